This is an optimization exercise on Yosys and OpenROAD, whose aim is small area, not a production implementation.
At most, simulation tests tie the RTL to the original design; equivalence was not proved.
Order is by start time. A run may have started before the one above it ended, and the first run may already hold edits.
Some runs may be left out. An edit can pass the tests and still lose a function that they never use.
Only the layout flow was run in runs 2 and 3; the RTL was not checked for function there.
Power figures rest on the tool's default switching activity, not on a simulated workload. The flow treats the clock pin as an ideal source, which a real chip does not have.

==> design.v <==
`timescale 1ns/100ps
package rv_pkg;
	typedef struct packed {
		logic [6:0]	funct7;
		logic [4:0]	rs2;
		logic [4:0]	rs1;
		logic [2:0]	funct3;
		logic [4:0]	rd;
		logic [6:0]	opcode;
	} r_fmt_t;
	typedef struct packed {
		logic [11:0]	imm;
		logic [4:0]		rs1;
		logic [2:0]		funct3;
		logic [4:0]		rd;
		logic [6:0]		opcode;
	} i_fmt_t;
	typedef struct packed {
		logic [6:0]	imm_hi;
		logic [4:0]	rs2;
		logic [4:0]	rs1;
		logic [2:0]	funct3;
		logic [4:0]	imm_lo;
		logic [6:0]	opcode;
	} s_fmt_t;
	typedef struct packed {
		logic		imm12;
		logic [5:0]	imm10_5;
		logic [4:0]	rs2;
		logic [4:0]	rs1;
		logic [2:0]	funct3;
		logic [3:0]	imm4_1;
		logic		imm11;
		logic [6:0]	opcode;
	} b_fmt_t;
	typedef struct packed {
		logic [19:0]	imm;
		logic [4:0]		rd;
		logic [6:0]		opcode;
	} u_fmt_t;
	typedef struct packed {
		logic		imm20;
		logic [9:0]	imm10_1;
		logic		imm11;
		logic [7:0]	imm19_12;
		logic [4:0]	rd;
		logic [6:0]	opcode;
	} j_fmt_t;
	typedef union packed {
		r_fmt_t	r_fmt;
		i_fmt_t	i_fmt;
		s_fmt_t	s_fmt;
		b_fmt_t	b_fmt;
		u_fmt_t	u_fmt;
		j_fmt_t	j_fmt;
	} instr_u;
	typedef enum logic [3:0] {
		ALU_ADD, ALU_SUB, ALU_AND, ALU_OR, ALU_XOR,
		ALU_SLL, ALU_SRL, ALU_SRA, ALU_SLT, ALU_SLTU
	} alu_op_e;
	typedef struct packed {
		alu_op_e	alu_op;
		logic		src_a_pc;
		logic		src_b_imm;
		logic		reg_we;
		logic		mem_we;
		logic		mem_re;
		logic		is_branch;
		logic		is_jal;
		logic		is_jalr;
		logic		wb_link;
		logic [2:0]	funct3;
	} ex_ctrl_t;
	typedef struct packed {
		logic				valid;
		logic [32-1:0]	pc;
		logic [32-1:0]	rs1_data;
		logic [32-1:0]	rs2_data;
		logic [32-1:0]	imm;
		logic [4:0]			rs1;
		logic [4:0]			rs2;
		logic [4:0]			rd;
		ex_ctrl_t			ctrl;
	} de_stage_t;
	typedef struct packed {
		logic				valid;
		logic [32-1:0]	pc;
		logic [4:0]			rd;
		logic				reg_we;
		logic				is_load;
		logic [32-1:0]	value;
	} ew_stage_t;
	typedef struct packed {
		logic				re;
		logic				we;
		logic [32-1:0]	addr;
		logic [32-1:0]	wdata;
	} dmem_req_t;
	typedef struct packed {
		logic				valid;
		logic [32-1:0]	pc;
		logic [4:0]			rd;
		logic				we;
		logic [32-1:0]	value;
	} retire_t;
	typedef struct packed {
		logic				we;
		logic [4:0]			rd;
		logic [32-1:0]	value;
	} wb_fwd_t;
endpackage
`timescale 1ns/100ps
module rv_regfile (
	input  logic		i_clk,
	input  logic [4:0]	i_rs1,
	input  logic [4:0]	i_rs2,
	input  logic [4:0]	i_rd,
	input  logic		i_we,
	input  logic		i_wbit,
	output logic		o_rs1_bit,
	output logic		o_rs2_bit
);
	logic [31:1][31:0]	regs;
	logic [31:0]		lsb;
	always_ff @(posedge i_clk) begin
		for (int r = 1; r < 32; r++)
			regs[r] <= {(i_we && i_rd == 5'(r)) ? i_wbit : regs[r][0], regs[r][31:1]};
	end
	always_comb begin
		lsb[0] = 1'b0;
		for (int r = 1; r < 32; r++)
			lsb[r] = regs[r][0];
	end
	assign o_rs1_bit = lsb[i_rs1];
	assign o_rs2_bit = lsb[i_rs2];
endmodule
`timescale 1ns/100ps
module rv_core (
	input  logic				i_clk,
	input  logic				i_rstn,
	output logic [32-1:0]	o_imem_addr,
	input  logic [32-1:0]	i_imem_data,
	output logic				o_dmem_re,
	output logic				o_dmem_we,
	output logic [32-1:0]	o_dmem_addr,
	output logic [32-1:0]	o_dmem_wdata,
	input  logic [32-1:0]	i_dmem_rdata,
	output logic				o_retire_valid,
	output logic [32-1:0]	o_retire_pc,
	output logic [4:0]			o_retire_rd,
	output logic				o_retire_we,
	output logic [32-1:0]	o_retire_value
);
	logic [4:0]		cnt;
	logic [1:0]		ph;
	logic [31:0]	pc;
	logic [31:0]	a;
	logic [31:0]	b;
	logic			c_alu;
	logic			c_n;
	logic			f;
	logic [4:0]		shr;
	logic [31:0]	ins;
	logic [6:0]		opc;
	logic [2:0]		f3;
	logic [4:0]		rd;
	assign ins	= i_imem_data;
	assign opc	= ins[6:0];
	assign f3	= ins[14:12];
	assign rd	= ins[11:7];
	logic is_op, is_opimm, is_lui, is_auipc, is_load, is_store, is_branch, is_jal, is_jalr;
	assign is_op		= opc == 7'b0110011;
	assign is_opimm		= opc == 7'b0010011;
	assign is_lui		= opc == 7'b0110111;
	assign is_auipc		= opc == 7'b0010111;
	assign is_load		= opc == 7'b0000011;
	assign is_store		= opc == 7'b0100011;
	assign is_branch	= opc == 7'b1100011;
	assign is_jal		= opc == 7'b1101111;
	assign is_jalr		= opc == 7'b1100111;
	logic is_alu, is_sh, is_slt, is_lw, is_sw, we;
	assign is_alu	= is_op | is_opimm;
	assign is_sh	= is_alu & (f3[1:0] == 2'b01);
	assign is_slt	= is_alu & (f3[2:1] == 2'b01);
	assign is_lw	= is_load & (f3 == 3'b010);
	assign is_sw	= is_store & (f3 == 3'b010);
	assign we		= (is_alu | is_lui | is_auipc | is_jal | is_jalr | is_lw) & (rd != 5'd0);
	logic p1, p2, p3, c0, c31, fin;
	assign p1	= ph == 2'd0;
	assign p2	= ph == 2'd1;
	assign p3	= ph == 2'd2;
	assign c0	= cnt == 5'd0;
	assign c31	= cnt == 5'd31;
	assign fin	= c31 & (is_sh ? p3 : (is_slt | is_branch | is_lw | is_sw) ? p2 : p1);
	logic [31:0] imm;
	always_comb begin
		if (is_store)
			imm = {{20{ins[31]}}, ins[31:25], ins[11:7]};
		else if (is_branch)
			imm = {{20{ins[31]}}, ins[7], ins[30:25], ins[11:8], 1'b0};
		else if (is_lui | is_auipc)
			imm = {ins[31:12], 12'b0};
		else if (is_jal)
			imm = {{12{ins[31]}}, ins[19:12], ins[20], ins[30:21], 1'b0};
		else
			imm = {{20{ins[31]}}, ins[31:20]};
	end
	logic r1, r2, pcb, immb, four;
	assign pcb	= pc[cnt];
	assign immb	= imm[cnt];
	assign four	= cnt == 5'd2;
	logic opa, opb, sub, bx, cin, sum, cout, alu;
	assign opa	= (is_auipc | is_jal | is_jalr) ? pcb :
		(is_lui | is_sw | is_sh) ? 1'b0 : r1;
	assign opb	= (is_jal | is_jalr) ? four : (is_op | is_branch | is_sw) ? r2 : immb;
	assign sub	= (is_op & f3 == 3'b000 & ins[30]) | is_slt | is_branch | (is_sh & !f3[2]);
	assign bx	= opb ^ sub;
	assign cin	= c0 ? sub : c_alu;
	assign sum	= opa ^ bx ^ cin;
	assign cout	= (opa & bx) | (opa & cin) | (bx & cin);
	always_comb begin
		alu = sum;
		if (is_alu) begin
			case (f3)
				3'b100:	alu = opa ^ opb;
				3'b110:		alu = opa | opb;
				3'b111:	alu = opa & opb;
				default:	alu = sum;
			endcase
		end
	end
	logic uns, lt, ne, cond;
	assign uns	= is_branch ? f3[1] : f3[0];
	assign lt	= (opa ^ opb) ? (uns ? opb : opa) : !cout;
	assign ne	= (!c0 & f) | (opa ^ opb);
	always_comb begin
		cond = lt;
		if (is_branch) begin
			case (f3)
				3'b000:				cond = !ne;
				3'b001:				cond = ne;
				3'b100, 3'b110:		cond = lt;
				3'b101, 3'b111:		cond = !lt;
				default:				cond = 1'b0;
			endcase
		end
	end
	logic nbase, noff, ncin, nsum, a_in;
	assign nbase	= (p1 & (is_sh | is_jalr | is_lw | is_sw)) ? r1 : pcb;
	assign noff		= (p1 ? (is_jal | is_jalr | is_lw | is_sw) : (is_branch & f)) ? immb :
		(p1 & is_sh) ? 1'b0 : four;
	assign ncin		= !c0 & c_n;
	assign nsum		= nbase ^ noff ^ ncin;
	assign a_in		= ((p1 & is_branch) | (p2 & (is_sh | is_slt))) ? a[0] :
		nsum & !(p1 & is_jalr & c0);
	logic [5:0]	spos;
	logic		src, sval, shbit;
	assign src		= a[shr];
	assign spos		= {1'b0, cnt} + {1'b0, shr};
	assign sval		= f3[2] ? !spos[5] : (spos[5] | shr == 5'd0);
	assign shbit	= sval ? src : (f3[2] & ins[30] & f);
	logic commit, val, b_in;
	assign commit	= p1 ? !(is_slt | is_sh | is_branch | is_lw | is_sw) :
		p2 & (is_slt | is_sh | is_lw);
	always_comb begin
		if (p1)
			val = alu;
		else if (is_slt)
			val = c0 & f;
		else if (is_sh)
			val = shbit;
		else
			val = c0 ? i_dmem_rdata[0] : b[0];
	end
	assign b_in	= commit ? (val & we) : (p1 & is_sw) ? alu : (p3 & is_sh) ? b[0] : 1'b0;
	rv_regfile u_regfile (
		.i_clk		(i_clk			),
		.i_rs1		(ins[19:15]		),
		.i_rs2		(ins[24:20]		),
		.i_rd		(rd				),
		.i_we		(commit & we	),
		.i_wbit		(val			),
		.o_rs1_bit	(r1				),
		.o_rs2_bit	(r2				)
	);
	logic ldp;
	assign ldp = p2 & is_lw & c0;
	always_ff @(posedge i_clk) begin
		if (!i_rstn) begin
			cnt	<= 5'd0;
			ph	<= 2'd0;
			pc	<= 32'h0000_0000;
		end else begin
			cnt	<= cnt + 5'd1;
			if (c31)
				ph <= fin ? 2'd0 : ph + 2'd1;
			if (fin)
				pc <= {a_in, a[31:1]};
		end
	end
	always_ff @(posedge i_clk) begin
		c_alu	<= cout;
		c_n		<= (nbase & noff) | (nbase & ncin) | (noff & ncin);
		a		<= {a_in, a[31:1]};
		b		<= {b_in, b[31:1] | ({31{ldp}} & i_dmem_rdata[31:1])};
		if (p1)
			f <= c31 ? cond : ne;
		else if (p2 & is_sh & sval)
			f <= src;
		if (p1 & (cnt < 5'd5))
			shr <= {alu, shr[4:1]};
	end
	assign o_imem_addr		= pc;
	assign o_dmem_re		= p1 & c31 & is_lw;
	assign o_dmem_we		= p1 & c31 & is_sw;
	assign o_dmem_addr		= {a_in, a[31:1]};
	assign o_dmem_wdata		= {b_in, b[31:1]};
	assign o_retire_valid	= fin;
	assign o_retire_pc		= pc;
	assign o_retire_rd		= rd;
	assign o_retire_we		= we;
	assign o_retire_value	= {b_in, b[31:1]};
endmodule
==> run.sh <==
#!/bin/bash
# synth_recipe.tcl (not shown) runs the flow's synth.tcl, then flattens the netlist and writes it again
# the make line also repeats each setting of config.mk as NAME=value (left out here)
make -C /OpenROAD-flow-scripts/flow DESIGN_CONFIG=/design/flow/config.mk WORK_HOME=/design/flow/orfs CLKGATE_MAP_FILE= SYNTH_SCRIPT=/design/flow/synth_recipe.tcl finish
==> config.mk <==
export PLATFORM = sky130hd
export DESIGN_NAME = rv_core
export DESIGN_NICKNAME = rv_core
export VERILOG_FILES = /design/flow/design.v
export SDC_FILE = /design/flow/constraint.sdc
export NUM_CORES = 4
export LEC_CHECK = 0
export CAP_MARGIN = 20
export CORE_MARGIN = 2
export CORE_UTILIZATION = 40
export SETUP_SLACK_MARGIN = 0.2
export SLEW_MARGIN = 20
==> constraint.sdc <==
create_clock -name core_clock -period 10.0 [get_ports {i_clk}]
set_input_delay 2.0000 -clock core_clock [delete_from_list [all_inputs] [get_ports {i_clk}]]
set_output_delay 2.0000 -clock core_clock [all_outputs]
set_load 0.01 [all_outputs]
==> flow_summary.json, run 1 <==
{
  "status": "timing/DRC/antenna clean",
  "power_density_nw_per_um2": 263,
  "grt_max_degree": 40,
  "die_w_um": 265,
  "final_nets": 2051,
  "clock-root-buffer": "clkbuf_16",
  "finalNonFillerCells": 2924,
  "path_max_fanout": 12,
  "synth_area_per_cell_sq_um": 15.1,
  "hpwlAfterDp_um": 34100,
  "worst_setup_path_end_kind": "primary output",
  "clock_skew_ns": 0.0431,
  "core_sq_um": 67300,
  "syn_area_sq_um": 27200,
  "grt_pass1_wl_um": 76500,
  "worst_hold_slack_ns": 0.295,
  "setup_viol": 0,
  "avgViaCountPerCell": 4.40,
  "power_mw": 8.65,
  "synth-xor-area-share_pct": 0.161,
  "cts-resized-gates": 0,
  "multiInputGateArea_sq_um": 3810,
  "die_h_um": 265,
  "num_vias": 12869,
  "hp-class": "flip-flop to flip-flop",
  "grt_use_total_pct": 14.4,
  "num_io_pins": 235,
  "fin_crit_sh_pct": 89.3,
  "drive_gt1_share_pct": 12.6,
  "clk_path_buf_depth": 3,
  "top_usage_layer": "met2",
  "period_minus_slack_ns": 8.93,
  "routed_wirelength_um": 50500,
  "synth_mux_area_share_pct": 4.89,
  "wire_per_inst_um": 17.3,
  "max_slew_margin_pct": 41.7,
  "regArea_sq_um": 22100,
  "met2_usage_pct": 22.5,
  "finalSetupTns_ns": 0,
  "synth_top_flop_cell": "dfxtp_1",
  "drt.antenna.violating_nets": 0,
  "synth-compound-area-share_pct": 3.68,
  "cts_made_buffers": 96,
  "crit_arrival_ns": 6.93,
  "clock_latency_ns": 0.66,
  "yosys.area_share.simple_pct": 4.52,
  "r2r.worst_path.cells": 17,
  "drt_iter0_markers": 700,
  "synth_top_area_cell": "dfxtp_1",
  "first_pass_iters": 5,
  "timing.final.ws_setup_ns": 1.07,
  "start_util_pct": 40.5,
  "crit_required_ns": 8.00,
  "vdd_ir_drop_max_mv": 0.152,
  "synth_edf_count": 6,
  "final_util_pct": 49.0,
  "place_ws_ns": 1.02,
  "gr-total-overflow": 0,
  "ys_async_sr_fraction_pct": 0,
  "synth_cells": 1805,
  "use_met3_pct": 3.16,
  "critPathLaunchType": "input port",
  "die-area_sq_um": 70200,
  "ys_seq_area_share_pct": 81.3,
  "yosysTopAreaCellShare_pct": 80.6,
  "cts.sinks": 1103,
  "ys_ff_latch": 1103,
  "clock.fmax_ghz": 0.112,
  "grt_use_met1_pct": 18.8,
  "rsz0062_at_grt": "false",
  "holdPathStages": 0,
  "synth_fa_ha_area_share_pct": 0.744,
  "first_global_vias": 12776,
  "cts_setup_buffers": 0,
  "crit_type": "input port to primary output",
  "slew_violations": 0,
  "port-buffer-count": 234,
  "antenna_found_initial": 4,
  "htreeDepth": 3,
  "yosysWarnings": 2,
  "cts_hold_buf": 0,
  "fillers": 5630,
  "route.detailed.drc": 0,
  "max-cap-violations": 0,
  "place_area_sq_um": 29600,
  "worstMarginPinSlew_ns": 0.873,
  "fin_area_sq_um": 33000,
  "yosys.cell_types.count": 67,
  "p_leak_nw": 13.0,
  "synth_comb_area_leader": "multiplexers",
  "hold_viol_final": 0,
  "clk_pin_slew_worst_paths_ns": 0.06,
  "dp.cells": 2745,
  "syn_to_final_growth_pct": 21.0,
  "netlist_top_cells_area": "dfxtp_1 (81%), buf_4 (3.7%), mux4_2 (2.9%), nand2_1 (1.5%), mux2_2 (1.4%)",
  "gp_congestion": 0.864,
  "syn_nets": 1886,
  "placementRows": 95,
  "cts_tree": "built"
}
## state kept, by name, summed over array words and instances (netlist names)
signal and flops:
u_regfile.regs 992, a 32, b 32, pc 32
cnt 5, shr 5, ph 2, c_alu 1
c_n 1, f 1
## Yosys cell counts, types with 4 or more instances
| cell type | number |
|---|---|
| a211oi_1 | 4 |
| a21boi_0 | 27 |
| a21boi_1 | 4 |
| a21o_1 | 35 |
| a21oi_1 | 13 |
| a311oi_1 | 4 |
| a31oi_1 | 9 |
| and2_1 | 5 |
| and3_1 | 5 |
| buf_1 | 4 |
| buf_2 | 19 |
| buf_4 | 135 |
| clkbuf_1 | 25 |
| dfxtp_1 | 1097 |
| edfxtp_1 | 6 |
| ha_1 | 13 |
| inv_1 | 17 |
| mux2_2 | 34 |
| mux2i_1 | 16 |
| mux4_2 | 35 |
| nand2_1 | 106 |
| nand2b_1 | 10 |
| nand3_1 | 21 |
| nand4_1 | 10 |
| nor2_1 | 44 |
| nor2b_1 | 8 |
| nor3_1 | 21 |
| o21ai_0 | 12 |
| or2_2 | 4 |
## routing by layer
metal	vias up	wire length, um
met5	-	22
met1	6175	23200
met3	131	2530
met4	4	2130
met2	407	22600
li1	6152	-
## final cells by class
cell class                 instances  share of cell area [%]
multi-input combinational        501                    11.6
antenna                            1                 0.00759
inverter                          18                   0.205
tap                              873                    3.31
clock buffer                     136                    8.41
timing repair buffer             250                    7.45
clock inverter                    42                    1.87
sequential                      1103                    67.2
## critical path, cell delays in order
cell	delay, ns
clkdlybuf4s50_1	0.60
nand4bb_1	0.69
o41ai_1	0.52
a41oi_1	0.08
nor4_1	0.41
o311ai_2	0.24
a31oi_1	0.23
nor2_2	0.08
ha_1	0.46
mux2i_1	0.11
nor2_1	0.10
a311oi_1	0.05
a21oi_1	0.28
a21oi_1	0.13
o21ai_2	0.11
a22o_1	0.25
clkdlybuf4s50_1	0.57
## path summary, 6_finish.rpt
kind | startpoint | to | slack (ns)
setup reg to reg | cnt[0]$_SDFF_PN0_ | u_regfile.regs[191]$_DFF_P_ | 5.20
setup / recovery | i_imem_data[3] | o_dmem_wdata[31] | 1.07
hold / removal | u_regfile.regs[469]$_DFF_P_ | u_regfile.regs[468]$_DFF_P_ | 0.29
hold reg to reg | u_regfile.regs[469]$_DFF_P_ | u_regfile.regs[468]$_DFF_P_ | 0.29
## where the power goes
part | total [mW] | internal, mW | switching, mW
clock | 3.80 | 2.22 | 1.58
combinational | 0.323 | 0.171 | 0.152
sequential | 4.53 | 4.45 | 0.0770
total | 8.65 | 6.85 | 1.81
## cell families (layout without fill, tap and decap cells)
kind of cell	count (synthesis)	count (layout)
flip-flops	1103	1103
AND/OR/NAND/NOR	257	257
buffers and inverters	201	446
AO/OA/AOI/OAI	139	139
multiplexers	85	85
adder cells (fa/ha/maj)	15	15
XOR/XNOR	5	5
other	0	1
## placed cells by master (no fill, tap or decap), types with 14 or more instances in the layout
cell type	netlist	routed
mux2_2	34	34
nor3_1	21	21
inv_1	17	17
nor2_1	44	44
a21o_1	35	35
clkinv_2	0	14
clkbuf_1	25	19
a21boi_0	27	27
nand2_1	106	106
mux2i_1	16	16
mux4_2	35	35
nand3_1	21	21
buf_4	135	16
clkbuf_8	0	20
clkbuf_16	0	97
clkdlybuf4s50_1	0	233
dfxtp_1	1097	1097
==> inputs of run 2 (changes only) <==
--- a/design.v
+++ b/design.v
@@ -112,13 +112,11 @@
 `timescale 1ns/100ps
 module rv_regfile (
 	input  logic		i_clk,
-	input  logic [4:0]	i_rs1,
-	input  logic [4:0]	i_rs2,
+	input  logic [4:0]	i_rs,
 	input  logic [4:0]	i_rd,
 	input  logic		i_we,
 	input  logic		i_wbit,
-	output logic		o_rs1_bit,
-	output logic		o_rs2_bit
+	output logic		o_rs_bit
 );
 	logic [31:1][31:0]	regs;
 	logic [31:0]		lsb;
@@ -131,8 +129,7 @@
 		for (int r = 1; r < 32; r++)
 			lsb[r] = regs[r][0];
 	end
-	assign o_rs1_bit = lsb[i_rs1];
-	assign o_rs2_bit = lsb[i_rs2];
+	assign o_rs_bit = lsb[i_rs];
 endmodule
 `timescale 1ns/100ps
 module rv_core (
@@ -185,10 +182,14 @@
 	assign is_lw	= is_load & (f3 == 3'b010);
 	assign is_sw	= is_store & (f3 == 3'b010);
 	assign we		= (is_alu | is_lui | is_auipc | is_jal | is_jalr | is_lw) & (rd != 5'd0);
-	logic p1, p2, p3, c0, c31, fin;
-	assign p1	= ph == 2'd0;
-	assign p2	= ph == 2'd1;
-	assign p3	= ph == 2'd2;
+	logic pre, pp, p1, p2, p3, c0, c31, fin;
+	logic [1:0] eph;
+	assign pre	= is_op | is_branch | is_sw;
+	assign eph	= ph - {1'b0, pre};
+	assign pp	= pre & (ph == 2'd0);
+	assign p1	= !pp & (eph == 2'd0);
+	assign p2	= eph == 2'd1;
+	assign p3	= eph == 2'd2;
 	assign c0	= cnt == 5'd0;
 	assign c31	= cnt == 5'd31;
 	assign fin	= c31 & (is_sh ? p3 : (is_slt | is_branch | is_lw | is_sw) ? p2 : p1);
@@ -205,7 +206,9 @@
 		else
 			imm = {{20{ins[31]}}, ins[31:20]};
 	end
-	logic r1, r2, pcb, immb, four;
+	logic r1, r2, rr, pcb, immb, four;
+	assign r1	= rr;
+	assign r2	= b[0];
 	assign pcb	= pc[cnt];
 	assign immb	= imm[cnt];
 	assign four	= cnt == 5'd2;
@@ -272,16 +275,14 @@
 		else
 			val = c0 ? i_dmem_rdata[0] : b[0];
 	end
-	assign b_in	= commit ? (val & we) : (p1 & is_sw) ? alu : (p3 & is_sh) ? b[0] : 1'b0;
+	assign b_in	= commit ? (val & we) : pp ? rr : ((p1 & is_sw) | (p3 & is_sh)) ? b[0] : 1'b0;
 	rv_regfile u_regfile (
 		.i_clk		(i_clk			),
-		.i_rs1		(ins[19:15]		),
-		.i_rs2		(ins[24:20]		),
+		.i_rs		(pp ? ins[24:20] : ins[19:15]),
 		.i_rd		(rd				),
 		.i_we		(commit & we	),
 		.i_wbit		(val			),
-		.o_rs1_bit	(r1				),
-		.o_rs2_bit	(r2				)
+		.o_rs_bit	(rr				)
 	);
 	logic ldp;
 	assign ldp = p2 & is_lw & c0;
==> flow/run.sh (new file) <==
#!/bin/bash
cp standard.sh standard_sh_copy.txt 2>/dev/null
cp config.mk config_mk_copy.txt 2>/dev/null
export BUFFER_PORTS_ARGS="-buffer_cell sky130_fd_sc_hd__buf_1"
export CTS_ARGS="-sink_clustering_enable -repair_clock_nets -dont_use_dummy_load -buf_list sky130_fd_sc_hd__clkbuf_8 -sink_clustering_size 18 -sink_clustering_max_diameter 50"
bash standard.sh > standard.log 2>&1
==> standard.sh (new file) <==
#!/bin/bash
# synth_recipe.tcl (not shown) runs the flow's synth.tcl, then flattens the netlist and writes it again
# the make line also repeats each setting of config.mk as NAME=value (left out here)
make -C /OpenROAD-flow-scripts/flow DESIGN_CONFIG=/design/flow/config.mk WORK_HOME=/design/flow/orfs CLKGATE_MAP_FILE= SYNTH_SCRIPT=/design/flow/synth_recipe.tcl "${@:-finish}"
--- a/config.mk
+++ b/config.mk
@@ -7,6 +7,6 @@
 export LEC_CHECK = 0
 export CAP_MARGIN = 20
 export CORE_MARGIN = 2
-export CORE_UTILIZATION = 40
+export CORE_UTILIZATION = 65
 export SETUP_SLACK_MARGIN = 0.2
 export SLEW_MARGIN = 20
removed: run.sh
==> run 2 against run 1 <==
  * Fmax shrank 1.8%
  * Design area shrank 13%
  * Worst setup slack lost 0.16 ns
  * Largest cell class unchanged
  * Power shrank 23%
==> flow_summary.json, run 2 <==
{
  "period_minus_slack_ns": 9.09,
  "gp_congestion": 0.851,
  "clk_path_buf_depth": 3,
  "cts_made_buffers": 74,
  "ys_async_sr_fraction_pct": 0,
  "worst_setup_path_end_kind": "primary output",
  "p_leak_nw": 11.2,
  "cts_hold_buf": 0,
  "power_density_nw_per_um2": 232,
  "placementRows": 74,
  "worst_hold_slack_ns": 0.280,
  "routed_wirelength_um": 52300,
  "crit_path_start": "i_imem_data[14]",
  "die_h_um": 208,
  "largest_reg_flops": 992,
  "crit_arrival_ns": 7.09,
  "cts.sinks": 1103,
  "route.detailed.drc": 0,
  "endpoint": "o_retire_value[31]",
  "cts-resized-gates": 0,
  "largest_register": "u_regfile.regs",
  "start_util_pct": 66.0,
  "gr-total-overflow": 0,
  "yosysWarnings": 2,
  "die-area_sq_um": 43200,
  "cts_setup_buffers": 0,
  "layout_common_cells": "dfxtp_1 (1097), buf_1 (234), nand2_1 (133)",
  "grt_pass1_wl_um": 79500,
  "reg2reg_to": "u_regfile.regs[607]$_DFF_P_",
  "grt_max_degree": 40,
  "max_slew_margin_pct": 27.3,
  "yosysTopAreaCellShare_pct": 81.3,
  "avgViaCountPerCell": 5.13,
  "timing.final.ws_setup_ns": 0.911,
  "slew_violations": 0,
  "port-buffer-count": 234,
  "hold_viol_final": 0,
  "synth.most_common_cell": "dfxtp_1",
  "synth_edf_count": 6,
  "netlist_top_cells_area": "dfxtp_1 (81%), buf_4 (2.9%), nand2_1 (1.8%), mux4_2 (1.6%), a21o_1 (0.92%)",
  "synth_area_per_cell_sq_um": 14.7,
  "drive_gt1_share_pct": 5.83,
  "final_util_pct": 70.1,
  "grt_use_total_pct": 24.3,
  "reg2reg_from": "cnt[0]$_SDFF_PN0_",
  "core_sq_um": 40900,
  "max-cap-violations": 0,
  "critPathLaunchType": "input port",
  "clk_pin_slew_worst_paths_ns": 0.10,
  "status": "timing/DRC/antenna clean",
  "htreeDepth": 3,
  "cts_tree": "built",
  "wire_per_inst_um": 20.5,
  "fillers": 2489,
  "worstMarginPinSlew_ns": 1.09,
  "clock-root-buffer": "clkbuf_8",
  "drt.antenna.violating_nets": 0,
  "r2r.worst_path.cells": 15,
  "syn_nets": 1916,
  "fin_crit_sh_pct": 90.9,
  "final_nets": 2088,
  "hp-class": "flip-flop to flip-flop",
  "num_vias": 13063,
  "synth_top_flop_cell": "dfxtp_1",
  "yosys.cell_types.count": 78,
  "die_w_um": 208,
  "place_ws_ns": 0.893,
  "min_from": "u_regfile.regs[707]$_DFF_P_",
  "num_io_pins": 235,
  "syn_area_sq_um": 27000,
  "crit_required_ns": 8.00,
  "ys_ff_latch": 1103,
  "drt_iter0_markers": 1005,
  "antenna_found_initial": 12,
  "ys_seq_area_share_pct": 81.9,
  "first_pass_iters": 6,
  "clock.fmax_ghz": 0.110,
  "vdd_ir_drop_max_mv": 0.205,
  "first_global_vias": 13490,
  "rsz0062_at_grt": "false",
  "clock_skew_ns": 0.104,
  "crit_type": "input port to primary output",
  "mostFrequentLayoutCell": "dfxtp_1",
  "synth_top_area_cell": "dfxtp_1",
  "clock_latency_ns": 0.63,
  "path_max_fanout": 32,
  "hpwlAfterDp_um": 34400,
  "syn_to_final_growth_pct": 6.24,
  "setup_viol": 0,
  "finalSetupTns_ns": 0,
  "synth_cells": 1838,
  "rrSetupSlack_ns": 4.96,
  "synth_commonest_cells": "dfxtp_1 (1097), nand2_1 (133), buf_4 (103)"
}
[run 2: per-layer routing]
metal | GRT usage [%] | routed length, um
met1 | 30.7 | 22300
met2 | 40.9 | 25600
met3 | 5.60 | 2840
met4 | 9.29 | 1490
met5 | 0 | 69
[run 2: worst min-delay path by stage]
stage | end | slack (ns) | cells after the start
floorplan | u_regfile.regs[0]$_DFF_P_ | 0.31 | 0
finish | u_regfile.regs[706]$_DFF_P_ | 0.28 | 0
CTS | u_regfile.regs[706]$_DFF_P_ | 0.27 | 0
detailed placement | u_regfile.regs[352]$_DFF_P_ | 0.31 | 0
global route | u_regfile.regs[706]$_DFF_P_ | 0.27 | 0
global placement | u_regfile.regs[212]$_DFF_P_ | 0.31 | 0
[run 2: report_power, final]
part           internal (mW)  switching, mW  total [mW]
logic                  0.113          0.159       0.272
registers               4.44         0.0681        4.51
clock network          0.669           1.21        1.88
[run 2: final cells by class]
cell class	instances	area, sq um	area share [%]
Antenna cell	7	17.5	0.0610
Clock buffer	74	1020	3.55
Inverter	20	77.6	0.270
Multi-Input combinational cell	568	3840	13.4
Sequential cell	1103	22100	77.1
Tap cell	532	666	2.32
Timing Repair Buffer	243	946	3.30
[run 2: cell families (layout without fill, tap and decap cells)]
kind of cell / Yosys count / count (layout) / synth area share [%]
other cells: 0 / 7 / 0
mux: 45 / 45 / 2.57
fa+ha+maj: 13 / 13 / 0.621
flops: 1103 / 1103 / 81.9
compound gates: 225 / 225 / 5.85
xor+xnor: 7 / 7 / 0.227
simple gates: 278 / 278 / 4.92
buf+inv: 167 / 337 / 3.87
[run 2: through the flow]
| step | power [mW] | cells | cell area [sq um] |
|---|---|---|---|
| 3_3_place_gp | 4.88 | 2466 | 27700 |
| 6_report | 6.67 | 2547 | 28700 |
| 2_1_floorplan | 4.81 | 1838 | 27000 |
| 3_5_place_dp | 4.88 | 2466 | 27700 |
| 4_1_cts | 6.72 | 2540 | 28700 |
| 5_1_grt | 6.88 | 2542 | 28700 |
[run 2: worst max-delay path, stage by stage]
cell,delay [ns]
buf_1,0.44
nor3b_2,0.12
o311ai_4,0.53
inv_4,0.14
nand3_1,0.21
nand2_1,0.22
or4_1,0.59
a31o_1,0.24
a221o_1,0.44
a22oi_4,0.27
ha_1,0.35
o31a_1,0.26
o32a_1,0.37
o21ai_4,0.13
buf_4,0.36
o22ai_1,0.20
buf_1,0.19
==> inputs of run 3 (changes only) <==
==> flow/run.sh (replaced) <==
#!/bin/bash
cp standard.sh standard_sh_copy.txt 2>/dev/null
cp config.mk config_mk_copy.txt 2>/dev/null
export BUFFER_PORTS_ARGS="-buffer_cell sky130_fd_sc_hd__buf_1"
export CTS_ARGS="-sink_clustering_enable -repair_clock_nets -dont_use_dummy_load -buf_list sky130_fd_sc_hd__clkbuf_16 -sink_clustering_size 30 -sink_clustering_max_diameter 80"
bash standard.sh > standard.log 2>&1
==> run 3 against run 2 <==
  * Combinational power hardly changed
  * Flip-flop and latch count unchanged
  * Clock power is 7% higher
  * Die area is the same
  * Global-route usage is 0.91 points higher
  * Count of clock-buffer cells in the layout is 30 lower
  * Core utilization is 0.18 points higher
  * First-iteration DRC count grew 5.7%
  * Synthesized area unchanged
  * Cell count fell by 1.3%
  * Critical endpoint unchanged
==> flow_summary.json, run 3 <==
{
  "cts_made_buffers": 44,
  "period_minus_slack_ns": 9.14,
  "avgViaCountPerCell": 5.22,
  "netlist_top_cells_area": "dfxtp_1 (81%), buf_4 (2.9%), nand2_1 (1.8%), mux4_2 (1.6%), a21o_1 (0.92%)",
  "mostFrequentLayoutCell": "dfxtp_1",
  "regArea_sq_um": 22100,
  "clk_pin_slew_worst_paths_ns": 0.11,
  "rrSetupSlack_ns": 5.00,
  "grt_pass1_wl_um": 82200,
  "largest_reg_flops": 992,
  "yosysTopAreaCellShare_pct": 81.3,
  "syn_to_final_growth_pct": 6.52,
  "route.detailed.drc": 0,
  "synth.most_common_cell": "dfxtp_1",
  "synth_cells": 1838,
  "rsz0062_at_grt": "false",
  "combPwrFrac_pct": 4.0,
  "fillers": 2490,
  "cts-resized-gates": 0,
  "synth_top_flop_cell": "dfxtp_1",
  "p_seq_share_pct": 66.4,
  "max_slew_margin_pct": 27.0,
  "final_nets": 2058,
  "synth_comb_area_leader": "compound AO/OA/AOI/OAI gates",
  "switching_share_pct": 21.3,
  "drt.antenna.violating_nets": 0,
  "cts_setup_buffers": 0,
  "first_pass_iters": 5,
  "vdd_ir_drop_max_mv": 0.211,
  "clock.fmax_ghz": 0.109,
  "synth_fa_ha_area_share_pct": 0.621,
  "cts_hold_buf": 0,
  "cts_tree": "built",
  "switching_power_mw": 1.45,
  "placementRows": 74,
  "p_leak_nw": 11.3,
  "layout_common_cells": "dfxtp_1 (1097), buf_1 (234), nand2_1 (133)",
  "power_frac_clock_pct": 29.6,
  "hpwlAfterDp_um": 34400,
  "cts.sinks": 1103,
  "hold_viol_final": 0,
  "drive_gt1_share_pct": 4.40,
  "ys_async_sr_fraction_pct": 0,
  "htreeDepth": 2,
  "gp_congestion": 0.851,
  "syn_area_sq_um": 27000,
  "internal_power_mw": 5.35,
  "synth-compound-area-share_pct": 5.85,
  "num_vias": 13126,
  "power_density_nw_per_um2": 236,
  "grt_max_degree": 40,
  "die_h_um": 208,
  "ys_ff_latch": 1103,
  "routed_wirelength_um": 54200,
  "fin_crit_sh_pct": 91.4,
  "path_max_fanout": 32,
  "finalSetupTns_ns": 0,
  "die-area_sq_um": 43200,
  "max-cap-violations": 0,
  "crit_required_ns": 8.00,
  "port-buffer-count": 234,
  "crit_type": "input port to primary output",
  "synth_edf_count": 6,
  "multiInputGateArea_sq_um": 3840,
  "synth_mux_area_share_pct": 2.57,
  "grt_use_total_pct": 25.2,
  "synth_top_area_cell": "dfxtp_1",
  "status": "timing/DRC/antenna clean",
  "drt_iter0_markers": 1062,
  "first_global_vias": 13440,
  "ys_seq_area_share_pct": 81.9,
  "clock_skew_ns": 0.121,
  "clk_path_buf_depth": 3,
  "gr-total-overflow": 0,
  "die_w_um": 208,
  "wire_per_inst_um": 21.6,
  "yosys.area_share.simple_pct": 4.92,
  "syn_nets": 1916,
  "clock_latency_ns": 0.62,
  "largest_register": "u_regfile.regs",
  "start_util_pct": 66.0,
  "synth_commonest_cells": "dfxtp_1 (1097), nand2_1 (133), buf_4 (103)",
  "clock-root-buffer": "clkbuf_16",
  "setup_viol": 0,
  "antenna_found_initial": 6,
  "yosys.cell_types.count": 78,
  "worst_setup_path_end_kind": "primary output",
  "finalNonFillerCells": 2514,
  "core_sq_um": 40900,
  "dp.cells": 2466,
  "critPathLaunchType": "input port",
  "yosysWarnings": 2,
  "slew_violations": 0,
  "crit_arrival_ns": 7.14,
  "worstMarginPinSlew_ns": 1.09,
  "synth_area_per_cell_sq_um": 14.7,
  "hp-class": "flip-flop to flip-flop",
  "num_io_pins": 235,
  "synth-xor-area-share_pct": 0.227
}
run 3: layout make-up:
cell class	count	area share [%]
Timing Repair Buffer	243	3.29
Antenna cell	4	0.0348
Tap cell	532	2.31
Sequential cell	1103	76.9
Inverter	20	0.270
Multi-Input combinational cell	568	13.3
Clock buffer	44	3.83
run 3: kinds of logic after synthesis:
| kind of cell | Yosys count |
|---|---|
| buffers and inverters | 167 |
| multiplexers | 45 |
| AND/OR/NAND/NOR | 278 |
| adder cells (fa/ha/maj) | 13 |
| flip-flops | 1103 |
| AO/OA/AOI/OAI | 225 |
| XOR/XNOR | 7 |
run 3: worst max-delay path: stages:
cell	delay (ns)
buf_1	0.45
nor3b_2	0.13
o311ai_4	0.53
inv_4	0.14
nand3_1	0.22
nand2_1	0.23
or4_1	0.59
a31o_1	0.24
a221o_1	0.44
a22oi_4	0.28
ha_1	0.36
o31a_1	0.26
o32a_1	0.37
o21ai_4	0.13
buf_4	0.36
o22ai_1	0.20
buf_1	0.19
run 3: power by group through the flow:
| stage | Clock, mW | Sequential [mW] | Combinational [mW] |
|---|---|---|---|
| finish | 2.01 | 4.51 | 0.273 |
| global route | 2.17 | 4.52 | 0.293 |
| CTS | 2.05 | 4.51 | 0.273 |
| detailed placement | 0 | 4.61 | 0.270 |
| global placement | 0 | 4.61 | 0.269 |
| floorplan | 0 | 4.57 | 0.233 |
run 3: path summary, 6_finish.rpt:
kind,start,to,cells past startpoint
worst max register to register,cnt[0]$_SDFF_PN0_,u_regfile.regs[319]$_DFF_P_,15
worst min register to register,u_regfile.regs[795]$_DFF_P_,u_regfile.regs[794]$_DFF_P_,0
worst max-delay path,i_imem_data[14],o_retire_value[31],17
worst min-delay path,u_regfile.regs[795]$_DFF_P_,u_regfile.regs[794]$_DFF_P_,0
run 3: stage by stage:
stage / setup WS, ns / power (mW) / hold slack (ns) / cell area (sq um) / utilization (%)
2_1_floorplan: 2.02 / 4.81 / 0.310 / 27000 / -
3_3_place_gp: 0.923 / 4.88 / 0.310 / 27700 / 67.6
3_5_place_dp: 0.893 / 4.88 / 0.312 / 27700 / 67.6
6_report: 0.862 / 6.80 / 0.290 / 28800 / 70.3
5_1_grt: 0.575 / 6.99 / 0.298 / 28800 / 70.3
4_1_cts: 0.864 / 6.83 / 0.297 / 28800 / 70.3
run 3: routing by layer:
metal / routed length (um) / part of all wire (%) / global-route usage (%) / up-vias
met5: 27 / 0.050 / 0 / -
met4: 1930 / 3.6 / 10.0 / 4
met3: 2620 / 4.8 / 3.66 / 108
met2: 26600 / 49 / 43.1 / 469
met1: 23100 / 43 / 32.5 / 6325
li1: - / - / - / 6220
==> inputs of run 4 (changes only) <==
--- a/design.v
+++ b/design.v
@@ -150,6 +150,8 @@
 );
 	logic [4:0]		cnt;
 	logic [1:0]		ph;
+	logic			upd;		 
+	logic			ufrom_a;	 
 	logic [31:0]	pc;
 	logic [31:0]	a;
 	logic [31:0]	b;
@@ -182,17 +184,16 @@
 	assign is_lw	= is_load & (f3 == 3'b010);
 	assign is_sw	= is_store & (f3 == 3'b010);
 	assign we		= (is_alu | is_lui | is_auipc | is_jal | is_jalr | is_lw) & (rd != 5'd0);
-	logic pre, pp, p1, p2, p3, c0, c31, fin;
+	logic pre, pp, p1, p2, c0, c31, fin;
 	logic [1:0] eph;
 	assign pre	= is_op | is_branch | is_sw;
 	assign eph	= ph - {1'b0, pre};
 	assign pp	= pre & (ph == 2'd0);
 	assign p1	= !pp & (eph == 2'd0);
 	assign p2	= eph == 2'd1;
-	assign p3	= eph == 2'd2;
 	assign c0	= cnt == 5'd0;
 	assign c31	= cnt == 5'd31;
-	assign fin	= c31 & (is_sh ? p3 : (is_slt | is_branch | is_lw | is_sw) ? p2 : p1);
+	assign fin	= c31 & !upd & ((is_sh | is_slt | is_branch | is_lw | is_sw) ? p2 : p1);
 	logic [31:0] imm;
 	always_comb begin
 		if (is_store)
@@ -209,7 +210,7 @@
 	logic r1, r2, rr, pcb, immb, four;
 	assign r1	= rr;
 	assign r2	= b[0];
-	assign pcb	= pc[cnt];
+	assign pcb	= a[0];
 	assign immb	= imm[cnt];
 	assign four	= cnt == 5'd2;
 	logic opa, opb, sub, bx, cin, sum, cout, alu;
@@ -249,13 +250,19 @@
 		end
 	end
 	logic nbase, noff, ncin, nsum, a_in;
-	assign nbase	= (p1 & (is_sh | is_jalr | is_lw | is_sw)) ? r1 : pcb;
-	assign noff		= (p1 ? (is_jal | is_jalr | is_lw | is_sw) : (is_branch & f)) ? immb :
-		(p1 & is_sh) ? 1'b0 : four;
+	assign nbase	= upd ? pc[0] : (p1 & (is_sh | is_jalr | is_lw | is_sw)) ? r1 : pcb;
+	assign noff		= upd ? four : p1 ? ((is_jal | is_jalr | is_lw | is_sw) & immb) :
+		f ? immb : four;
 	assign ncin		= !c0 & c_n;
 	assign nsum		= nbase ^ noff ^ ncin;
-	assign a_in		= ((p1 & is_branch) | (p2 & (is_sh | is_slt))) ? a[0] :
-		nsum & !(p1 & is_jalr & c0);
+	always_comb begin
+		if (upd)
+			a_in = (ph != 2'd3) & (ufrom_a ? a[0] : nsum);
+		else if ((p1 & (is_sh | is_jal | is_jalr | is_lw | is_sw)) | (p2 & is_branch))
+			a_in = nsum & !(p1 & is_jalr & c0);
+		else
+			a_in = a[0];
+	end
 	logic [5:0]	spos;
 	logic		src, sval, shbit;
 	assign src		= a[shr];
@@ -263,8 +270,8 @@
 	assign sval		= f3[2] ? !spos[5] : (spos[5] | shr == 5'd0);
 	assign shbit	= sval ? src : (f3[2] & ins[30] & f);
 	logic commit, val, b_in;
-	assign commit	= p1 ? !(is_slt | is_sh | is_branch | is_lw | is_sw) :
-		p2 & (is_slt | is_sh | is_lw);
+	assign commit	= !upd & (p1 ? !(is_slt | is_sh | is_branch | is_lw | is_sw) :
+		p2 & (is_slt | is_sh | is_lw));
 	always_comb begin
 		if (p1)
 			val = alu;
@@ -275,7 +282,7 @@
 		else
 			val = c0 ? i_dmem_rdata[0] : b[0];
 	end
-	assign b_in	= commit ? (val & we) : pp ? rr : ((p1 & is_sw) | (p3 & is_sh)) ? b[0] : 1'b0;
+	assign b_in	= commit ? (val & we) : pp ? rr : (p1 & is_sw) ? b[0] : 1'b0;
 	rv_regfile u_regfile (
 		.i_clk		(i_clk			),
 		.i_rs		(pp ? ins[24:20] : ins[19:15]),
@@ -289,17 +296,27 @@
 	always_ff @(posedge i_clk) begin
 		if (!i_rstn) begin
 			cnt	<= 5'd0;
-			ph	<= 2'd0;
-			pc	<= 32'h0000_0000;
+			ph	<= 2'd3;
+			upd	<= 1'b1;
 		end else begin
 			cnt	<= cnt + 5'd1;
-			if (c31)
-				ph <= fin ? 2'd0 : ph + 2'd1;
-			if (fin)
-				pc <= {a_in, a[31:1]};
+			if (c31) begin
+				if (upd | fin) begin
+					ph	<= 2'd0;
+					upd	<= !upd;
+				end else begin
+					ph	<= ph + 2'd1;
+				end
+			end
 		end
 	end
 	always_ff @(posedge i_clk) begin
+		if (fin)
+			ufrom_a <= is_jal | is_jalr | is_branch;
+		if (upd)
+			pc <= {a_in, pc[31:1]};
+	end
+	always_ff @(posedge i_clk) begin
 		c_alu	<= cout;
 		c_n		<= (nbase & noff) | (nbase & ncin) | (noff & ncin);
 		a		<= {a_in, a[31:1]};
@@ -312,8 +329,8 @@
 			shr <= {alu, shr[4:1]};
 	end
 	assign o_imem_addr		= pc;
-	assign o_dmem_re		= p1 & c31 & is_lw;
-	assign o_dmem_we		= p1 & c31 & is_sw;
+	assign o_dmem_re		= p1 & c31 & is_lw & !upd;
+	assign o_dmem_we		= p1 & c31 & is_sw & !upd;
 	assign o_dmem_addr		= {a_in, a[31:1]};
 	assign o_dmem_wdata		= {b_in, b[31:1]};
 	assign o_retire_valid	= fin;
==> flow/run.sh (replaced) <==
#!/bin/bash
cp standard.sh standard_sh_copy.txt 2>/dev/null
cp config.mk config_mk_copy.txt 2>/dev/null
export BUFFER_PORTS_ARGS="-buffer_cell sky130_fd_sc_hd__buf_1"
export CTS_ARGS="-sink_clustering_enable -repair_clock_nets -dont_use_dummy_load -buf_list sky130_fd_sc_hd__clkbuf_8 -sink_clustering_size 18 -sink_clustering_max_diameter 50"
bash standard.sh > standard.log 2>&1
==> run 4 against run 3 <==
  * Critical path type unchanged
  * Fmax fell by 0.21%
  * Worst setup slack worse by 0.019 ns
  * Cell count shrank 3.4%
  * Critical path depth up 2
  * Sequential share of layout area rose by 1.5 points
  * Non-clock buffer count down 1
  * Sequential power is 2% lower
  * Highest routed layer is now met4
==> flow_summary.json, run 4 <==
{
  "status": "timing/DRC/antenna clean",
  "critPathLaunchType": "input port",
  "drive_gt1_share_pct": 7.23,
  "path_max_fanout": 14,
  "die-area_sq_um": 42800,
  "rsz0062_at_grt": "false",
  "power_mw": 6.41,
  "final_util_pct": 70.4,
  "syn_nets": 1769,
  "antennaDiodeCount": 0,
  "multiInputGateArea_sq_um": 3470,
  "start_util_pct": 65.7,
  "drt_iter0_markers": 767,
  "first_global_vias": 12495,
  "vdd_ir_drop_max_mv": 0.169,
  "port-buffer-count": 234,
  "hp-class": "flip-flop to flip-flop",
  "fin_crit_sh_pct": 91.6,
  "cts_hold_buf": 0,
  "hold_viol_final": 0,
  "grt_use_total_pct": 22.1,
  "slew_violations": 0,
  "wire_per_inst_um": 19.8,
  "yosysWarnings": 2,
  "die_w_um": 207,
  "antenna_found_initial": 3,
  "rrSetupSlack_ns": 4.94,
  "cts_setup_buffers": 0,
  "fin_area_sq_um": 28700,
  "avgViaCountPerCell": 5.13,
  "power_density_nw_per_um2": 224,
  "crit_arrival_ns": 7.16,
  "yosysTopAreaCellShare_pct": 79.7,
  "synth_cells": 1690,
  "finalSetupTns_ns": 0,
  "clock.fmax_ghz": 0.109,
  "clock-root-buffer": "clkbuf_8",
  "worst_setup_path_end_kind": "primary output",
  "syn_area_sq_um": 26800,
  "synth_top_flop_cell": "dfxtp_1",
  "layout_common_cells": "dfxtp_1 (1066), buf_1 (234), clkbuf_8 (75)",
  "die_h_um": 207,
  "clock_latency_ns": 0.66,
  "timing.final.ws_setup_ns": 0.843,
  "crit_required_ns": 8.00,
  "synth.most_common_cell": "dfxtp_1",
  "route.detailed.drc": 0,
  "setup_viol": 0,
  "cts_made_buffers": 75,
  "hpwlAfterDp_um": 32800,
  "synth_area_per_cell_sq_um": 15.8,
  "reg2reg_to": "u_regfile.regs[671]$_DFF_P_",
  "period_minus_slack_ns": 9.16,
  "netlist_top_cells_area": "dfxtp_1 (80%), edfxtp_1 (4.4%), buf_4 (2.0%), mux4_2 (1.3%), o21ai_0 (1.2%)",
  "htreeDepth": 3,
  "ys_ff_latch": 1105,
  "first_pass_iters": 5,
  "max_slew_margin_pct": 27.1,
  "crit_type": "input port to primary output",
  "final_nets": 1977,
  "largest_reg_flops": 992,
  "ys_seq_area_share_pct": 84.0,
  "p_leak_nw": 11.4,
  "place_ws_ns": 0.929,
  "holdPathEnd": "u_regfile.regs[853]$_DFF_P_",
  "cts.sinks": 1105,
  "holdPathStages": 0,
  "synth_top_area_cell": "dfxtp_1",
  "ys_async_sr_fraction_pct": 0,
  "yosys.cell_types.count": 79,
  "min_from": "u_regfile.regs[854]$_DFF_P_",
  "synth_edf_count": 39,
  "synth_commonest_cells": "dfxtp_1 (1066), buf_4 (73), o21ai_0 (62)",
  "regArea_sq_um": 22500,
  "routed_wirelength_um": 48000,
  "grt_max_degree": 44,
  "clk_pin_slew_worst_paths_ns": 0.10,
  "gr-total-overflow": 0,
  "core_sq_um": 40700,
  "largest_register": "u_regfile.regs",
  "placementRows": 74,
  "mostFrequentLayoutCell": "dfxtp_1",
  "num_vias": 12459,
  "num_io_pins": 235,
  "fillers": 2432,
  "clock_skew_ns": 0.0990,
  "r2r.worst_path.cells": 18,
  "worstMarginPinSlew_ns": 1.08,
  "place_area_sq_um": 27700,
  "reg2reg_from": "ph[0]$_SDFFE_PN1N_",
  "max-cap-violations": 0,
  "cts_tree": "built",
  "clk_path_buf_depth": 3,
  "drt.antenna.violating_nets": 0,
  "gp_congestion": 0.874,
  "grt_pass1_wl_um": 70700,
  "cts-resized-gates": 0,
  "syn_to_final_growth_pct": 7.11
}
==> run 4: how the worst max path moves through the flow <==
| stage | from | endpoint | slack [ns] | depth (start not counted) |
|---|---|---|---|---|
| floorplan | i_imem_data[6] | o_dmem_wdata[31] | 2.38 | 20 |
| global placement | i_imem_data[14] | o_dmem_wdata[31] | 0.88 | 19 |
| detailed placement | i_imem_data[14] | o_dmem_wdata[31] | 0.93 | 19 |
| CTS | i_imem_data[14] | o_dmem_wdata[31] | 0.87 | 19 |
| finish | i_imem_data[12] | o_dmem_wdata[31] | 0.84 | 19 |
| global route | i_imem_data[12] | o_dmem_wdata[31] | 0.49 | 19 |
==> run 4: critical path, stage by stage <==
cell	delay, ns
buf_1	0.50
nor3b_1	0.17
o311ai_4	0.58
inv_2	0.28
a21oi_1	0.74
o21ai_0	0.17
a32oi_1	0.23
nand4_1	0.17
a31oi_1	0.33
or2_4	0.19
inv_1	0.08
ha_1	0.40
o31ai_1	0.23
nand3_1	0.13
a41oi_1	0.33
a41oi_4	0.07
a21oi_4	0.17
o21ai_1	0.18
buf_1	0.18
==> run 4: cell families after synthesis <==
family	share of synthesized area, %
flops	84.0
compound gates	6.10
xor+xnor	0.131
simple gates	4.01
fa+ha+maj	0.635
mux	2.06
buf+inv	3.03
==> run 4: area by class of cell <==
| cell class | instances | area share [%] |
|---|---|---|
| sequential | 1105 | 78.5 |
| multi-input combinational | 454 | 12.1 |
| clock buffer | 75 | 3.60 |
| timing repair buffer | 242 | 3.27 |
| tap | 532 | 2.32 |
| inverter | 20 | 0.262 |
==> run 4: routing by layer <==
metal | vias up | global-route usage (%) | part of all wire (%)
li1 | 5972 | - | -
met1 | 5999 | 29.8 | 45
met2 | 396 | 35.8 | 47
met3 | 92 | 4.18 | 5.4
met4 | 0 | 8.94 | 2.8
met5 | - | 0 | 0
==> run 4: through the flow <==
step	std cells	hold slack [ns]
floorplan	1690	0.310
finish	2428	0.274
global route	2428	0.274
CTS	2428	0.273
detailed placement	2353	0.312
global placement	2353	0.311
==> run 4: report_power, final <==
part	internal [mW]	total, mW	leakage (nW)	switching (mW)
clock network	0.677	1.86	0.539	1.18
registers	4.42	4.43	9.04	0.00545
logic	0.0415	0.128	1.80	0.0867
==> inputs of run 5 (changes only) <==
--- a/config.mk
+++ b/config.mk
@@ -10,3 +10,4 @@
 export CORE_UTILIZATION = 65
 export SETUP_SLACK_MARGIN = 0.2
 export SLEW_MARGIN = 20
+export SYNTH_HIERARCHICAL = 1
==> run 5 against run 4 <==
  * Still clean
  * Clock skew is 0.018 ns lower
  * Die area is 2.0% lower
  * First-iteration DRC count is 6.5% lower
  * Hold slack better by 0.036 ns
  * Combinational power is 23% lower
  * Core utilization is 0.40 points higher
  * Flip-flop and latch count stayed put
  * Design area is 1.7% lower
  * Synthesized area is 2.1% lower
  * Critical path type unchanged
  * Critical endpoint unchanged
==> flow_summary.json, run 5 <==
{
  "ys_ff_latch": 1105,
  "synth_top_flop_cell": "dfxtp_1",
  "crit_chain": "buf_1 -> nor4b_4 -> nor3_1 -> a211oi_2 -> nand2_1 -> inv_1 -> nand2_1 -> nand2_1 -> mux2i_1 -> mux4_1 -> nor3_1 -> or4_1 -> nand3_1 -> o21ai_1 -> inv_1 -> ha_1 -> nor2_1 -> a211oi_1 -> a311oi_1 -> a21oi_1 -> nor2_1 -> a31oi_2 -> o2bb2ai_1 -> buf_1",
  "setup_viol": 0,
  "rsz0062_at_grt": "false",
  "power_mw": 6.36,
  "yosysWarnings": 8,
  "grt_use_met1_pct": 28.8,
  "crit_required_ns": 8.00,
  "yosysTopAreaCellShare_pct": 81.4,
  "gp_congestion": 0.893,
  "max-cap-violations": 0,
  "num_io_pins": 235,
  "synth_area_per_cell_sq_um": 16.4,
  "power_frac_clock_pct": 28.9,
  "antenna_found_initial": 2,
  "cpMaxStageDelayCell": "mux4_1",
  "placementRows": 73,
  "port-buffer-count": 234,
  "wire_per_inst_um": 19.4,
  "routed_wirelength_um": 45500,
  "clock_latency_ns": 0.65,
  "netlist_top_cells_area": "dfxtp_1 (81%), edfxtp_1 (4.5%), buf_4 (2.1%), mux4_2 (1.5%), mux2_2 (1.3%)",
  "grt_pass1_wl_um": 68100,
  "syn_to_final_growth_pct": 7.52,
  "clock-root-buffer": "clkbuf_8",
  "die_w_um": 205,
  "first_global_vias": 11631,
  "syn_nets": 1681,
  "hold_viol_final": 0,
  "cts_made_buffers": 74,
  "synth_cells": 1600,
  "htreeDepth": 3,
  "die-area_sq_um": 42000,
  "ys_async_sr_fraction_pct": 0,
  "largest_register": "u_regfile.regs",
  "cp_num_buf_inv": 4,
  "gr-total-overflow": 0,
  "internal_power_mw": 5.12,
  "layout_common_cells": "dfxtp_1 (1065), buf_1 (234), clkbuf_8 (74)",
  "ys_seq_area_share_pct": 85.8,
  "power_density_nw_per_um2": 226,
  "grt_use_total_pct": 22.0,
  "vdd_ir_drop_max_mv": 0.170,
  "top_usage_layer": "met2",
  "drive_gt1_share_pct": 7.97,
  "critPathLaunchType": "input port",
  "die_h_um": 205,
  "first_pass_iters": 5,
  "avgViaCountPerCell": 4.92,
  "start_util_pct": 65.9,
  "synth_commonest_cells": "dfxtp_1 (1066), buf_4 (75), nand2_1 (49)",
  "hpwlAfterDp_um": 31500,
  "met2_usage_pct": 36.4,
  "path_delay_family": "simple AND/OR/NAND/NOR gates",
  "clk_path_buf_depth": 3,
  "num_vias": 11526,
  "switching_share_pct": 19.5,
  "use_met3_pct": 4.74,
  "synth_top_area_cell": "dfxtp_1",
  "period_minus_slack_ns": 9.17,
  "fin_crit_sh_pct": 91.7,
  "cts_tree": "built",
  "core_sq_um": 39800,
  "cpMostUsedCell": "nand2_1",
  "hp-class": "flip-flop to flip-flop",
  "switching_power_mw": 1.24,
  "max_slew_margin_pct": 33.5,
  "final_nets": 1902,
  "worst_setup_path_end_kind": "primary output",
  "worst_hold_slack_ns": 0.311,
  "path_max_fanout": 11,
  "yosys.cell_types.count": 73,
  "clock_skew_ns": 0.0807,
  "grt_max_degree": 43,
  "mostFrequentLayoutCell": "dfxtp_1",
  "synth.most_common_cell": "dfxtp_1",
  "final_util_pct": 70.8,
  "crit_arrival_ns": 7.17,
  "combPwrFrac_pct": 1.5,
  "slew_violations": 0,
  "drt.antenna.violating_nets": 0,
  "route.detailed.drc": 0,
  "finalSetupTns_ns": 0,
  "p_seq_share_pct": 69.5,
  "worstMarginPinSlew_ns": 0.997,
  "crit_type": "input port to primary output",
  "largest_reg_flops": 992,
  "critPathMaxStageDelay_ns": 0.52,
  "syn_area_sq_um": 26200,
  "clock.fmax_ghz": 0.109,
  "drt_iter0_markers": 717,
  "p_leak_nw": 11.3,
  "status": "timing/DRC/antenna clean",
  "cts.sinks": 1105,
  "fillers": 2329,
  "synth_edf_count": 39,
  "clk_pin_slew_worst_paths_ns": 0.10
}
## run 5: kinds of logic (layout without fill, tap and decap cells)
kind of cell             Yosys count  count (layout)  share of synthesized area, %
buffers and inverters            114             333                          2.79
XOR/XNOR                           6               6                         0.200
AND/OR/NAND/NOR                  187             187                          3.82
adder cells (fa/ha/maj)           15              15                         0.773
AO/OA/AOI/OAI                    105             105                          2.92
other                              0               1                             0
multiplexers                      68              68                          3.68
flip-flops                      1105            1105                          85.8
## run 5: path summary, 6_finish.rpt
path	slack [ns]	from	end	depth (start not counted)
max reg2reg	5.14	ph[0]$_SDFFE_PN1N_	u_regfile.regs[991]$_DFF_P_	22
min reg2reg	0.31	u_regfile.regs[47]$_DFF_P_	u_regfile.regs[46]$_DFF_P_	0
min	0.31	u_regfile.regs[47]$_DFF_P_	u_regfile.regs[46]$_DFF_P_	0
max	0.83	i_imem_data[6]	o_dmem_wdata[31]	24
## run 5: per-layer routing
layer / routed length [um] / share of wire [%]
met1: 20200 / 44
met2: 21500 / 47
met3: 2440 / 5.4
met4: 1260 / 2.8
met5: 0 / 0
## run 5: power groups by stage
| stage | clock (mW) | sequential (mW) | combinational (mW) |
|---|---|---|---|
| final | 1.84 | 4.42 | 0.0980 |
| after global routing | 2.03 | 4.43 | 0.107 |
| after CTS | 1.89 | 4.42 | 0.0978 |
| after detailed placement | 0 | 4.53 | 0.0971 |
| after global placement | 0 | 4.53 | 0.0976 |
| after floorplan | 0 | 4.52 | 0.0604 |
## run 5: per-module statistics from Yosys, one instance, submodules excluded
module      cells  cell area [sq um]
rv_core       495               5480
rv_regfile   1105              20800
## run 5: worst register-to-register path, cell delays in order, from the launching register on
cell and delay [ns]:
dfxtp_1 0.35, inv_1 0.09, ha_1 0.24, nand2_1 0.22, inv_1 0.16, nand2_1 0.10
nand2_1 0.27, mux2i_1 0.21, mux4_1 0.52, nor3_1 0.13, or4_1 0.22, nand3_1 0.09
o21ai_1 0.32, inv_1 0.14, ha_1 0.38, nor2_1 0.06, a211oi_1 0.24, a311oi_1 0.08
a21oi_1 0.19, nor2_1 0.07, a31oi_2 0.16, buf_4 0.35, mux2_2 0.30
## run 5: per-stage QoR
| stage | instance area, sq um | cells | worst slack (ns) |
|---|---|---|---|
| after global placement | 27200 | 2270 | 0.887 |
| after CTS | 28200 | 2344 | 0.652 |
| after detailed placement | 27200 | 2270 | 0.667 |
| final | 28200 | 2345 | 0.833 |
| after global routing | 28200 | 2345 | 0.305 |
| after floorplan | 26200 | 1600 | 1.78 |
## run 5: repair_timing
action | 4_1_cts | 5_1_grt
hold buffers | 0 | 0
resized for setup | 0 | 2
setup buffers | 0 | 0
setup endpoints to repair | 0 | 2
## run 5: area by class of cell
class / count / area [sq um] / area share, %
inverter: 16 / 60.1 / 0.213
antenna: 1 / 2.50 / 0.00887
sequential: 1105 / 22500 / 79.8
multi-input combinational: 381 / 3010 / 10.7
clock buffer: 74 / 1020 / 3.61
tap: 525 / 657 / 2.33
timing repair buffer: 243 / 946 / 3.35
==> inputs of run 6 (changes only) <==
==> flow/run.sh (replaced) <==
#!/bin/bash
export BUFFER_PORTS_ARGS="-buffer_cell sky130_fd_sc_hd__buf_1"
export CTS_ARGS="-sink_clustering_enable -repair_clock_nets -dont_use_dummy_load -buf_list sky130_fd_sc_hd__clkbuf_4 -sink_clustering_size 10 -sink_clustering_max_diameter 30"
bash standard.sh > standard.log 2>&1
==> run 6 against run 5 <==
  * Critical endpoint unchanged
  * Highest routed layer is now met5
  * Die area did not move
  * Flip-flop and latch count did not move
  * Still clean on timing, DRC and antenna
  * Hold slack got worse by 0.043 ns
  * Critical path depth did not move
  * Count of clock-buffer cells in the layout rose by 69
==> flow_summary.json, run 6 <==
{
  "layout_common_cells": "dfxtp_1 (1065), buf_1 (234), clkbuf_4 (143)",
  "synth_edf_count": 39,
  "num_vias": 11892,
  "path_delay_family": "compound AO/OA/AOI/OAI gates",
  "hpwlAfterDp_um": 31500,
  "synth_top_area_cell": "dfxtp_1",
  "avgViaCountPerCell": 4.92,
  "worst_hold_slack_ns": 0.268,
  "drive_gt1_share_pct": 11.3,
  "gp_congestion": 0.893,
  "cts.sinks": 1105,
  "synth.most_common_cell": "dfxtp_1",
  "syn_nets": 1681,
  "p_leak_nw": 11.4,
  "critPathLaunchType": "input port",
  "crit_chain": "buf_1 -> nor4b_4 -> nor3_1 -> a211oi_2 -> nand2_1 -> inv_1 -> nand2_1 -> nand2_1 -> mux4_2 -> inv_1 -> a2111oi_0 -> or4_1 -> nand3_1 -> o21ai_1 -> inv_1 -> ha_1 -> nor2_1 -> a211oi_1 -> a311oi_1 -> a21oi_1 -> nor2_1 -> a31oi_2 -> o2bb2ai_1 -> buf_1",
  "hold_viol_final": 0,
  "final_nets": 1971,
  "crit_required_ns": 8.00,
  "crit_arrival_ns": 7.21,
  "fillers": 2398,
  "clock.fmax_ghz": 0.109,
  "synth_area_per_cell_sq_um": 16.4,
  "grt_use_total_pct": 22.4,
  "largest_register": "u_regfile.regs",
  "setup_viol": 0,
  "num_io_pins": 235,
  "vdd_ir_drop_max_mv": 0.177,
  "worst_setup_path_end_kind": "primary output",
  "rsz0062_at_grt": "false",
  "route.detailed.drc": 0,
  "place_ws_ns": 0.667,
  "path_max_fanout": 11,
  "yosysTopAreaCellShare_pct": 81.4,
  "clk_path_buf_depth": 3,
  "wire_per_inst_um": 19.1,
  "timing.final.ws_setup_ns": 0.786,
  "drt.antenna.violating_nets": 0,
  "die_w_um": 205,
  "finalNonFillerCells": 2415,
  "cp_num_buf_inv": 5,
  "cts_made_buffers": 143,
  "yosys.cell_types.count": 73,
  "drt_iter0_markers": 647,
  "crit_type": "input port to primary output",
  "first_global_vias": 12087,
  "final_util_pct": 71.0,
  "cts_tree": "built",
  "clk_pin_slew_worst_paths_ns": 0.09,
  "htreeDepth": 4,
  "cts_hold_buf": 0,
  "clock_skew_ns": 0.110,
  "finalSetupTns_ns": 0,
  "port-buffer-count": 234,
  "status": "timing/DRC/antenna clean",
  "slew_violations": 0,
  "power_density_nw_per_um2": 226,
  "period_minus_slack_ns": 9.21,
  "netlist_top_cells_area": "dfxtp_1 (81%), edfxtp_1 (4.5%), buf_4 (2.1%), mux4_2 (1.5%), mux2_2 (1.3%)",
  "ys_seq_area_share_pct": 85.8,
  "ys_ff_latch": 1105,
  "max-cap-violations": 0,
  "die-area_sq_um": 42000,
  "max_slew_margin_pct": 31.9,
  "hp-class": "flip-flop to flip-flop",
  "largest_reg_flops": 992,
  "fin_crit_sh_pct": 92.1,
  "antenna_found_initial": 3,
  "power_mw": 6.39,
  "first_pass_iters": 5,
  "syn_to_final_growth_pct": 7.74,
  "grt_pass1_wl_um": 69500,
  "syn_area_sq_um": 26200,
  "start_util_pct": 65.9,
  "dp.cells": 2270,
  "cpMaxStageDelayCell": "nor4b_4",
  "core_sq_um": 39800,
  "ys_async_sr_fraction_pct": 0,
  "die_h_um": 205,
  "clock-root-buffer": "clkbuf_4",
  "place_area_sq_um": 27200,
  "placementRows": 73,
  "critPathMaxStageDelay_ns": 0.43,
  "yosysWarnings": 8,
  "mostFrequentLayoutCell": "dfxtp_1",
  "grt_max_degree": 43,
  "fin_area_sq_um": 28300,
  "clock_latency_ns": 0.82,
  "worstMarginPinSlew_ns": 1.02,
  "synth_top_flop_cell": "dfxtp_1",
  "synth_cells": 1600,
  "routed_wirelength_um": 46000,
  "gr-total-overflow": 0,
  "synth_commonest_cells": "dfxtp_1 (1066), buf_4 (75), nand2_1 (49)"
}
-- run 6: cell families (layout without fill, tap and decap cells) --
family          count (synthesis)  after routing  share of synthesized area [%]
fa+ha+maj                      15             15                          0.773
other cells                     0              2                              0
mux                            68             68                           3.68
xor+xnor                        6              6                          0.200
simple gates                  187            187                           3.82
buf+inv                       114            402                           2.79
flops                        1105           1105                           85.8
compound gates                105            105                           2.92
-- run 6: path summary, 6_finish.rpt --
path	start	end	slack, ns	depth (start not counted)
hold / removal	u_regfile.regs[535]$_DFF_P_	u_regfile.regs[534]$_DFF_P_	0.27	0
hold reg to reg	u_regfile.regs[535]$_DFF_P_	u_regfile.regs[534]$_DFF_P_	0.27	0
setup / recovery	i_imem_data[6]	o_dmem_wdata[31]	0.79	24
setup reg to reg	ph[1]$_SDFFE_PN1N_	u_regfile.regs[991]$_DFF_P_	5.11	22
-- run 6: repair_timing --
| item | CTS | global route |
|---|---|---|
| setup endpoints to repair | 0 | 2 |
| setup buffers | 0 | 0 |
| gates resized for setup | 0 | 2 |
| endpoints found under the hold margin | 0 | 0 |
-- run 6: Yosys stat by module (local to each module, per instance) --
module,times used,flops+latches
rv_core,1,113
rv_regfile,1,992
-- run 6: worst register-to-register path: cells and delay by family, from the launching register on --
kind	cells	cell delay (ns)
flip-flops	1	0.38
AO/OA/AOI/OAI	5	0.98
multiplexers	3	1.04
buffers and inverters	4	0.72
adder cells (fa/ha/maj)	2	0.59
AND/OR/NAND/NOR	8	1.16
-- run 6: where the power goes --
group	internal (mW)	switching (mW)	total [mW]
Sequential	4.42	0.00459	4.42
Combinational	0.0360	0.0626	0.0986
Clock	0.659	1.20	1.86
-- run 6: layout make-up --
| cell class | instances | area [sq um] | share of cell area (%) |
|---|---|---|---|
| diodes | 2 | 5.00 | 0.0177 |
| clock buffers | 143 | 1070 | 3.80 |
| inverters | 16 | 60.1 | 0.212 |
| multi-input cells | 381 | 3010 | 10.6 |
| flip-flops and latches | 1105 | 22500 | 79.7 |
| well taps | 525 | 657 | 2.32 |
| repair buffers | 243 | 946 | 3.35 |
-- run 6: metal layers --
| metal | vias up | part of all wire (%) | GRT usage (%) | routed length (um) |
|---|---|---|---|---|
| met3 | 93 | 5.9 | 6.25 | 2700 |
| met4 | 2 | 2.5 | 8.20 | 1170 |
| li1 | 5753 | - | - | - |
| met2 | 375 | 47 | 36.5 | 21800 |
| met5 | - | 0.028 | 0 | 13 |
| met1 | 5669 | 44 | 28.7 | 20400 |
==> inputs of run 7 (changes only) <==
==> flow/run.sh (replaced) <==
#!/bin/bash
export BUFFER_PORTS_ARGS="-buffer_cell sky130_fd_sc_hd__buf_1"
export CTS_ARGS="-sink_clustering_enable -repair_clock_nets -dont_use_dummy_load -buf_list sky130_fd_sc_hd__clkbuf_8 -sink_clustering_size 20 -sink_clustering_max_diameter 40"
bash standard.sh > standard.log 2>&1
==> run 7 against run 6 <==
  * Synthesized area stayed put
  * Sequential share of layout area decreased by 0.39 points
  * Largest cell class unchanged
  * Still clean on timing, DRC and antenna
  * Sequential power about the same
  * Cell count decreased by 2.3%
  * Clock power up 6%
  * Critical endpoint unchanged
  * Critical path depth did not move
  * Register-to-register slack better by 0.06 ns
  * Global-route usage is 0.49 points lower
  * Count of clock-buffer cells in the layout decreased by 55
==> flow_summary.json, run 7 <==
{
  "syn_area_sq_um": 26200,
  "route.detailed.drc": 0,
  "setup_viol": 0,
  "yosysWarnings": 8,
  "yosysTopAreaCellShare_pct": 81.4,
  "cp_num_buf_inv": 4,
  "crit_required_ns": 8.00,
  "drive_gt1_share_pct": 8.67,
  "clock-root-buffer": "clkbuf_8",
  "cts.sinks": 1105,
  "max_slew_margin_pct": 33.3,
  "cts_tree": "built",
  "crit_type": "input port to primary output",
  "drt.antenna.violating_nets": 0,
  "regArea_sq_um": 22500,
  "synth_top_flop_cell": "dfxtp_1",
  "period_minus_slack_ns": 9.14,
  "synth_edf_count": 39,
  "grt_pass1_wl_um": 67800,
  "cts-resized-gates": 0,
  "layout_common_cells": "dfxtp_1 (1065), buf_1 (234), clkbuf_8 (88)",
  "synth_commonest_cells": "dfxtp_1 (1066), buf_4 (75), nand2_1 (49)",
  "start_util_pct": 65.9,
  "power_density_nw_per_um2": 229,
  "ys_async_sr_fraction_pct": 0,
  "gp_congestion": 0.893,
  "largest_register": "u_regfile.regs",
  "yosys.cell_types.count": 73,
  "drt_iter0_markers": 659,
  "die_h_um": 205,
  "dp.cells": 2270,
  "critPathMaxStageDelay_ns": 0.52,
  "ys_ff_latch": 1105,
  "mostFrequentLayoutCell": "dfxtp_1",
  "htreeDepth": 3,
  "max-cap-violations": 0,
  "hold_viol_final": 0,
  "final_nets": 1916,
  "cts_hold_buf": 0,
  "routed_wirelength_um": 45200,
  "critPathLaunchType": "input port",
  "fin_area_sq_um": 28400,
  "die_w_um": 205,
  "num_io_pins": 235,
  "cts_made_buffers": 88,
  "status": "timing/DRC/antenna clean",
  "wire_per_inst_um": 19.2,
  "vdd_ir_drop_max_mv": 0.195,
  "cts_setup_buffers": 0,
  "clock_latency_ns": 0.68,
  "clk_pin_slew_worst_paths_ns": 0.10,
  "worstMarginPinSlew_ns": 1.00,
  "clk_path_buf_depth": 3,
  "rsz0062_at_grt": "false",
  "hpwlAfterDp_um": 31500,
  "path_delay_family": "simple AND/OR/NAND/NOR gates",
  "clock_skew_ns": 0.0998,
  "fillers": 2308,
  "multiInputGateArea_sq_um": 3010,
  "synth.most_common_cell": "dfxtp_1",
  "gr-total-overflow": 0,
  "finalSetupTns_ns": 0,
  "avgViaCountPerCell": 4.88,
  "num_vias": 11512,
  "finalNonFillerCells": 2360,
  "die-area_sq_um": 42000,
  "grt_max_degree": 43,
  "first_global_vias": 11678,
  "grt_use_total_pct": 21.9,
  "synth_top_area_cell": "dfxtp_1",
  "hp-class": "flip-flop to flip-flop",
  "ys_seq_area_share_pct": 85.8,
  "p_leak_nw": 11.4,
  "largest_reg_flops": 992,
  "port-buffer-count": 234,
  "core_sq_um": 39800,
  "path_max_fanout": 11,
  "cpMostUsedCell": "nand2_1",
  "fin_crit_sh_pct": 91.4,
  "placementRows": 73,
  "synth_cells": 1600,
  "cpMaxStageDelayCell": "mux4_1",
  "slew_violations": 0,
  "place_area_sq_um": 27200,
  "crit_chain": "buf_1 -> nor4b_4 -> nor3_1 -> a211oi_2 -> nand2_1 -> inv_1 -> nand2_1 -> nand2_1 -> mux2i_1 -> mux4_1 -> nor3_1 -> or4_1 -> nand3_1 -> o21ai_1 -> inv_1 -> ha_1 -> nor2_1 -> a211oi_1 -> a311oi_1 -> a21oi_1 -> nor2_1 -> a31oi_2 -> o2bb2ai_1 -> buf_1",
  "netlist_top_cells_area": "dfxtp_1 (81%), edfxtp_1 (4.5%), buf_4 (2.1%), mux4_2 (1.5%), mux2_2 (1.3%)",
  "first_pass_iters": 5,
  "syn_nets": 1681,
  "crit_arrival_ns": 7.14,
  "syn_to_final_growth_pct": 8.27,
  "clock.fmax_ghz": 0.109,
  "worst_setup_path_end_kind": "primary output",
  "synth_area_per_cell_sq_um": 16.4,
  "antenna_found_initial": 3
}
-- run 7: modules after synthesis (local to each module, per instance) --
module / cells inside / area [sq um] / copies in the design
rv_core: 495 / 5480 / 1
rv_regfile: 1105 / 20800 / 1
-- run 7: final timing paths --
check                              start                          end  slack [ns]  cells after the start
max                       i_imem_data[6]             o_dmem_wdata[31]        0.86                     24
min          u_regfile.regs[578]$_DFF_P_  u_regfile.regs[577]$_DFF_P_        0.27                      0
max reg2reg           ph[0]$_SDFFE_PN1N_   u_regfile.regs[95]$_DFF_P_        5.17                     22
min reg2reg  u_regfile.regs[578]$_DFF_P_  u_regfile.regs[577]$_DFF_P_        0.27                      0
-- run 7: through the flow --
| stage | worst slack, ns | hold WS [ns] | util [%] | total power [mW] |
|---|---|---|---|---|
| finish | 0.857 | 0.269 | 71.3 | 6.50 |
| global route | 0.303 | 0.275 | 71.3 | 6.70 |
| CTS | 0.650 | 0.275 | 71.3 | 6.56 |
| detailed placement | 0.667 | 0.312 | 68.3 | 4.62 |
| global placement | 0.887 | 0.310 | 68.3 | 4.63 |
| floorplan | 1.78 | 0.310 | - | 4.58 |
-- run 7: layout make-up --
type	instances	area share, %
Tap cell	525	2.31
Clock buffer	88	4.26
Antenna cell	2	0.0176
Multi-Input combinational cell	381	10.6
Sequential cell	1105	79.3
Timing Repair Buffer	243	3.33
Inverter	16	0.211
-- run 7: power breakdown --
part	total [mW]	internal, mW	switching [mW]
combinational	0.0976	0.0359	0.0617
sequential	4.43	4.42	0.00456
clock	1.98	0.786	1.19
-- run 7: routing by layer --
| metal | routed length (um) | vias to the layer above | part of all wire [%] | GRT usage (%) |
|---|---|---|---|---|
| met5 | 0 | - | 0 | 0 |
| met1 | 20100 | 5470 | 44 | 28.6 |
| li1 | - | 5589 | - | - |
| met4 | 1620 | 0 | 3.6 | 9.64 |
| met2 | 21100 | 356 | 47 | 35.2 |
| met3 | 2460 | 97 | 5.4 | 4.93 |
-- run 7: kinds of logic after synthesis --
kind of cell	after synthesis	synth area share [%]
AO/OA/AOI/OAI	105	2.92
AND/OR/NAND/NOR	187	3.82
XOR/XNOR	6	0.200
adder cells (fa/ha/maj)	15	0.773
flip-flops	1105	85.8
multiplexers	68	3.68
buffers and inverters	114	2.79
==> inputs of run 8 (changes only) <==
--- a/design.v
+++ b/design.v
@@ -150,8 +150,7 @@
 );
 	logic [4:0]		cnt;
 	logic [1:0]		ph;
-	logic			upd;		 
-	logic			ufrom_a;	 
+	logic			upd;
 	logic [31:0]	pc;
 	logic [31:0]	a;
 	logic [31:0]	b;
@@ -185,12 +184,10 @@
 	assign is_sw	= is_store & (f3 == 3'b010);
 	assign we		= (is_alu | is_lui | is_auipc | is_jal | is_jalr | is_lw) & (rd != 5'd0);
 	logic pre, pp, p1, p2, c0, c31, fin;
-	logic [1:0] eph;
 	assign pre	= is_op | is_branch | is_sw;
-	assign eph	= ph - {1'b0, pre};
 	assign pp	= pre & (ph == 2'd0);
-	assign p1	= !pp & (eph == 2'd0);
-	assign p2	= eph == 2'd1;
+	assign p1	= pre ? (ph == 2'd1) : (ph == 2'd0);
+	assign p2	= pre ? (ph == 2'd2) : (ph == 2'd1);
 	assign c0	= cnt == 5'd0;
 	assign c31	= cnt == 5'd31;
 	assign fin	= c31 & !upd & ((is_sh | is_slt | is_branch | is_lw | is_sw) ? p2 : p1);
@@ -257,17 +254,22 @@
 	assign nsum		= nbase ^ noff ^ ncin;
 	always_comb begin
 		if (upd)
-			a_in = (ph != 2'd3) & (ufrom_a ? a[0] : nsum);
+			a_in = !ph[1] & (ph[0] ? a[0] : nsum);
 		else if ((p1 & (is_sh | is_jal | is_jalr | is_lw | is_sw)) | (p2 & is_branch))
 			a_in = nsum & !(p1 & is_jalr & c0);
 		else
 			a_in = a[0];
 	end
-	logic [5:0]	spos;
-	logic		src, sval, shbit;
+	logic [4:0]	scy;
+	logic		src, wrap, sval, shbit;
 	assign src		= a[shr];
-	assign spos		= {1'b0, cnt} + {1'b0, shr};
-	assign sval		= f3[2] ? !spos[5] : (spos[5] | shr == 5'd0);
+	always_comb begin
+		scy[0] = cnt[0] & shr[0];
+		for (int i = 1; i < 5; i++)
+			scy[i] = (cnt[i] & shr[i]) | ((cnt[i] | shr[i]) & scy[i-1]);
+	end
+	assign wrap		= scy[4];
+	assign sval		= f3[2] ? !wrap : (wrap | shr == 5'd0);
 	assign shbit	= sval ? src : (f3[2] & ins[30] & f);
 	logic commit, val, b_in;
 	assign commit	= !upd & (p1 ? !(is_slt | is_sh | is_branch | is_lw | is_sw) :
@@ -301,9 +303,12 @@
 		end else begin
 			cnt	<= cnt + 5'd1;
 			if (c31) begin
-				if (upd | fin) begin
+				if (upd) begin
 					ph	<= 2'd0;
-					upd	<= !upd;
+					upd	<= 1'b0;
+				end else if (fin) begin
+					ph	<= {1'b0, is_jal | is_jalr | is_branch};
+					upd	<= 1'b1;
 				end else begin
 					ph	<= ph + 2'd1;
 				end
@@ -311,8 +316,6 @@
 		end
 	end
 	always_ff @(posedge i_clk) begin
-		if (fin)
-			ufrom_a <= is_jal | is_jalr | is_branch;
 		if (upd)
 			pc <= {a_in, pc[31:1]};
 	end
==> flow/run.sh (replaced) <==
#!/bin/bash
export BUFFER_PORTS_ARGS="-buffer_cell sky130_fd_sc_hd__buf_1"
export CTS_ARGS="-sink_clustering_enable -repair_clock_nets -dont_use_dummy_load -buf_list sky130_fd_sc_hd__clkbuf_8 -sink_clustering_size 18 -sink_clustering_max_diameter 50"
bash standard.sh > standard.log 2>&1
==> run 8 against run 7 <==
  * Sequential power about the same
  * Clock power decreased by 7%
  * Design area decreased by 0.98%
  * Core utilization decreased by 0.54 points
  * Largest cell class unchanged
  * Via count decreased by 1.3%
  * Critical path type unchanged
  * Highest routed layer unchanged
  * Synthesized cell count decreased by 1.3%
  * Fmax about the same
  * Flip-flop and latch count decreased by 1
  * Worst setup slack got worse by 0.0083 ns
==> flow_summary.json, run 8 <==
{
  "status": "timing/DRC/antenna clean",
  "clock_latency_ns": 0.65,
  "cts_made_buffers": 74,
  "gr-total-overflow": 0,
  "routed_wirelength_um": 44200,
  "core_sq_um": 39700,
  "place_ws_ns": 0.858,
  "final_nets": 1875,
  "power_density_nw_per_um2": 226,
  "wire_per_inst_um": 19.0,
  "cts.sinks": 1104,
  "vdd_ir_drop_max_mv": 0.170,
  "multiInputGateArea_sq_um": 2980,
  "largest_register": "u_regfile.regs",
  "critPathLaunchType": "input port",
  "die_w_um": 205,
  "cts_setup_buffers": 0,
  "synth_top_flop_cell": "dfxtp_1",
  "setup_viol": 0,
  "clk_path_buf_depth": 3,
  "netlist_top_cells_area": "dfxtp_1 (82%), edfxtp_1 (4.4%), buf_4 (2.1%), mux2_2 (1.7%), mux4_2 (1.5%)",
  "cts_tree": "built",
  "path_max_fanout": 11,
  "yosys.cell_types.count": 68,
  "clock.fmax_ghz": 0.109,
  "first_global_vias": 11481,
  "hp-class": "flip-flop to flip-flop",
  "route.detailed.drc": 0,
  "avgViaCountPerCell": 4.89,
  "fillers": 2408,
  "timing.final.ws_setup_ns": 0.848,
  "die-area_sq_um": 41900,
  "holdPathEnd": "u_regfile.regs[787]$_DFF_P_",
  "crit_cells": 18,
  "drive_gt1_share_pct": 8.13,
  "ys_ff_latch": 1104,
  "min_from": "u_regfile.regs[788]$_DFF_P_",
  "clock-root-buffer": "clkbuf_8",
  "mostFrequentLayoutCell": "dfxtp_1",
  "synth.most_common_cell": "dfxtp_1",
  "num_vias": 11359,
  "cts_hold_buf": 0,
  "max_slew_margin_pct": 37.3,
  "rsz0062_at_grt": "false",
  "cpMaxStageDelayCell": "fa_1",
  "reg2reg_to": "pc[31]$_DFFE_PP_",
  "ys_async_sr_fraction_pct": 0,
  "layout_common_cells": "dfxtp_1 (1065), buf_1 (234), clkbuf_8 (74)",
  "r2r.worst_path.cells": 14,
  "num_io_pins": 235,
  "synth_edf_count": 38,
  "synth_commonest_cells": "dfxtp_1 (1066), buf_4 (73), mux2_2 (39)",
  "holdPathStages": 0,
  "cp_num_buf_inv": 3,
  "synth_area_per_cell_sq_um": 16.6,
  "cts-resized-gates": 0,
  "period_minus_slack_ns": 9.15,
  "syn_area_sq_um": 26200,
  "start_util_pct": 65.8,
  "drt.antenna.violating_nets": 0,
  "finalSetupTns_ns": 0,
  "crit_type": "input port to primary output",
  "critPathMaxStageDelay_ns": 0.56,
  "crit_path_start": "i_imem_data[6]",
  "finalNonFillerCells": 2323,
  "htreeDepth": 3,
  "drt_iter0_markers": 608,
  "syn_to_final_growth_pct": 7.50,
  "grt_max_degree": 43,
  "port-buffer-count": 234,
  "worst_setup_path_end_kind": "primary output",
  "fin_crit_sh_pct": 91.5,
  "rrSetupSlack_ns": 5.22,
  "synth_cells": 1579,
  "gp_congestion": 0.885,
  "crit_arrival_ns": 7.15,
  "clock_skew_ns": 0.107,
  "synth_top_area_cell": "dfxtp_1",
  "syn_nets": 1656,
  "path_delay_family": "simple AND/OR/NAND/NOR gates",
  "place_area_sq_um": 27100,
  "p_leak_nw": 11.2,
  "hpwlAfterDp_um": 30800,
  "dp.cells": 2247,
  "grt_use_total_pct": 21.2,
  "fin_area_sq_um": 28100,
  "grt_pass1_wl_um": 65800,
  "clk_pin_slew_worst_paths_ns": 0.10,
  "crit_required_ns": 8.00,
  "cpMostUsedCell": "mux2_2",
  "worstMarginPinSlew_ns": 0.941,
  "antenna_found_initial": 4,
  "crit_chain": "buf_1 -> nor4b_2 -> or3_1 -> nand4_1 -> inv_1 -> nand2_1 -> mux2_2 -> mux2_1 -> o311ai_0 -> nor3_1 -> or4_1 -> mux2_2 -> mux2_2 -> fa_1 -> o31a_1 -> mux2i_1 -> o21ai_0 -> buf_1",
  "die_h_um": 205,
  "largest_reg_flops": 992,
  "regArea_sq_um": 22500,
  "yosysWarnings": 8,
  "hold_viol_final": 0,
  "max-cap-violations": 0,
  "ys_seq_area_share_pct": 85.9,
  "placementRows": 73,
  "first_pass_iters": 5,
  "yosysTopAreaCellShare_pct": 81.6,
  "slew_violations": 0,
  "reg2reg_from": "ph[0]$_SDFFE_PN1N_"
}
[run 8: final cells by class]
type                            instances  share of cell area [%]
Sequential cell                      1104                    79.9
Multi-Input combinational cell        364                    10.6
Tap cell                              525                    2.34
Clock buffer                           74                    3.62
Inverter                               12                   0.160
Antenna cell                            2                  0.0178
Timing Repair Buffer                  242                    3.34
[run 8: how the worst max path moves through the flow]
stage                    endpoint  slack (ns)
2_1_floorplan    o_dmem_wdata[31]        1.77
3_3_place_gp      o_dmem_addr[31]        0.94
3_5_place_dp      o_dmem_addr[31]        0.86
4_1_cts           o_dmem_addr[31]        0.85
5_1_grt        o_retire_value[31]        0.52
6_report          o_dmem_addr[31]        0.85
[run 8: kinds of logic after synthesis]
group | share of synthesized area (%)
compound gates | 2.89
flops | 85.9
fa+ha+maj | 0.584
xor+xnor | 0.167
mux | 4.14
simple gates | 3.55
buf+inv | 2.73
[run 8: power by group]
| group | total, mW | leakage (nW) | switching, mW | internal [mW] |
|---|---|---|---|---|
| Sequential | 4.42 | 9.03 | 0.00471 | 4.42 |
| Clock | 1.84 | 0.532 | 1.17 | 0.668 |
| Combinational | 0.0920 | 1.69 | 0.0576 | 0.0344 |
| Total | 6.35 | 11.2 | 1.24 | 5.12 |
[run 8: per-layer routing]
layer | track usage, % | part of all wire, % | up-vias
li1 | - | - | 5525
met1 | 28.0 | 45 | 5390
met2 | 34.5 | 47 | 354
met3 | 4.01 | 5.0 | 90
met4 | 9.37 | 3.5 | 0
met5 | 0 | 0 | -
[run 8: through the flow]
step                      hold WS, ns  utilization [%]  power, mW
after floorplan                 0.310                -       4.58
after global placement          0.311             68.2       4.61
after detailed placement        0.312             68.2       4.61
after CTS                       0.297             70.8       6.40
after global routing            0.299             70.8       6.55
final                           0.303             70.8       6.35
[run 8: Yosys stat by module, one instance, submodules excluded]
module / cells / flip-flops and latches / copies in the design
rv_regfile: 1105 / 992 / 1
rv_core: 474 / 112 / 1
[run 8: worst reg2reg max path: cells and delay by family, from the launching register on]
kind                     cells  cell delay (ns)
adder cells (fa/ha/maj)      2             0.82
multiplexers                 5             1.48
flip-flops                   1             0.41
AO/OA/AOI/OAI                3             0.93
buffers and inverters        1             0.09
AND/OR/NAND/NOR              3             0.80
==> inputs of run 9 (changes only) <==
==> flow/run.sh (replaced) <==
#!/bin/bash
export BUFFER_PORTS_ARGS="-buffer_cell sky130_fd_sc_hd__buf_1"
export CTS_ARGS="-sink_clustering_enable -repair_clock_nets -dont_use_dummy_load -buf_list {sky130_fd_sc_hd__clkbuf_4 sky130_fd_sc_hd__clkbuf_8 sky130_fd_sc_hd__clkbuf_16} -sink_clustering_size 12 -sink_clustering_max_diameter 40"
bash standard.sh > standard.log 2>&1
==> run 9 against run 8 <==
  * Synthesized area is the same
  * Design area grew 6.1%
  * Power grew 25%
  * Clock skew down 0.023 ns
  * Worst setup slack worse by 0.10 ns
  * Sequential power about the same
  * Wire length up 26%
  * Sequential share of layout area down 4.6 points
  * Cell count is 1.6% higher
  * Combinational power is 3.9% higher
  * Synthesized cell count is the same
  * Critical path depth unchanged
  * Highest routed layer unchanged
==> flow_summary.json, run 9 <==
{
  "status": "timing/DRC/antenna clean",
  "core_sq_um": 39700,
  "antenna_found_initial": 8,
  "max-cap-violations": 0,
  "cts_tree": "built",
  "layout_common_cells": "dfxtp_1 (1065), buf_1 (234), clkbuf_16 (109)",
  "first_global_vias": 13208,
  "hp-class": "flip-flop to flip-flop",
  "synth.most_common_cell": "dfxtp_1",
  "crit_required_ns": 8.00,
  "cts_setup_buffers": 0,
  "drive_gt1_share_pct": 9.89,
  "internal_power_mw": 6.36,
  "clock-root-buffer": "clkbuf_16",
  "netlist_top_cells_area": "dfxtp_1 (82%), edfxtp_1 (4.4%), buf_4 (2.1%), mux2_2 (1.7%), mux4_2 (1.5%)",
  "crit_chain": "buf_1 -> nor4b_2 -> or3_1 -> nand4_1 -> inv_1 -> nand2_1 -> mux2_2 -> mux2i_1 -> mux4_1 -> nor3_1 -> or4_1 -> mux2_2 -> mux2_2 -> fa_1 -> o31a_1 -> mux2i_1 -> o21ai_0 -> buf_1",
  "cts_made_buffers": 109,
  "crit_arrival_ns": 7.25,
  "finalNonFillerCells": 2361,
  "synth_commonest_cells": "dfxtp_1 (1066), buf_4 (73), mux2_2 (39)",
  "drt_iter0_markers": 1015,
  "cts_hold_buf": 0,
  "syn_area_sq_um": 26200,
  "synth_area_per_cell_sq_um": 16.6,
  "worst_hold_slack_ns": 0.303,
  "cts-resized-gates": 0,
  "cts.sinks": 1104,
  "clk_path_buf_depth": 3,
  "yosysWarnings": 8,
  "setup_viol": 0,
  "cpMaxStageDelayCell": "or4_1",
  "synth_cells": 1579,
  "worst_setup_path_end_kind": "primary output",
  "finalSetupTns_ns": 0,
  "htreeDepth": 3,
  "place_ws_ns": 0.858,
  "ys_async_sr_fraction_pct": 0,
  "mostFrequentLayoutCell": "dfxtp_1",
  "drt.antenna.violating_nets": 0,
  "worstMarginPinSlew_ns": 1.17,
  "syn_to_final_growth_pct": 14.1,
  "clock.fmax_ghz": 0.108,
  "port-buffer-count": 234,
  "largest_register": "u_regfile.regs",
  "switching_share_pct": 20.0,
  "placementRows": 73,
  "ys_seq_area_share_pct": 85.9,
  "critPathLaunchType": "input port",
  "path_max_fanout": 11,
  "ys_ff_latch": 1104,
  "clk_pin_slew_worst_paths_ns": 0.06,
  "start_util_pct": 65.8,
  "largest_reg_flops": 992,
  "yosys.cell_types.count": 68,
  "crit_type": "input port to primary output",
  "place_area_sq_um": 27100,
  "max_slew_margin_pct": 21.7,
  "grt_use_total_pct": 27.1,
  "cpMostUsedCell": "mux2_2",
  "fin_area_sq_um": 29800,
  "vdd_ir_drop_max_mv": 0.265,
  "first_pass_iters": 5,
  "hold_viol_final": 0,
  "grt_pass1_wl_um": 83100,
  "hpwlAfterDp_um": 30800,
  "wire_per_inst_um": 23.6,
  "clock_skew_ns": 0.0834,
  "slew_violations": 0,
  "die-area_sq_um": 41900,
  "power_density_nw_per_um2": 266,
  "synth_top_flop_cell": "dfxtp_1",
  "switching_power_mw": 1.58,
  "p_seq_share_pct": 55.8,
  "rsz0062_at_grt": "false",
  "syn_nets": 1656,
  "timing.final.ws_setup_ns": 0.749,
  "route.detailed.drc": 0,
  "yosysTopAreaCellShare_pct": 81.6,
  "combPwrFrac_pct": 1.2,
  "routed_wirelength_um": 55700,
  "avgViaCountPerCell": 5.19,
  "grt_max_degree": 43,
  "p_leak_nw": 12.1,
  "die_h_um": 205,
  "power_frac_clock_pct": 43.0,
  "final_nets": 1910,
  "dp.cells": 2247,
  "synth_edf_count": 38,
  "gr-total-overflow": 0,
  "gp_congestion": 0.885,
  "period_minus_slack_ns": 9.25,
  "synth_top_area_cell": "dfxtp_1",
  "clock_latency_ns": 0.65,
  "num_vias": 12249,
  "num_io_pins": 235,
  "fin_crit_sh_pct": 92.5,
  "critPathMaxStageDelay_ns": 0.59,
  "die_w_um": 205
}
## run 9: metrics by stage
step | power (mW) | util (%)
finish | 7.94 | 75.1
global route | 8.15 | 75.1
CTS | 8.00 | 75.1
detailed placement | 4.61 | 68.2
global placement | 4.61 | 68.2
floorplan | 4.58 | -
## run 9: worst paths after layout
| path | start | to | slack, ns | cells after the start |
|---|---|---|---|---|
| max | i_imem_data[6] | o_dmem_addr[31] | 0.75 | 18 |
| min | u_regfile.regs[706]$_DFF_P_ | u_regfile.regs[705]$_DFF_P_ | 0.30 | 0 |
| max reg2reg | ph[0]$_SDFFE_PN1N_ | u_regfile.regs[159]$_DFF_P_ | 5.00 | 19 |
| min reg2reg | u_regfile.regs[706]$_DFF_P_ | u_regfile.regs[705]$_DFF_P_ | 0.30 | 0 |
## run 9: kinds of logic (layout without fill, tap and decap cells)
logic type                 Yosys count  in the layout  share of synthesized area [%]
and+or+nand+nor                    169            169                           3.55
buffers and inverters              111            363                           2.73
muxes                               80             80                           4.14
other                                0              5                              0
adders and majority gates           11             11                          0.584
xor gates and xnor gates             5              5                          0.167
AOI/OAI and AO/OA                   99             99                           2.89
DFF                               1104           1104                           85.9
## run 9: critical path: cells and delay by family
kind	cells	cell delay [ns]
AO/OA/AOI/OAI	2	0.59
multiplexers	6	1.84
buffers and inverters	3	0.58
AND/OR/NAND/NOR	6	1.67
adder cells (fa/ha/maj)	1	0.56
## run 9: power groups by stage
stage | clock network, mW | registers [mW] | logic [mW]
3_5_place_dp | 0 | 4.52 | 0.0915
5_1_grt | 3.63 | 4.42 | 0.104
6_report | 3.42 | 4.43 | 0.0956
3_3_place_gp | 0 | 4.52 | 0.0917
2_1_floorplan | 0 | 4.52 | 0.0587
4_1_cts | 3.48 | 4.43 | 0.0942
## run 9: layer usage
layer | wire length, um | global-route usage [%] | part of all wire (%) | up-vias
met5 | 0 | 0 | 0 | -
met4 | 2010 | 11.4 | 3.6 | 0
met3 | 3410 | 5.84 | 6.1 | 137
met2 | 27300 | 45.2 | 49 | 528
met1 | 23000 | 34.4 | 41 | 5978
li1 | - | - | - | 5606
## run 9: final cells by class
| cell class | count | area, sq um |
|---|---|---|
| flip-flops and latches | 1104 | 22500 |
| fillers | 2137 | 9890 |
| multi-input cells | 364 | 2980 |
| clock buffers | 109 | 2730 |
| repair buffers | 242 | 938 |
| well taps | 525 | 657 |
| inverters | 12 | 45.0 |
| diodes | 5 | 12.5 |
## run 9: Yosys stat by module, one instance, submodules excluded
module	cells inside	times used
rv_core	474	1
rv_regfile	1105	1
==> inputs of run 10 (changes only) <==
==> flow/run.sh (replaced) <==
#!/bin/bash
export BUFFER_PORTS_ARGS="-buffer_cell sky130_fd_sc_hd__buf_1"
export CTS_ARGS="-sink_clustering_enable -repair_clock_nets -dont_use_dummy_load -buf_list sky130_fd_sc_hd__clkbuf_8 -sink_clustering_size 20 -sink_clustering_max_diameter 60"
bash standard.sh > standard.log 2>&1
==> run 10 against run 9 <==
  * Critical path depth unchanged
  * Clock power decreased by 48%
  * Via count decreased by 7.5%
  * Flip-flop and latch count unchanged
  * Combinational power decreased by 3.9%
  * Die area unchanged
  * First-iteration DRC count decreased by 40%
  * Register-to-register slack improved by 0.14 ns
  * Sequential power about the same
  * Synthesized area unchanged
  * Design area decreased by 6.1%
  * Worst setup slack improved by 0.035 ns
==> flow_summary.json, run 10 <==
{
  "status": "timing/DRC/antenna clean",
  "largest_reg_flops": 992,
  "crit_required_ns": 8.00,
  "port-buffer-count": 234,
  "crit_type": "input port to primary output",
  "first_global_vias": 11406,
  "grt_max_degree": 43,
  "clock_skew_ns": 0.110,
  "vdd_ir_drop_max_mv": 0.193,
  "layout_common_cells": "dfxtp_1 (1065), buf_1 (234), clkbuf_8 (67)",
  "fillers": 2418,
  "clock-root-buffer": "clkbuf_8",
  "ys_ff_latch": 1104,
  "drive_gt1_share_pct": 7.77,
  "netlist_top_cells_area": "dfxtp_1 (82%), edfxtp_1 (4.4%), buf_4 (2.1%), mux2_2 (1.7%), mux4_2 (1.5%)",
  "drt_iter0_markers": 614,
  "drt.antenna.violating_nets": 0,
  "avgViaCountPerCell": 4.89,
  "ys_seq_area_share_pct": 85.9,
  "wire_per_inst_um": 19.0,
  "p_leak_nw": 11.2,
  "clock_latency_ns": 0.66,
  "num_vias": 11332,
  "mostFrequentLayoutCell": "dfxtp_1",
  "core_sq_um": 39700,
  "cts.sinks": 1104,
  "slew_violations": 0,
  "cts_hold_buf": 0,
  "num_io_pins": 235,
  "gr-total-overflow": 0,
  "clk_path_buf_depth": 3,
  "finalNonFillerCells": 2316,
  "hp-class": "flip-flop to flip-flop",
  "power_density_nw_per_um2": 224,
  "routed_wirelength_um": 44100,
  "period_minus_slack_ns": 9.22,
  "synth.most_common_cell": "dfxtp_1",
  "fin_crit_sh_pct": 92.2,
  "crit_arrival_ns": 7.22,
  "synth_top_area_cell": "dfxtp_1",
  "synth_area_per_cell_sq_um": 16.6,
  "synth_commonest_cells": "dfxtp_1 (1066), buf_4 (73), mux2_2 (39)",
  "clk_pin_slew_worst_paths_ns": 0.11,
  "cts_setup_buffers": 0,
  "critPathLaunchType": "input port",
  "grt_use_total_pct": 21.2,
  "final_util_pct": 70.5,
  "die-area_sq_um": 41900,
  "max-cap-violations": 0,
  "yosysWarnings": 8,
  "max_slew_margin_pct": 38.6,
  "htreeDepth": 3,
  "syn_area_sq_um": 26200,
  "cts_made_buffers": 67,
  "setup_viol": 0,
  "gp_congestion": 0.885,
  "syn_nets": 1656,
  "ys_async_sr_fraction_pct": 0,
  "start_util_pct": 65.8,
  "dp.cells": 2247,
  "synth_top_flop_cell": "dfxtp_1",
  "grt_pass1_wl_um": 65700,
  "die_h_um": 205,
  "rsz0062_at_grt": "false",
  "cts_tree": "built",
  "syn_to_final_growth_pct": 7.14,
  "worstMarginPinSlew_ns": 0.921,
  "synth_cells": 1579,
  "hold_viol_final": 0,
  "clock.fmax_ghz": 0.109,
  "die_w_um": 205,
  "finalSetupTns_ns": 0,
  "path_max_fanout": 11,
  "yosysTopAreaCellShare_pct": 81.6,
  "worst_setup_path_end_kind": "primary output",
  "cts-resized-gates": 0,
  "final_nets": 1868,
  "route.detailed.drc": 0,
  "largest_register": "u_regfile.regs",
  "yosys.cell_types.count": 68,
  "worst_hold_slack_ns": 0.296,
  "antenna_found_initial": 2,
  "hpwlAfterDp_um": 30800,
  "first_pass_iters": 5,
  "synth_edf_count": 38,
  "placementRows": 73
}
## run 10: cell counts after synthesis
Identical to the previous run, type by type.
## run 10: modules after synthesis (local to each module, per instance)
module | copies in the design | flip-flops and latches | cell area [sq um] | cells inside
rv_core | 1 | 112 | 5400 | 474
rv_regfile | 1 | 992 | 20800 | 1105
## run 10: worst paths after layout
path                                     from                          end  slack (ns)  cells after the start
setup / recovery               i_imem_data[6]              o_dmem_addr[31]        0.78                     18
hold / removal    u_regfile.regs[944]$_DFF_P_  u_regfile.regs[943]$_DFF_P_        0.30                      0
setup reg to reg           ph[0]$_SDFFE_PN1N_             pc[31]$_DFFE_PP_        5.14                     14
hold reg to reg   u_regfile.regs[944]$_DFF_P_  u_regfile.regs[943]$_DFF_P_        0.30                      0
## run 10: cell type report
type / instances / area, sq um / share of cell area, %
Inverter: 12 / 45.0 / 0.161
Clock buffer: 67 / 922 / 3.29
Antenna cell: 2 / 5.00 / 0.0179
Timing Repair Buffer: 242 / 938 / 3.35
Tap cell: 525 / 657 / 2.34
Multi-Input combinational cell: 364 / 2980 / 10.6
Sequential cell: 1104 / 22500 / 80.2
## run 10: stage by stage
stage / cell area (sq um) / setup WS (ns) / power, mW
2_1_floorplan: 26200 / 1.77 / 4.58
3_3_place_gp: 27100 / 0.941 / 4.61
3_5_place_dp: 27100 / 0.858 / 4.61
4_1_cts: 28000 / 0.845 / 6.34
5_1_grt: 28000 / 0.516 / 6.48
6_report: 28000 / 0.784 / 6.28
## run 10: per-layer routing
layer	vias up	GRT usage, %	wire length (um)
met2	355	34.4	20500
met3	113	3.50	1990
met5	-	0	0
met1	5360	27.9	19700
li1	5504	-	-
met4	0	10.2	1900
## run 10: cells by family after synthesis
logic type / Yosys count / synth area share [%]
adders and majority gates: 11 / 0.584
xor gates and xnor gates: 5 / 0.167
and+or+nand+nor: 169 / 3.55
buffers and inverters: 111 / 2.73
muxes: 80 / 4.14
DFF: 1104 / 85.9
AOI/OAI and AO/OA: 99 / 2.89
## run 10: report_power, final
group | total, mW | internal (mW) | switching (mW)
sequential | 4.42 | 4.42 | 0.00466
combinational | 0.0919 | 0.0344 | 0.0575
clock | 1.77 | 0.608 | 1.16
total | 6.28 | 5.06 | 1.22
## run 10: critical path, stage by stage
cell and delay, ns:
buf_1 0.35, nor4b_2 0.13, or3_1 0.32, nand4_1 0.26
inv_1 0.10, nand2_1 0.23, mux2_2 0.49, mux2_1 0.33
o311ai_0 0.32, nor3_1 0.07, or4_1 0.52, mux2_2 0.32
mux2_2 0.28, fa_1 0.56, o31a_1 0.14, mux2i_1 0.06
o21ai_0 0.51, buf_1 0.21
==> inputs of run 11 (changes only) <==
==> flow/run.sh (replaced) <==
#!/bin/bash
export BUFFER_PORTS_ARGS="-buffer_cell sky130_fd_sc_hd__buf_1"
export CTS_ARGS="-sink_clustering_enable -repair_clock_nets -dont_use_dummy_load -buf_list sky130_fd_sc_hd__clkbuf_8 -sink_clustering_size 22 -sink_clustering_max_diameter 70"
bash standard.sh > standard.log 2>&1
==> run 11 against run 10 <==
  * Core utilization decreased by 0.28 points
  * Sequential share of layout area grew 0.32 points
  * Critical path depth unchanged
  * Sequential power is essentially flat
  * Power fell by 1.5%
  * Clock skew decreased by 0.0027 ns
  * Synthesized area unchanged
  * Non-clock buffer count unchanged
  * Largest cell class unchanged
  * Largest power group unchanged
  * Highest routed layer unchanged
==> flow_summary.json, run 11 <==
{
  "max-cap-violations": 0,
  "syn_nets": 1656,
  "route.detailed.drc": 0,
  "syn_area_sq_um": 26200,
  "max_slew_margin_pct": 35.2,
  "grt_use_total_pct": 21.0,
  "drt.antenna.violating_nets": 0,
  "clk_path_buf_depth": 3,
  "regArea_sq_um": 22500,
  "synth_commonest_cells": "dfxtp_1 (1066), buf_4 (73), mux2_2 (39)",
  "num_io_pins": 235,
  "synth_edf_count": 38,
  "worst_setup_path_end_kind": "primary output",
  "netlist_top_cells_area": "dfxtp_1 (82%), edfxtp_1 (4.4%), buf_4 (2.1%), mux2_2 (1.7%), mux4_2 (1.5%)",
  "gp_congestion": 0.885,
  "path_delay_family": "simple AND/OR/NAND/NOR gates",
  "crit_chain": "buf_1 -> nor4b_2 -> or3_1 -> nand4_1 -> inv_1 -> nand2_1 -> mux2_2 -> mux4_2 -> mux2i_1 -> nor3b_1 -> or4_1 -> mux2_2 -> mux2_2 -> fa_1 -> o31a_1 -> mux2i_1 -> o21ai_0 -> buf_1",
  "rsz0062_at_grt": "false",
  "cp_num_buf_inv": 3,
  "wire_per_inst_um": 19.0,
  "gr-total-overflow": 0,
  "die-area_sq_um": 41900,
  "yosysTopAreaCellShare_pct": 81.6,
  "cts_hold_buf": 0,
  "yosys.cell_types.count": 68,
  "yosysWarnings": 8,
  "clock-root-buffer": "clkbuf_8",
  "largest_register": "u_regfile.regs",
  "start_util_pct": 65.8,
  "ys_ff_latch": 1104,
  "cts_made_buffers": 59,
  "grt_pass1_wl_um": 65300,
  "crit_required_ns": 8.00,
  "num_vias": 11312,
  "routed_wirelength_um": 43800,
  "power_density_nw_per_um2": 221,
  "grt_max_degree": 43,
  "vdd_ir_drop_max_mv": 0.178,
  "cts.sinks": 1104,
  "hold_viol_final": 0,
  "critPathMaxStageDelay_ns": 0.62,
  "cpMostUsedCell": "mux2_2",
  "reg2reg_to": "pc[31]$_DFFE_PP_",
  "r2r.worst_path.cells": 14,
  "placementRows": 73,
  "drive_gt1_share_pct": 7.36,
  "ys_seq_area_share_pct": 85.9,
  "cpMaxStageDelayCell": "or4_1",
  "final_nets": 1860,
  "drt_iter0_markers": 642,
  "avgViaCountPerCell": 4.90,
  "fillers": 2432,
  "synth.most_common_cell": "dfxtp_1",
  "critPathLaunchType": "input port",
  "min_from": "u_regfile.regs[221]$_DFF_P_",
  "hpwlAfterDp_um": 30800,
  "path_max_fanout": 10,
  "antenna_found_initial": 2,
  "core_sq_um": 39700,
  "fin_crit_sh_pct": 91.5,
  "hp-class": "flip-flop to flip-flop",
  "synth_top_flop_cell": "dfxtp_1",
  "die_h_um": 205,
  "slew_violations": 0,
  "layout_common_cells": "dfxtp_1 (1065), buf_1 (234), clkbuf_8 (59)",
  "clock_skew_ns": 0.107,
  "crit_type": "input port to primary output",
  "rrSetupSlack_ns": 5.23,
  "synth_top_area_cell": "dfxtp_1",
  "cts_setup_buffers": 0,
  "crit_arrival_ns": 7.15,
  "mostFrequentLayoutCell": "dfxtp_1",
  "cts-resized-gates": 0,
  "clock.fmax_ghz": 0.109,
  "worst_hold_slack_ns": 0.248,
  "period_minus_slack_ns": 9.15,
  "worstMarginPinSlew_ns": 0.972,
  "first_global_vias": 11315,
  "multiInputGateArea_sq_um": 2980,
  "synth_cells": 1579,
  "finalSetupTns_ns": 0,
  "htreeDepth": 2,
  "holdPathEnd": "u_regfile.regs[220]$_DFF_P_",
  "first_pass_iters": 5,
  "ys_async_sr_fraction_pct": 0,
  "port-buffer-count": 234,
  "syn_to_final_growth_pct": 6.71,
  "reg2reg_from": "ph[0]$_SDFFE_PN1N_",
  "clock_latency_ns": 0.69,
  "die_w_um": 205,
  "largest_reg_flops": 992,
  "clk_pin_slew_worst_paths_ns": 0.11,
  "p_leak_nw": 11.1,
  "cts_tree": "built",
  "holdPathStages": 0,
  "setup_viol": 0,
  "status": "timing/DRC/antenna clean",
  "synth_area_per_cell_sq_um": 16.6
}
-- run 11: per-module statistics from Yosys (local to each module, per instance) --
module      cells  flip-flops and latches  copies in the design
rv_core       474                     112                     1
rv_regfile   1105                     992                     1
-- run 11: worst max path at each step --
stage               slack [ns]           start                  to  cells after the start
floorplan                 1.77  i_imem_data[6]    o_dmem_wdata[31]                     23
global placement          0.94  i_imem_data[6]     o_dmem_addr[31]                     18
detailed placement        0.86  i_imem_data[6]     o_dmem_addr[31]                     18
CTS                       0.85  i_imem_data[6]     o_dmem_addr[31]                     18
global route              0.52  i_imem_data[6]  o_retire_value[31]                     22
finish                    0.85  i_imem_data[6]     o_dmem_addr[31]                     18
-- run 11: area by class of cell --
class                      count  share of cell area (%)
multi-input combinational    364                    10.7
inverter                      12                   0.161
antenna                        1                 0.00896
tap                          525                    2.35
timing repair buffer         242                    3.36
clock buffer                  59                    2.91
sequential                  1104                    80.5
-- run 11: logic make-up (layout without fill, tap and decap cells) --
kind of cell	Yosys count	count (layout)	synth area share, %
XOR/XNOR	5	5	0.167
multiplexers	80	80	4.14
AO/OA/AOI/OAI	99	99	2.89
adder cells (fa/ha/maj)	11	11	0.584
flip-flops	1104	1104	85.9
buffers and inverters	111	313	2.73
AND/OR/NAND/NOR	169	169	3.55
other	0	1	0
-- run 11: through the flow --
step           setup slack, ns  instances  cell area (sq um)  power (mW)  utilization [%]
2_1_floorplan             1.77       1579              26200        4.58                -
3_3_place_gp             0.941       2247              27100        4.61             68.2
3_5_place_dp             0.858       2247              27100        4.61             68.2
4_1_cts                  0.845       2306              27900        6.24             70.3
5_1_grt                  0.516       2307              27900        6.38             70.3
6_report                 0.848       2307              27900        6.18             70.3
-- run 11: report_power, final --
part	leakage [nW]	switching (mW)	internal, mW
clock	0.424	1.14	0.532
sequential	9.03	0.00462	4.42
combinational	1.69	0.0578	0.0344
total	11.1	1.20	4.98
-- run 11: routing by layer --
| layer | up-vias | global-route usage [%] | wire length [um] |
|---|---|---|---|
| met2 | 348 | 34.4 | 20600 |
| met4 | 0 | 9.06 | 1630 |
| met5 | - | 0 | 0 |
| li1 | 5492 | - | - |
| met3 | 89 | 3.18 | 2060 |
| met1 | 5383 | 28.0 | 19600 |

-- re-timing with driven ports --
No port has a modelled driver above. Below, the same layouts with a new extraction and two added sets of constraints.
Step 1, drivers: a clkbuf_16 drives i_clk and a buf_2 each remaining input, both assumed.
Step 2 moves the port delays by t, midway between the first and last clock arrival at a register: inputs arrive t later, outputs are due t later. That takes back most of the time a late clock gives input paths.
a / b / c = no drivers / after step 1 / after step 2; a / b = the first two.
run	shift t [ns]	setup slack, ns	slew at the worst register clock pin (ns)	worst slew at a driven data input, ns	cell pins on the clock port's net
run 1	0.686	1.075 / 1.027 / 1.027	0.07 / 0.07	0.16	1
run 2	0.637	0.911 / 0.860 / 0.860	0.11 / 0.11	0.12	1
run 3	0.618	0.862 / 0.810 / 0.810	0.12 / 0.12	0.12	1
run 4	0.661	0.843 / 0.815 / 0.815	0.11 / 0.11	0.06	1
run 5	0.645	0.833 / 0.804 / 0.804	0.11 / 0.11	0.09	1
run 6	0.818	0.786 / 0.756 / 0.756	0.10 / 0.10	0.08	1
run 7	0.671	0.857 / 0.827 / 0.827	0.11 / 0.11	0.08	1
run 8	0.652	0.848 / 0.797 / 0.797	0.10 / 0.10	0.12	1
run 9	0.669	0.749 / 0.709 / 0.709	0.08 / 0.08	0.13	1
run 10	0.655	0.784 / 0.732 / 0.732	0.11 / 0.11	0.12	1
run 11	0.687	0.848 / 0.799 / 0.799	0.12 / 0.12	0.14	1
After both steps setup and hold are still met in every run listed.
